Source: an optimization exercise on an open RTL-to-GDS flow (aim: small area and a short achievable clock period). Production flows keep margins and buffers that such runs may drop. In this exercise RTL edits were held to simulation tests only and were not proved equivalent to the original. The runs stand in the order in which they began. Some may have run side by side, so a run need not build on the results above it, and the first need not be the original design. Some runs may be left out. An edit can pass the tests and still lose a function that they never use.

===== flow/run.sh =====
#!/bin/bash
# synth_recipe.tcl (not shown) runs the flow's synth.tcl, then flattens the netlist and writes it again
# the make line also repeats each setting of config.mk as NAME=value (left out here)
make -C /OpenROAD-flow-scripts/flow DESIGN_CONFIG=/design/flow/config.mk WORK_HOME=/design/flow/orfs CLKGATE_MAP_FILE= SYNTH_SCRIPT=/design/flow/synth_recipe.tcl finish

===== flow/design.v =====
`default_nettype none
package exu_cfg_pkg;
  localparam int XLEN    = 32;
  localparam int RF_NUM  = 32;
  localparam int RFIDX_W = 5;
  localparam int LANE_W  = 8;
  typedef logic [XLEN-1:0]    xlen_t;
  typedef logic [RFIDX_W-1:0] rfidx_t;
endpackage
`default_nettype wire
`default_nettype none
package exu_op_pkg;
  typedef enum logic [2:0] {
    OP_ADD  = 3'd0,
    OP_SUB  = 3'd1,
    OP_AND  = 3'd2,
    OP_OR   = 3'd3,
    OP_XOR  = 3'd4,
    OP_ADDI = 3'd5,
    OP_DOT  = 3'd6,
    OP_LOAD = 3'd7
  } exu_op_t;
endpackage
`default_nettype wire
`default_nettype none
module exu_regfile
(
  input  logic   clk,
  input  logic   i_rst,
  input  exu_cfg_pkg::rfidx_t i_rs1idx,
  input  exu_cfg_pkg::rfidx_t i_rs2idx,
  output exu_cfg_pkg::xlen_t       o_rs1,
  output exu_cfg_pkg::xlen_t       o_rs2,
  input  logic   i_wen,
  input  exu_cfg_pkg::rfidx_t i_wdidx,
  input  exu_cfg_pkg::xlen_t  i_wdat
);
  exu_cfg_pkg::xlen_t regs [exu_cfg_pkg::RF_NUM];
  always_ff @(posedge clk) begin
    if (i_rst) begin
      for (int i = 0; i < exu_cfg_pkg::RF_NUM; i++) begin
        regs[i] <= '0;
      end
    end else if (i_wen && (i_wdidx != '0)) begin
      regs[i_wdidx] <= i_wdat;
    end
  end
  assign o_rs1 = regs[i_rs1idx];
  assign o_rs2 = regs[i_rs2idx];
endmodule
`default_nettype wire
`default_nettype none
module exu_disp
#(
  parameter int OITF_DEPTH = 4,
  localparam int ITAG_W = (OITF_DEPTH > 1) ? $clog2(OITF_DEPTH) : 1
) (
  input  logic              clk,
  input  logic              i_rst,
  input  logic              i_valid,
  output logic                   o_ready,
  input  exu_op_pkg::exu_op_t           i_op,
  input  exu_cfg_pkg::rfidx_t            i_rs1idx,
  input  exu_cfg_pkg::rfidx_t            i_rs2idx,
  input  exu_cfg_pkg::rfidx_t            i_rdidx,
  input  exu_cfg_pkg::xlen_t             i_imm,
  input  exu_cfg_pkg::xlen_t             i_rs1,
  input  exu_cfg_pkg::xlen_t             i_rs2,
  input  logic              i_dis_ready,
  input  logic [ITAG_W-1:0] i_dis_itag,
  input  logic              i_match_rs1,
  input  logic              i_match_rs2,
  input  logic              i_match_rd,
  input  logic              i_oitf_empty,
  output logic                   o_oitf_ena,
  output logic                   o_exu_active,
  output logic                   o_alu_valid,
  input  logic              i_alu_ready,
  output exu_op_pkg::exu_op_t                o_alu_op,
  output exu_cfg_pkg::xlen_t                  o_alu_op1,
  output exu_cfg_pkg::xlen_t                  o_alu_op2,
  output exu_cfg_pkg::rfidx_t                 o_alu_rdidx,
  output logic                   o_alu_rdwen,
  output logic [ITAG_W-1:0]      o_alu_itag
);
  logic is_longp;
  logic rs2en;
  logic rdwen;
  logic dep_stall;
  logic oitf_stall;
  logic wait_q;
  assign is_longp = (i_op == exu_op_pkg::OP_LOAD);
  assign rs2en    = ((i_op != exu_op_pkg::OP_ADDI) && (i_op != exu_op_pkg::OP_LOAD));
  assign rdwen    = (i_rdidx != '0);
  assign dep_stall  = i_match_rs1 | (rs2en & i_match_rs2) | (rdwen & i_match_rd);
  assign oitf_stall = is_longp & ~i_dis_ready;
  assign o_alu_valid = i_valid & ~dep_stall & ~oitf_stall;
  assign o_ready     = ~dep_stall & ~oitf_stall & i_alu_ready;
  assign o_oitf_ena  = o_alu_valid & i_alu_ready & is_longp;
  assign o_alu_op    = i_op;
  assign o_alu_op1   = i_rs1;
  assign o_alu_op2   = rs2en ? i_rs2 : i_imm;
  assign o_alu_rdidx = i_rdidx;
  assign o_alu_rdwen = rdwen;
  assign o_alu_itag  = i_dis_itag;
  always_ff @(posedge clk) begin
    if (i_rst) begin
      wait_q <= 1'b0;
    end else begin
      wait_q <= i_valid & ~o_ready;
    end
  end
  assign o_exu_active = ~i_oitf_empty | i_valid | wait_q;
endmodule
`default_nettype wire
`default_nettype none
module exu_alu
#(
  parameter int ITAG_W = 2
) (
  input  logic              i_valid,
  output logic                   o_ready,
  input  exu_op_pkg::exu_op_t           i_op,
  input  exu_cfg_pkg::xlen_t             i_op1,
  input  exu_cfg_pkg::xlen_t             i_op2,
  input  exu_cfg_pkg::rfidx_t            i_rdidx,
  input  logic              i_rdwen,
  input  logic [ITAG_W-1:0] i_itag,
  output logic                   o_wbck_valid,
  input  logic              i_wbck_ready,
  output exu_cfg_pkg::xlen_t                  o_wbck_wdat,
  output exu_cfg_pkg::rfidx_t                 o_wbck_rdidx,
  output logic                   o_lsu_cmd_valid,
  input  logic              i_lsu_cmd_ready,
  output exu_cfg_pkg::xlen_t                  o_lsu_cmd_addr,
  output logic [ITAG_W-1:0]      o_lsu_cmd_itag
);
  localparam int LANES = exu_cfg_pkg::XLEN / exu_cfg_pkg::LANE_W;
  logic  is_load;
  exu_cfg_pkg::xlen_t sum;
  exu_cfg_pkg::xlen_t dot_sum;
  exu_cfg_pkg::xlen_t result;
  assign is_load = (i_op == exu_op_pkg::OP_LOAD);
  assign sum = i_op1 + i_op2;
  always_comb begin
    exu_cfg_pkg::xlen_t lane_a;
    exu_cfg_pkg::xlen_t lane_b;
    dot_sum = '0;
    for (int i = 0; i < LANES; i++) begin
      lane_a  = exu_cfg_pkg::xlen_t'(i_op1[i*exu_cfg_pkg::LANE_W +: exu_cfg_pkg::LANE_W]);
      lane_b  = exu_cfg_pkg::xlen_t'(i_op2[i*exu_cfg_pkg::LANE_W +: exu_cfg_pkg::LANE_W]);
      dot_sum = dot_sum + lane_a * lane_b;
    end
  end
  always_comb begin
    case (i_op)
      exu_op_pkg::OP_SUB:  result = i_op1 - i_op2;
      exu_op_pkg::OP_AND:  result = i_op1 & i_op2;
      exu_op_pkg::OP_OR:   result = i_op1 | i_op2;
      exu_op_pkg::OP_XOR:  result = i_op1 ^ i_op2;
      exu_op_pkg::OP_DOT:  result = dot_sum;
      default: result = sum;
    endcase
  end
  assign o_wbck_valid = i_valid & ~is_load & i_rdwen;
  assign o_wbck_wdat  = result;
  assign o_wbck_rdidx = i_rdidx;
  assign o_lsu_cmd_valid = i_valid & is_load;
  assign o_lsu_cmd_addr  = sum;
  assign o_lsu_cmd_itag  = i_itag;
  assign o_ready = is_load ? i_lsu_cmd_ready : (~i_rdwen | i_wbck_ready);
endmodule
`default_nettype wire
`default_nettype none
module exu_longp
#(
  parameter int OITF_DEPTH = 4,
  localparam int ITAG_W = (OITF_DEPTH > 1) ? $clog2(OITF_DEPTH) : 1
) (
  input  logic              clk,
  input  logic              i_rst,
  input  logic              i_dis_ena,
  input  exu_cfg_pkg::rfidx_t            i_dis_rdidx,
  input  logic              i_dis_rdwen,
  output logic                   o_dis_ready,
  output logic [ITAG_W-1:0]      o_dis_itag,
  input  exu_cfg_pkg::rfidx_t            i_rs1idx,
  input  exu_cfg_pkg::rfidx_t            i_rs2idx,
  input  exu_cfg_pkg::rfidx_t            i_rdidx,
  input  logic              i_rs1en,
  input  logic              i_rs2en,
  output logic                   o_match_rs1,
  output logic                   o_match_rs2,
  output logic                   o_match_rd,
  output logic                   o_oitf_empty,
  input  logic              i_lsu_valid,
  output logic                   o_lsu_ready,
  input  exu_cfg_pkg::xlen_t             i_lsu_wdat,
  input  logic [ITAG_W-1:0] i_lsu_itag,
  output logic                   o_wbck_valid,
  input  logic              i_wbck_ready,
  output exu_cfg_pkg::xlen_t                  o_wbck_wdat,
  output exu_cfg_pkg::rfidx_t                 o_wbck_rdidx
);
  logic [ITAG_W:0]         alc_ptr;
  logic [ITAG_W:0]         ret_ptr;
  logic [OITF_DEPTH-1:0]   ent_vld;
  exu_cfg_pkg::rfidx_t                  ent_rdidx [OITF_DEPTH];
  logic                    ent_rdwen [OITF_DEPTH];
  logic                    full;
  logic                    head_rdwen;
  logic                    ret_ena;
  logic                    hit_rs1;
  logic                    hit_rs2;
  logic                    hit_rd;
  logic [ITAG_W:0]         alc_ptr_inc;
  logic [ITAG_W:0]         ret_ptr_inc;
  always_comb begin
    if (alc_ptr[ITAG_W-1:0] == ITAG_W'(OITF_DEPTH - 1)) begin
      alc_ptr_inc = {~alc_ptr[ITAG_W], {ITAG_W{1'b0}}};
    end else begin
      alc_ptr_inc = {alc_ptr[ITAG_W], alc_ptr[ITAG_W-1:0] + 1'b1};
    end
    if (ret_ptr[ITAG_W-1:0] == ITAG_W'(OITF_DEPTH - 1)) begin
      ret_ptr_inc = {~ret_ptr[ITAG_W], {ITAG_W{1'b0}}};
    end else begin
      ret_ptr_inc = {ret_ptr[ITAG_W], ret_ptr[ITAG_W-1:0] + 1'b1};
    end
  end
  assign o_oitf_empty = (alc_ptr == ret_ptr);
  assign full         = (alc_ptr[ITAG_W-1:0] == ret_ptr[ITAG_W-1:0])
                      & (alc_ptr[ITAG_W] != ret_ptr[ITAG_W]);
  assign o_dis_ready  = ~full;
  assign o_dis_itag   = alc_ptr[ITAG_W-1:0];
  assign head_rdwen   = ent_rdwen[ret_ptr[ITAG_W-1:0]];
  assign o_lsu_ready  = ~o_oitf_empty & (i_lsu_itag == ret_ptr[ITAG_W-1:0])
                      & (~head_rdwen | i_wbck_ready);
  assign ret_ena      = i_lsu_valid & o_lsu_ready;
  assign o_wbck_valid = i_lsu_valid & ~o_oitf_empty & head_rdwen
                      & (i_lsu_itag == ret_ptr[ITAG_W-1:0]);
  assign o_wbck_wdat  = i_lsu_wdat;
  assign o_wbck_rdidx = ent_rdidx[ret_ptr[ITAG_W-1:0]];
  always_ff @(posedge clk) begin
    if (i_rst) begin
      alc_ptr <= '0;
      ret_ptr <= '0;
      ent_vld <= '0;
    end else begin
      if (i_dis_ena) begin
        ent_vld[alc_ptr[ITAG_W-1:0]] <= 1'b1;
        alc_ptr <= alc_ptr_inc;
      end
      if (ret_ena) begin
        ent_vld[ret_ptr[ITAG_W-1:0]] <= 1'b0;
        ret_ptr <= ret_ptr_inc;
      end
    end
  end
  always_ff @(posedge clk) begin
    if (i_dis_ena) begin
      ent_rdidx[alc_ptr[ITAG_W-1:0]] <= i_dis_rdidx;
      ent_rdwen[alc_ptr[ITAG_W-1:0]] <= i_dis_rdwen;
    end
  end
  always_comb begin
    hit_rs1 = 1'b0;
    hit_rs2 = 1'b0;
    hit_rd  = 1'b0;
    for (int i = 0; i < OITF_DEPTH; i++) begin
      if (ent_vld[i] && ent_rdwen[i]) begin
        hit_rs1 = hit_rs1 | (ent_rdidx[i] == i_rs1idx);
        hit_rs2 = hit_rs2 | (ent_rdidx[i] == i_rs2idx);
        hit_rd  = hit_rd  | (ent_rdidx[i] == i_rdidx);
      end
    end
  end
  assign o_match_rs1 = hit_rs1 & i_rs1en;
  assign o_match_rs2 = hit_rs2 & i_rs2en;
  assign o_match_rd  = hit_rd;
endmodule
`default_nettype wire
`default_nettype none
module exu_wbck
(
  input  logic   i_alu_valid,
  output logic        o_alu_ready,
  input  exu_cfg_pkg::xlen_t  i_alu_wdat,
  input  exu_cfg_pkg::rfidx_t i_alu_rdidx,
  input  logic   i_lp_valid,
  output logic        o_lp_ready,
  input  exu_cfg_pkg::xlen_t  i_lp_wdat,
  input  exu_cfg_pkg::rfidx_t i_lp_rdidx,
  output logic        o_rf_ena,
  output exu_cfg_pkg::rfidx_t      o_rf_rdidx,
  output exu_cfg_pkg::xlen_t       o_rf_wdat
);
  logic alu_grant;
  logic lp_grant;
  assign o_lp_ready  = 1'b1;
  assign o_alu_ready = ~i_lp_valid;
  assign lp_grant  = i_lp_valid & o_lp_ready;
  assign alu_grant = i_alu_valid & o_alu_ready;
  assign o_rf_ena   = lp_grant | alu_grant;
  assign o_rf_rdidx = lp_grant ? i_lp_rdidx : i_alu_rdidx;
  assign o_rf_wdat  = lp_grant ? i_lp_wdat  : i_alu_wdat;
endmodule
`default_nettype wire
`default_nettype none
module exu_top
#(
  parameter int OITF_DEPTH = 4,
  localparam int ITAG_W = (OITF_DEPTH > 1) ? $clog2(OITF_DEPTH) : 1
) (
  input  logic              clk,
  input  logic              i_rst,
  input  logic              i_valid,
  output logic                   o_ready,
  input  exu_op_pkg::exu_op_t           i_op,
  input  exu_cfg_pkg::rfidx_t            i_rs1idx,
  input  exu_cfg_pkg::rfidx_t            i_rs2idx,
  input  exu_cfg_pkg::rfidx_t            i_rdidx,
  input  exu_cfg_pkg::xlen_t             i_imm,
  output logic                   o_lsu_cmd_valid,
  input  logic              i_lsu_cmd_ready,
  output exu_cfg_pkg::xlen_t                  o_lsu_cmd_addr,
  output logic [ITAG_W-1:0]      o_lsu_cmd_itag,
  input  logic              i_lsu_valid,
  output logic                   o_lsu_ready,
  input  exu_cfg_pkg::xlen_t             i_lsu_wdat,
  input  logic [ITAG_W-1:0] i_lsu_itag,
  output logic                   o_wbck_ena,
  output exu_cfg_pkg::rfidx_t                 o_wbck_rdidx,
  output exu_cfg_pkg::xlen_t                  o_wbck_wdat,
  output logic                   o_oitf_empty,
  output logic                   o_exu_active
);
  exu_cfg_pkg::xlen_t               rf_rs1;
  exu_cfg_pkg::xlen_t               rf_rs2;
  logic                alu_valid;
  logic                alu_ready;
  exu_op_pkg::exu_op_t             alu_op;
  exu_cfg_pkg::xlen_t               alu_op1;
  exu_cfg_pkg::xlen_t               alu_op2;
  exu_cfg_pkg::rfidx_t              alu_rdidx;
  logic                alu_rdwen;
  logic [ITAG_W-1:0]   alu_itag;
  logic                oitf_ena;
  logic                dis_ready;
  logic [ITAG_W-1:0]   dis_itag;
  logic                match_rs1;
  logic                match_rs2;
  logic                match_rd;
  logic                alu_wb_valid;
  logic                alu_wb_ready;
  exu_cfg_pkg::xlen_t               alu_wb_wdat;
  exu_cfg_pkg::rfidx_t              alu_wb_rdidx;
  logic                lp_wb_valid;
  logic                lp_wb_ready;
  exu_cfg_pkg::xlen_t               lp_wb_wdat;
  exu_cfg_pkg::rfidx_t              lp_wb_rdidx;
  exu_regfile u_regfile (
    .clk      (clk),          .i_rst    (i_rst),
    .i_rs1idx (i_rs1idx),     .i_rs2idx (i_rs2idx),
    .o_rs1    (rf_rs1),       .o_rs2    (rf_rs2),
    .i_wen    (o_wbck_ena),   .i_wdidx  (o_wbck_rdidx),  .i_wdat (o_wbck_wdat)
  );
  exu_disp #(.OITF_DEPTH(OITF_DEPTH)) u_disp (
    .clk          (clk),          .i_rst        (i_rst),
    .i_valid      (i_valid),      .o_ready      (o_ready),      .i_op     (i_op),
    .i_rs1idx     (i_rs1idx),     .i_rs2idx     (i_rs2idx),     .i_rdidx  (i_rdidx),
    .i_imm        (i_imm),        .i_rs1        (rf_rs1),       .i_rs2    (rf_rs2),
    .i_dis_ready  (dis_ready),    .i_dis_itag   (dis_itag),
    .i_match_rs1  (match_rs1),    .i_match_rs2  (match_rs2),    .i_match_rd (match_rd),
    .i_oitf_empty (o_oitf_empty), .o_oitf_ena   (oitf_ena),     .o_exu_active (o_exu_active),
    .o_alu_valid  (alu_valid),    .i_alu_ready  (alu_ready),    .o_alu_op   (alu_op),
    .o_alu_op1    (alu_op1),      .o_alu_op2    (alu_op2),
    .o_alu_rdidx  (alu_rdidx),    .o_alu_rdwen  (alu_rdwen),    .o_alu_itag (alu_itag)
  );
  exu_alu #(.ITAG_W(ITAG_W)) u_alu (
    .i_valid         (alu_valid),       .o_ready         (alu_ready),
    .i_op            (alu_op),          .i_op1           (alu_op1),
    .i_op2           (alu_op2),         .i_rdidx         (alu_rdidx),
    .i_rdwen         (alu_rdwen),       .i_itag          (alu_itag),
    .o_wbck_valid    (alu_wb_valid),    .i_wbck_ready    (alu_wb_ready),
    .o_wbck_wdat     (alu_wb_wdat),     .o_wbck_rdidx    (alu_wb_rdidx),
    .o_lsu_cmd_valid (o_lsu_cmd_valid), .i_lsu_cmd_ready (i_lsu_cmd_ready),
    .o_lsu_cmd_addr  (o_lsu_cmd_addr),  .o_lsu_cmd_itag  (o_lsu_cmd_itag)
  );
  exu_longp #(.OITF_DEPTH(OITF_DEPTH)) u_longp (
    .clk          (clk),          .i_rst        (i_rst),
    .i_dis_ena    (oitf_ena),     .i_dis_rdidx  (alu_rdidx),    .i_dis_rdwen (alu_rdwen),
    .o_dis_ready  (dis_ready),    .o_dis_itag   (dis_itag),
    .i_rs1idx     (i_rs1idx),     .i_rs2idx     (i_rs2idx),     .i_rdidx     (i_rdidx),
    .i_rs1en      (i_valid),      .i_rs2en      (i_valid),
    .o_match_rs1  (match_rs1),    .o_match_rs2  (match_rs2),    .o_match_rd  (match_rd),
    .o_oitf_empty (o_oitf_empty),
    .i_lsu_valid  (i_lsu_valid),  .o_lsu_ready  (o_lsu_ready),
    .i_lsu_wdat   (i_lsu_wdat),   .i_lsu_itag   (i_lsu_itag),
    .o_wbck_valid (lp_wb_valid),  .i_wbck_ready (lp_wb_ready),
    .o_wbck_wdat  (lp_wb_wdat),   .o_wbck_rdidx (lp_wb_rdidx)
  );
  exu_wbck u_wbck (
    .i_alu_valid (alu_wb_valid), .o_alu_ready (alu_wb_ready),
    .i_alu_wdat  (alu_wb_wdat),  .i_alu_rdidx (alu_wb_rdidx),
    .i_lp_valid  (lp_wb_valid),  .o_lp_ready  (lp_wb_ready),
    .i_lp_wdat   (lp_wb_wdat),   .i_lp_rdidx  (lp_wb_rdidx),
    .o_rf_ena    (o_wbck_ena),   .o_rf_rdidx  (o_wbck_rdidx), .o_rf_wdat (o_wbck_wdat)
  );
endmodule
`default_nettype wire

===== flow/config.mk =====
export PLATFORM = sky130hd
export DESIGN_NAME = exu_top
export DESIGN_NICKNAME = exu_top
export VERILOG_FILES = /design/flow/design.v
export SDC_FILE = /design/flow/constraint.sdc
export NUM_CORES = 4
export LEC_CHECK = 0
export CAP_MARGIN = 20
export CORE_MARGIN = 2
export CORE_UTILIZATION = 40
export SLEW_MARGIN = 20

===== flow/constraint.sdc =====
create_clock -name core_clock -period 15.0 [get_ports {clk}]
set_input_delay 3.0000 -clock core_clock [delete_from_list [all_inputs] [get_ports {clk}]]
set_output_delay 3.0000 -clock core_clock [all_outputs]
set_load 0.01 [all_outputs]

==> out/summary.md, run 1 <==
### Logic synthesis
• Yosys top cell area share: 45.0%
• register bit count reported by yosys: 1061
• top cells by area, synth: edfxtp_1 (45%), mux4_2 (20%), nor2_1 (5.9%)
• synthesized area per cell: 12.5 um2
• number of warnings printed during yosys synthesis: 4
• most used standard cell by instance count after synthesis: nor2_1
• post-synth top area cell: edfxtp_1
• area of the mapped netlist: 0.0699 mm2
• number of enable flip-flop cells after synthesis: 1048
• Async SR Flop Fraction: 0%
• commonest register cell after synthesis: edfxtp_1
• Cell variety after synth: 88
• top cells by count, synth: nor2_1 (1100), edfxtp_1 (1048), mux4_2 (624)
• sequential area share after synthesis: 45.4%
• count of mapped cells out of synthesis: 5608

### Timing
• Worst Max-Slew Pin Slew: 1.18 ns
• final setup violation count: 0
• Max Clock Freq: 67.8 MHz
• Max-Slew Margin vs Limit: 21.2%
• total count of hold-check failures in the final report: 0
• post-route fraction of the period consumed by the critical path: 98.4%
• number of pins with negative max-slew slack in the final report: 0
• min Tclk post-route: 14.75 ns
• maximum clock skew at final layout: 0.0358 ns
• setup slack of the critical path after layout: 0.246 ns

### Finish
• FF+latch area: 0.0317 mm2
• share of layout cells above drive strength 1: 28.2%
• area used by multi-input combinational logic: 0.0357 mm2
• Nets: 6719
• synth-to-layout area growth: 20.0%
• count of filler cells inserted in the layout: 15500

### Drt
• post-DR wirelength/cell: 34.1 um
• Vias per Instance: 6.28
• Detailed Route WL: 293000 um
• number of violations reported at the end of detailed-routing iteration 0: 7540
• Antenna Violating Nets Remaining: 0
• first drt pass iteration count: 8
• remaining design rule violation count: 0
• vias post-DR: 54000

### CTS
• cts bufs inserted: 106
• Clock Root Buffer: clkbuf_16
• worst-skew pair later-pin latency: 0.75 ns
• Hold-fix buffers, CTS: 0
• Clock Sinks: 1061
• # H-tree levels: 3
• Clk pin slew, worst setup/hold paths: 0.06 ns
• TritonCTS clock tree: built
• Bufs on Longest Clock Path: 3

### Floorplan
• full die area: 0.178 mm2
• area of the placeable core: 0.174 mm2
• initial core utilization: 40.2%
• width of the die: 422 um
• count of boundary I/O pins: 166
• std cell rows: 153
• die boundary height: 422 um

### Placement
• Buffers on Ports: 165
• worst slack after detailed placement: -0.649 ns
• half-perimeter wire length of the detailed placement result: 197000 um
• placer's final routability congestion estimate: 0.967

### GRT
• vias in the first global route: 53700
• met1 Resource Use GR: 38.6%
• global-route total usage across every layer: 32.3%
• number of antenna violations at the first check in global routing: 15
• met2 track utilization from global routing: 51.0%
• maximum number of pins on one net before global-route repair: 58
• wire length of the first global-routing pass: 406000 um
• met3 usage: 8.96%
• Most Used Layer, Global Route: met2
• remaining global-route overflow: 0

### Worst setup path
• nature of the critical path startpoint: primary input
• crit path max fanout: 6
• library cell appearing most often on the critical path: fa_1
• data arrival time of the worst path: 11.75 ns
• critical path's slowest cell: fa_1
• critical path start-end classification: primary input to output pin
• worst stage delay on the critical path: 0.57 ns
• worst endpoint required time: 12.00 ns
• critical path capture point type: output pin

### Job
• Max Cap Viol: 0

### Worst hold path
• type of the most critical hold path: flop to flop

### Outcome
• result of the run: finished clean

==> through the flow <==
| step | hold WS (ns) | cells | instance area [um2] | setup TNS (ns) | utilization [%] |
|---|---|---|---|---|---|
| global placement | 0.511 | 8359 | 79200 | -4.01 | 45.6 |
| floorplan | 0.490 | 5639 | 70100 | 0 | - |
| detailed placement | 0.520 | 8359 | 79200 | -3.81 | 45.6 |
| global route | 0.555 | 8601 | 83900 | -0.113 | 48.2 |
| finish | 0.537 | 8604 | 83900 | 0 | 48.2 |
| CTS | 0.533 | 8571 | 83200 | 0 | 47.9 |
==> state kept, by name, summed over array words and instances (netlist names), named ones only <==
| register | count |
|---|---|
| u_longp.alc_ptr | 3 |
| u_regfile.regs | 1024 |
| u_longp.ent_rdidx | 20 |
| u_disp.wait_q | 1 |
| u_longp.ent_vld | 4 |
| u_longp.ent_rdwen | 4 |
| u_longp.ret_ptr | 3 |
==> cell type report <==
cell class / count / area share (%)
Sequential cell: 1061 / 37.8
Clock inverter: 66 / 0.782
Multi-Input combinational cell: 3701 / 42.6
Clock buffer: 133 / 3.33
Antenna cell: 7 / 0.0209
Tap cell: 2325 / 3.47
Inverter: 421 / 1.89
Timing Repair Buffer: 890 / 10.1
==> cells in the final DEF, fill, tap and decap left out, types with 144 or more instances in the layout <==
cell and n:
fa_1 178, inv_1 415, nor2_1 1096, clkdlybuf4s50_1 144, edfxtp_1 1048, nand2_1 207
a21oi_1 282, mux4_2 624, buf_4 620, ha_1 267
==> final timing paths <==
path	from	endpoint	slack, ns	cells past startpoint
min	u_longp.ent_vld[2]$_SDFF_PP0_	u_longp.ent_vld[2]$_SDFF_PP0_	0.54	2
max reg2reg	u_regfile.regs[31][11]$_SDFFCE_PN0P_	u_regfile.regs[1][15]$_SDFFCE_PN0P_	5.82	37
max	i_rs2idx[0]	o_wbck_wdat[13]	0.25	37
min reg2reg	u_longp.ent_vld[2]$_SDFF_PP0_	u_longp.ent_vld[2]$_SDFF_PP0_	0.54	2
==> routing by layer <==
layer  routed length, um  part of all wire, %  vias to the layer above
met5                  99                0.034                        -
met4               23700                  8.1                       14
met3               35500                   12                      983
met2              135000                   46                     3986
met1               99300                   34                    27300
li1                    -                    -                    21800
==> logic make-up (layout without fill, tap and decap cells) <==
group	Yosys count	after routing	share of synthesized area [%]
other	1	39	0.00536
muxes	703	703	21.3
buffers and inverters	877	1510	4.92
and+or+nand+nor	1602	1602	9.41
DFF	1061	1061	45.4
xor gates and xnor gates	160	160	2.00
adders and majority gates	449	449	9.95
AOI/OAI and AO/OA	755	755	7.07
==> critical path: cells and delay by family <==
family	cells	cell delay, ns
adder cells (fa/ha/maj)	9	3.74
buffers and inverters	12	1.62
AO/OA/AOI/OAI	9	1.35
multiplexers	2	1.02
AND/OR/NAND/NOR	4	0.78
XOR/XNOR	1	0.20
==> what timing repair did <==
action / 4_1_cts / 5_1_grt
gates resized for setup: 71 / 88
setup endpoints to repair: 8 / 8
cloned: 4 / 6
pin swaps: 10 / 32
setup buffers: 9 / 20
Power of run 1 is not shown: the default activity estimate is doubtful for this run.
==> run 2: changes to the inputs <==
--- a/flow/design.v
+++ b/flow/design.v
@@ -36,16 +36,34 @@
   input  exu_cfg_pkg::xlen_t  i_wdat
 );
-  exu_cfg_pkg::xlen_t regs [exu_cfg_pkg::RF_NUM];
+  localparam int N = exu_cfg_pkg::RF_NUM;
+  logic [N-1:1][exu_cfg_pkg::XLEN-1:0] regs;
+  logic [N-1:1] rvld;
+  logic [N-1:1] we;
+  logic [N-1:1] sel1;
+  logic [N-1:1] sel2;
+  always_comb begin
+    for (int i = 1; i < N; i++) begin
+      we[i]   = i_wen & (i_wdidx == exu_cfg_pkg::RFIDX_W'(i));
+      sel1[i] = rvld[i] & (i_rs1idx == exu_cfg_pkg::RFIDX_W'(i));
+      sel2[i] = rvld[i] & (i_rs2idx == exu_cfg_pkg::RFIDX_W'(i));
+    end
+  end
   always_ff @(posedge clk) begin
-    if (i_rst) begin
-      for (int i = 0; i < exu_cfg_pkg::RF_NUM; i++) begin
-        regs[i] <= '0;
-      end
-    end else if (i_wen && (i_wdidx != '0)) begin
-      regs[i_wdidx] <= i_wdat;
+    for (int i = 1; i < N; i++) begin
+      if (we[i]) regs[i] <= i_wdat;
+    end
+  end
+  always_ff @(posedge clk) begin
+    if (i_rst) rvld <= '0;
+    else       rvld <= rvld | we;
+  end
+  always_comb begin
+    o_rs1 = '0;
+    o_rs2 = '0;
+    for (int i = 1; i < N; i++) begin
+      o_rs1 = o_rs1 | ({exu_cfg_pkg::XLEN{sel1[i]}} & regs[i]);
+      o_rs2 = o_rs2 | ({exu_cfg_pkg::XLEN{sel2[i]}} & regs[i]);
     end
   end
-  assign o_rs1 = regs[i_rs1idx];
-  assign o_rs2 = regs[i_rs2idx];
 endmodule
 `default_nettype wire
@@ -61,12 +79,6 @@
   output logic                   o_ready,
   input  exu_op_pkg::exu_op_t           i_op,
-  input  exu_cfg_pkg::rfidx_t            i_rs1idx,
-  input  exu_cfg_pkg::rfidx_t            i_rs2idx,
   input  exu_cfg_pkg::rfidx_t            i_rdidx,
-  input  exu_cfg_pkg::xlen_t             i_imm,
-  input  exu_cfg_pkg::xlen_t             i_rs1,
-  input  exu_cfg_pkg::xlen_t             i_rs2,
   input  logic              i_dis_ready,
-  input  logic [ITAG_W-1:0] i_dis_itag,
   input  logic              i_match_rs1,
   input  logic              i_match_rs2,
@@ -77,10 +89,5 @@
   output logic                   o_alu_valid,
   input  logic              i_alu_ready,
-  output exu_op_pkg::exu_op_t                o_alu_op,
-  output exu_cfg_pkg::xlen_t                  o_alu_op1,
-  output exu_cfg_pkg::xlen_t                  o_alu_op2,
-  output exu_cfg_pkg::rfidx_t                 o_alu_rdidx,
-  output logic                   o_alu_rdwen,
-  output logic [ITAG_W-1:0]      o_alu_itag
+  output logic                   o_alu_rdwen
 );
   logic is_longp;
@@ -98,10 +105,5 @@
   assign o_ready     = ~dep_stall & ~oitf_stall & i_alu_ready;
   assign o_oitf_ena  = o_alu_valid & i_alu_ready & is_longp;
-  assign o_alu_op    = i_op;
-  assign o_alu_op1   = i_rs1;
-  assign o_alu_op2   = rs2en ? i_rs2 : i_imm;
-  assign o_alu_rdidx = i_rdidx;
   assign o_alu_rdwen = rdwen;
-  assign o_alu_itag  = i_dis_itag;
   always_ff @(posedge clk) begin
     if (i_rst) begin
@@ -122,6 +124,7 @@
   output logic                   o_ready,
   input  exu_op_pkg::exu_op_t           i_op,
-  input  exu_cfg_pkg::xlen_t             i_op1,
-  input  exu_cfg_pkg::xlen_t             i_op2,
+  input  exu_cfg_pkg::xlen_t             i_rs1,
+  input  exu_cfg_pkg::xlen_t             i_rs2,
+  input  exu_cfg_pkg::xlen_t             i_imm,
   input  exu_cfg_pkg::rfidx_t            i_rdidx,
   input  logic              i_rdwen,
@@ -130,4 +133,6 @@
   input  logic              i_wbck_ready,
   output exu_cfg_pkg::xlen_t                  o_wbck_wdat,
+  output logic                   o_wbck_dot,
+  output logic [17:0]            o_wbck_dot_sum,
   output exu_cfg_pkg::rfidx_t                 o_wbck_rdidx,
   output logic                   o_lsu_cmd_valid,
@@ -136,34 +141,33 @@
   output logic [ITAG_W-1:0]      o_lsu_cmd_itag
 );
-  localparam int LANES = exu_cfg_pkg::XLEN / exu_cfg_pkg::LANE_W;
+  localparam int XLEN = exu_cfg_pkg::XLEN;
   logic  is_load;
+  logic  use_imm;
+  logic  is_sub;
+  exu_cfg_pkg::xlen_t opb;
+  logic [XLEN:0] sum_x;
   exu_cfg_pkg::xlen_t sum;
-  exu_cfg_pkg::xlen_t dot_sum;
+  logic [17:0] dot_sum;
   exu_cfg_pkg::xlen_t result;
   assign is_load = (i_op == exu_op_pkg::OP_LOAD);
-  assign sum = i_op1 + i_op2;
-  always_comb begin
-    exu_cfg_pkg::xlen_t lane_a;
-    exu_cfg_pkg::xlen_t lane_b;
-    dot_sum = '0;
-    for (int i = 0; i < LANES; i++) begin
-      lane_a  = exu_cfg_pkg::xlen_t'(i_op1[i*exu_cfg_pkg::LANE_W +: exu_cfg_pkg::LANE_W]);
-      lane_b  = exu_cfg_pkg::xlen_t'(i_op2[i*exu_cfg_pkg::LANE_W +: exu_cfg_pkg::LANE_W]);
-      dot_sum = dot_sum + lane_a * lane_b;
-    end
-  end
+  assign use_imm = (i_op == exu_op_pkg::OP_ADDI) | is_load;
+  assign is_sub  = (i_op == exu_op_pkg::OP_SUB);
+  assign opb   = (use_imm ? i_imm : i_rs2) ^ {XLEN{is_sub}};
+  assign sum_x = {i_rs1, 1'b1} + {opb, is_sub};
+  assign sum   = sum_x[XLEN:1];
+  exu_dot u_dot (.i_a (i_rs1), .i_b (i_rs2), .o_sum (dot_sum));
   always_comb begin
     case (i_op)
-      exu_op_pkg::OP_SUB:  result = i_op1 - i_op2;
-      exu_op_pkg::OP_AND:  result = i_op1 & i_op2;
-      exu_op_pkg::OP_OR:   result = i_op1 | i_op2;
-      exu_op_pkg::OP_XOR:  result = i_op1 ^ i_op2;
-      exu_op_pkg::OP_DOT:  result = dot_sum;
+      exu_op_pkg::OP_AND:  result = i_rs1 & i_rs2;
+      exu_op_pkg::OP_OR:   result = i_rs1 | i_rs2;
+      exu_op_pkg::OP_XOR:  result = i_rs1 ^ i_rs2;
       default: result = sum;
     endcase
   end
-  assign o_wbck_valid = i_valid & ~is_load & i_rdwen;
-  assign o_wbck_wdat  = result;
-  assign o_wbck_rdidx = i_rdidx;
+  assign o_wbck_valid   = i_valid & ~is_load & i_rdwen;
+  assign o_wbck_wdat    = result;
+  assign o_wbck_dot     = (i_op == exu_op_pkg::OP_DOT);
+  assign o_wbck_dot_sum = dot_sum;
+  assign o_wbck_rdidx   = i_rdidx;
   assign o_lsu_cmd_valid = i_valid & is_load;
   assign o_lsu_cmd_addr  = sum;
@@ -173,4 +177,259 @@
 `default_nettype wire
 `default_nettype none
+module exu_dot (
+  input  logic [31:0] i_a,
+  input  logic [31:0] i_b,
+  output logic [17:0] o_sum
+);
+  logic [7:0] pp [4][8];
+  always_comb begin
+    for (int k = 0; k < 4; k++)
+      for (int i = 0; i < 8; i++)
+        for (int j = 0; j < 8; j++)
+          pp[k][i][j] = i_a[8*k+i] & i_b[8*k+j];
+  end
+  logic t1, t2, t3, t4, t5, t6, t7, t8, t9, t10, t11, t12, t13, t14, t15, t16, t17, t18, t19, t20, t21, t22, t23, t24, t25, t26, t27, t28, t29, t30, t31, t32, t33, t34, t35, t36, t37, t38, t39, t40, t41, t42, t43, t44, t45, t46, t47, t48, t49, t50, t51, t52, t53, t54, t55, t56, t57, t58, t59, t60, t61, t62, t63, t64, t65, t66, t67, t68, t69, t70, t71, t72, t73, t74, t75, t76, t77, t78, t79, t80, t81, t82, t83, t84, t85, t86, t87, t88, t89, t90, t91, t92, t93, t94, t95, t96, t97, t98, t99, t100, t101, t102, t103, t104, t105, t106, t107, t108, t109, t110, t111, t112, t113, t114, t115, t116, t117, t118, t119, t120, t121, t122, t123, t124, t125, t126, t127, t128, t129, t130, t131, t132, t133, t134, t135, t136, t137, t138, t139, t140, t141, t142, t143, t144, t145, t146, t147, t148, t149, t150, t151, t152, t153, t154, t155, t156, t157, t158, t159, t160, t161, t162, t163, t164, t165, t166, t167, t168, t169, t170, t171, t172, t173, t174, t175, t176, t177, t178, t179, t180, t181, t182, t183, t184, t185, t186, t187, t188, t189, t190, t191, t192, t193, t194, t195, t196, t197, t198, t199, t200, t201, t202, t203, t204, t205, t206, t207, t208, t209, t210, t211, t212, t213, t214, t215, t216, t217, t218, t219, t220, t221, t222, t223, t224, t225, t226, t227, t228, t229, t230, t231, t232, t233, t234, t235, t236, t237, t238, t239, t240, t241, t242, t243, t244, t245, t246, t247, t248, t249, t250, t251, t252, t253, t254, t255, t256, t257, t258, t259, t260, t261, t262, t263, t264, t265, t266, t267, t268, t269, t270, t271, t272, t273, t274, t275, t276, t277, t278, t279, t280, t281, t282, t283, t284, t285, t286, t287, t288, t289, t290, t291, t292, t293, t294, t295, t296, t297, t298, t299, t300, t301, t302, t303, t304, t305, t306, t307, t308, t309, t310, t311, t312, t313, t314, t315, t316, t317, t318, t319, t320, t321, t322, t323, t324, t325, t326, t327, t328, t329, t330, t331, t332, t333, t334, t335, t336, t337, t338, t339, t340, t341, t342, t343, t344, t345, t346, t347, t348, t349, t350, t351, t352, t353, t354, t355, t356, t357, t358, t359, t360, t361, t362, t363, t364, t365, t366, t367, t368, t369, t370, t371, t372, t373, t374, t375, t376, t377, t378, t379, t380, t381, t382, t383, t384, t385, t386, t387, t388, t389, t390, t391, t392, t393, t394, t395, t396, t397, t398, t399, t400, t401, t402, t403, t404, t405, t406, t407, t408, t409, t410, t411, t412, t413, t414, t415, t416, t417, t418, t419, t420, t421, t422, t423, t424, t425, t426, t427, t428, t429, t430, t431, t432, t433, t434, t435, t436, t437, t438, t439, t440, t441, t442, t443, t444, t445, t446, t447, t448, t449, t450, t451, t452, t453, t454, t455, t456, t457, t458, t459, t460, t461, t462, t463, t464, t465, t466, t467, t468, t469, t470;
+  assign t1 = pp[0][0][7] ^ pp[0][1][6] ^ pp[0][2][5];  assign t2 = (pp[0][0][7] & pp[0][1][6]) | (pp[0][0][7] & pp[0][2][5]) | (pp[0][1][6] & pp[0][2][5]);
+  assign t3 = pp[0][3][4] ^ pp[0][4][3] ^ pp[0][5][2];  assign t4 = (pp[0][3][4] & pp[0][4][3]) | (pp[0][3][4] & pp[0][5][2]) | (pp[0][4][3] & pp[0][5][2]);
+  assign t5 = pp[0][1][7] ^ pp[0][2][6] ^ pp[0][3][5];  assign t6 = (pp[0][1][7] & pp[0][2][6]) | (pp[0][1][7] & pp[0][3][5]) | (pp[0][2][6] & pp[0][3][5]);
+  assign t7 = pp[0][0][4] ^ pp[0][1][3];  assign t8 = pp[0][0][4] & pp[0][1][3];
+  assign t9 = pp[0][0][5] ^ pp[0][1][4] ^ pp[0][2][3];  assign t10 = (pp[0][0][5] & pp[0][1][4]) | (pp[0][0][5] & pp[0][2][3]) | (pp[0][1][4] & pp[0][2][3]);
+  assign t11 = pp[0][3][2] ^ pp[0][4][1] ^ pp[0][5][0];  assign t12 = (pp[0][3][2] & pp[0][4][1]) | (pp[0][3][2] & pp[0][5][0]) | (pp[0][4][1] & pp[0][5][0]);
+  assign t13 = pp[1][0][5] ^ pp[1][1][4] ^ pp[1][2][3];  assign t14 = (pp[1][0][5] & pp[1][1][4]) | (pp[1][0][5] & pp[1][2][3]) | (pp[1][1][4] & pp[1][2][3]);
+  assign t15 = pp[0][0][6] ^ pp[0][1][5] ^ pp[0][2][4];  assign t16 = (pp[0][0][6] & pp[0][1][5]) | (pp[0][0][6] & pp[0][2][4]) | (pp[0][1][5] & pp[0][2][4]);
+  assign t17 = pp[0][3][3] ^ pp[0][4][2] ^ pp[0][5][1];  assign t18 = (pp[0][3][3] & pp[0][4][2]) | (pp[0][3][3] & pp[0][5][1]) | (pp[0][4][2] & pp[0][5][1]);
+  assign t19 = pp[0][6][0] ^ pp[1][0][6] ^ pp[1][1][5];  assign t20 = (pp[0][6][0] & pp[1][0][6]) | (pp[0][6][0] & pp[1][1][5]) | (pp[1][0][6] & pp[1][1][5]);
+  assign t21 = pp[1][2][4] ^ pp[1][3][3] ^ pp[1][4][2];  assign t22 = (pp[1][2][4] & pp[1][3][3]) | (pp[1][2][4] & pp[1][4][2]) | (pp[1][3][3] & pp[1][4][2]);
+  assign t23 = pp[1][5][1] ^ pp[1][6][0] ^ pp[2][0][6];  assign t24 = (pp[1][5][1] & pp[1][6][0]) | (pp[1][5][1] & pp[2][0][6]) | (pp[1][6][0] & pp[2][0][6]);
+  assign t25 = pp[2][1][5] ^ pp[2][2][4] ^ pp[2][3][3];  assign t26 = (pp[2][1][5] & pp[2][2][4]) | (pp[2][1][5] & pp[2][3][3]) | (pp[2][2][4] & pp[2][3][3]);
+  assign t27 = pp[0][6][1] ^ pp[0][7][0] ^ pp[1][0][7];  assign t28 = (pp[0][6][1] & pp[0][7][0]) | (pp[0][6][1] & pp[1][0][7]) | (pp[0][7][0] & pp[1][0][7]);
+  assign t29 = pp[1][1][6] ^ pp[1][2][5] ^ pp[1][3][4];  assign t30 = (pp[1][1][6] & pp[1][2][5]) | (pp[1][1][6] & pp[1][3][4]) | (pp[1][2][5] & pp[1][3][4]);
+  assign t31 = pp[1][4][3] ^ pp[1][5][2] ^ pp[1][6][1];  assign t32 = (pp[1][4][3] & pp[1][5][2]) | (pp[1][4][3] & pp[1][6][1]) | (pp[1][5][2] & pp[1][6][1]);
+  assign t33 = pp[1][7][0] ^ pp[2][0][7] ^ pp[2][1][6];  assign t34 = (pp[1][7][0] & pp[2][0][7]) | (pp[1][7][0] & pp[2][1][6]) | (pp[2][0][7] & pp[2][1][6]);
+  assign t35 = pp[2][2][5] ^ pp[2][3][4] ^ pp[2][4][3];  assign t36 = (pp[2][2][5] & pp[2][3][4]) | (pp[2][2][5] & pp[2][4][3]) | (pp[2][3][4] & pp[2][4][3]);
+  assign t37 = pp[2][5][2] ^ pp[2][6][1] ^ pp[2][7][0];  assign t38 = (pp[2][5][2] & pp[2][6][1]) | (pp[2][5][2] & pp[2][7][0]) | (pp[2][6][1] & pp[2][7][0]);
+  assign t39 = pp[3][0][7] ^ pp[3][1][6] ^ pp[3][2][5];  assign t40 = (pp[3][0][7] & pp[3][1][6]) | (pp[3][0][7] & pp[3][2][5]) | (pp[3][1][6] & pp[3][2][5]);
+  assign t41 = pp[3][3][4] ^ pp[3][4][3];  assign t42 = pp[3][3][4] & pp[3][4][3];
+  assign t43 = pp[0][4][4] ^ pp[0][5][3] ^ pp[0][6][2];  assign t44 = (pp[0][4][4] & pp[0][5][3]) | (pp[0][4][4] & pp[0][6][2]) | (pp[0][5][3] & pp[0][6][2]);
+  assign t45 = pp[0][7][1] ^ pp[1][1][7] ^ pp[1][2][6];  assign t46 = (pp[0][7][1] & pp[1][1][7]) | (pp[0][7][1] & pp[1][2][6]) | (pp[1][1][7] & pp[1][2][6]);
+  assign t47 = pp[1][3][5] ^ pp[1][4][4] ^ pp[1][5][3];  assign t48 = (pp[1][3][5] & pp[1][4][4]) | (pp[1][3][5] & pp[1][5][3]) | (pp[1][4][4] & pp[1][5][3]);
+  assign t49 = pp[1][6][2] ^ pp[1][7][1] ^ pp[2][1][7];  assign t50 = (pp[1][6][2] & pp[1][7][1]) | (pp[1][6][2] & pp[2][1][7]) | (pp[1][7][1] & pp[2][1][7]);
+  assign t51 = pp[2][2][6] ^ pp[2][3][5] ^ pp[2][4][4];  assign t52 = (pp[2][2][6] & pp[2][3][5]) | (pp[2][2][6] & pp[2][4][4]) | (pp[2][3][5] & pp[2][4][4]);
+  assign t53 = pp[2][5][3] ^ pp[2][6][2] ^ pp[2][7][1];  assign t54 = (pp[2][5][3] & pp[2][6][2]) | (pp[2][5][3] & pp[2][7][1]) | (pp[2][6][2] & pp[2][7][1]);
+  assign t55 = pp[3][1][7] ^ pp[3][2][6] ^ pp[3][3][5];  assign t56 = (pp[3][1][7] & pp[3][2][6]) | (pp[3][1][7] & pp[3][3][5]) | (pp[3][2][6] & pp[3][3][5]);
+  assign t57 = pp[3][4][4] ^ pp[3][5][3] ^ pp[3][6][2];  assign t58 = (pp[3][4][4] & pp[3][5][3]) | (pp[3][4][4] & pp[3][6][2]) | (pp[3][5][3] & pp[3][6][2]);
+  assign t59 = pp[3][7][1] ^ t5;  assign t60 = pp[3][7][1] & t5;
+  assign t61 = pp[0][2][7] ^ pp[0][3][6] ^ pp[0][4][5];  assign t62 = (pp[0][2][7] & pp[0][3][6]) | (pp[0][2][7] & pp[0][4][5]) | (pp[0][3][6] & pp[0][4][5]);
+  assign t63 = pp[0][5][4] ^ pp[0][6][3] ^ pp[0][7][2];  assign t64 = (pp[0][5][4] & pp[0][6][3]) | (pp[0][5][4] & pp[0][7][2]) | (pp[0][6][3] & pp[0][7][2]);
+  assign t65 = pp[1][2][7] ^ pp[1][3][6] ^ pp[1][4][5];  assign t66 = (pp[1][2][7] & pp[1][3][6]) | (pp[1][2][7] & pp[1][4][5]) | (pp[1][3][6] & pp[1][4][5]);
+  assign t67 = pp[1][5][4] ^ pp[1][6][3] ^ pp[1][7][2];  assign t68 = (pp[1][5][4] & pp[1][6][3]) | (pp[1][5][4] & pp[1][7][2]) | (pp[1][6][3] & pp[1][7][2]);
+  assign t69 = pp[2][2][7] ^ pp[2][3][6] ^ pp[2][4][5];  assign t70 = (pp[2][2][7] & pp[2][3][6]) | (pp[2][2][7] & pp[2][4][5]) | (pp[2][3][6] & pp[2][4][5]);
+  assign t71 = pp[2][5][4] ^ pp[2][6][3] ^ pp[2][7][2];  assign t72 = (pp[2][5][4] & pp[2][6][3]) | (pp[2][5][4] & pp[2][7][2]) | (pp[2][6][3] & pp[2][7][2]);
+  assign t73 = pp[3][2][7] ^ pp[3][3][6] ^ pp[3][4][5];  assign t74 = (pp[3][2][7] & pp[3][3][6]) | (pp[3][2][7] & pp[3][4][5]) | (pp[3][3][6] & pp[3][4][5]);
+  assign t75 = pp[3][5][4] ^ pp[3][6][3];  assign t76 = pp[3][5][4] & pp[3][6][3];
+  assign t77 = pp[0][3][7] ^ pp[0][4][6] ^ pp[0][5][5];  assign t78 = (pp[0][3][7] & pp[0][4][6]) | (pp[0][3][7] & pp[0][5][5]) | (pp[0][4][6] & pp[0][5][5]);
+  assign t79 = pp[0][6][4] ^ pp[0][7][3] ^ pp[1][3][7];  assign t80 = (pp[0][6][4] & pp[0][7][3]) | (pp[0][6][4] & pp[1][3][7]) | (pp[0][7][3] & pp[1][3][7]);
+  assign t81 = pp[1][4][6] ^ pp[1][5][5] ^ pp[1][6][4];  assign t82 = (pp[1][4][6] & pp[1][5][5]) | (pp[1][4][6] & pp[1][6][4]) | (pp[1][5][5] & pp[1][6][4]);
+  assign t83 = pp[1][7][3] ^ pp[2][3][7] ^ pp[2][4][6];  assign t84 = (pp[1][7][3] & pp[2][3][7]) | (pp[1][7][3] & pp[2][4][6]) | (pp[2][3][7] & pp[2][4][6]);
+  assign t85 = pp[2][5][5] ^ pp[2][6][4];  assign t86 = pp[2][5][5] & pp[2][6][4];
+  assign t87 = pp[0][4][7] ^ pp[0][5][6] ^ pp[0][6][5];  assign t88 = (pp[0][4][7] & pp[0][5][6]) | (pp[0][4][7] & pp[0][6][5]) | (pp[0][5][6] & pp[0][6][5]);
+  assign t89 = pp[0][0][3] ^ pp[0][1][2] ^ pp[0][2][1];  assign t90 = (pp[0][0][3] & pp[0][1][2]) | (pp[0][0][3] & pp[0][2][1]) | (pp[0][1][2] & pp[0][2][1]);
+  assign t91 = pp[0][3][0] ^ pp[1][0][3];  assign t92 = pp[0][3][0] & pp[1][0][3];
+  assign t93 = pp[0][2][2] ^ pp[0][3][1] ^ pp[0][4][0];  assign t94 = (pp[0][2][2] & pp[0][3][1]) | (pp[0][2][2] & pp[0][4][0]) | (pp[0][3][1] & pp[0][4][0]);
+  assign t95 = pp[1][0][4] ^ pp[1][1][3] ^ pp[1][2][2];  assign t96 = (pp[1][0][4] & pp[1][1][3]) | (pp[1][0][4] & pp[1][2][2]) | (pp[1][1][3] & pp[1][2][2]);
+  assign t97 = pp[1][3][1] ^ pp[1][4][0] ^ pp[2][0][4];  assign t98 = (pp[1][3][1] & pp[1][4][0]) | (pp[1][3][1] & pp[2][0][4]) | (pp[1][4][0] & pp[2][0][4]);
+  assign t99 = pp[2][1][3] ^ pp[2][2][2] ^ pp[2][3][1];  assign t100 = (pp[2][1][3] & pp[2][2][2]) | (pp[2][1][3] & pp[2][3][1]) | (pp[2][2][2] & pp[2][3][1]);
+  assign t101 = pp[1][3][2] ^ pp[1][4][1] ^ pp[1][5][0];  assign t102 = (pp[1][3][2] & pp[1][4][1]) | (pp[1][3][2] & pp[1][5][0]) | (pp[1][4][1] & pp[1][5][0]);
+  assign t103 = pp[2][0][5] ^ pp[2][1][4] ^ pp[2][2][3];  assign t104 = (pp[2][0][5] & pp[2][1][4]) | (pp[2][0][5] & pp[2][2][3]) | (pp[2][1][4] & pp[2][2][3]);
+  assign t105 = pp[2][3][2] ^ pp[2][4][1] ^ pp[2][5][0];  assign t106 = (pp[2][3][2] & pp[2][4][1]) | (pp[2][3][2] & pp[2][5][0]) | (pp[2][4][1] & pp[2][5][0]);
+  assign t107 = pp[3][0][5] ^ pp[3][1][4] ^ pp[3][2][3];  assign t108 = (pp[3][0][5] & pp[3][1][4]) | (pp[3][0][5] & pp[3][2][3]) | (pp[3][1][4] & pp[3][2][3]);
+  assign t109 = pp[3][3][2] ^ pp[3][4][1] ^ pp[3][5][0];  assign t110 = (pp[3][3][2] & pp[3][4][1]) | (pp[3][3][2] & pp[3][5][0]) | (pp[3][4][1] & pp[3][5][0]);
+  assign t111 = pp[2][4][2] ^ pp[2][5][1] ^ pp[2][6][0];  assign t112 = (pp[2][4][2] & pp[2][5][1]) | (pp[2][4][2] & pp[2][6][0]) | (pp[2][5][1] & pp[2][6][0]);
+  assign t113 = pp[3][0][6] ^ pp[3][1][5] ^ pp[3][2][4];  assign t114 = (pp[3][0][6] & pp[3][1][5]) | (pp[3][0][6] & pp[3][2][4]) | (pp[3][1][5] & pp[3][2][4]);
+  assign t115 = pp[3][3][3] ^ pp[3][4][2] ^ pp[3][5][1];  assign t116 = (pp[3][3][3] & pp[3][4][2]) | (pp[3][3][3] & pp[3][5][1]) | (pp[3][4][2] & pp[3][5][1]);
+  assign t117 = pp[3][6][0] ^ t15 ^ t17;  assign t118 = (pp[3][6][0] & t15) | (pp[3][6][0] & t17) | (t15 & t17);
+  assign t119 = t19 ^ t21 ^ t23;  assign t120 = (t19 & t21) | (t19 & t23) | (t21 & t23);
+  assign t121 = t25 ^ t10;  assign t122 = t25 & t10;
+  assign t123 = pp[3][5][2] ^ pp[3][6][1] ^ pp[3][7][0];  assign t124 = (pp[3][5][2] & pp[3][6][1]) | (pp[3][5][2] & pp[3][7][0]) | (pp[3][6][1] & pp[3][7][0]);
+  assign t125 = t1 ^ t3 ^ t27;  assign t126 = (t1 & t3) | (t1 & t27) | (t3 & t27);
+  assign t127 = t29 ^ t31 ^ t33;  assign t128 = (t29 & t31) | (t29 & t33) | (t31 & t33);
+  assign t129 = t35 ^ t37 ^ t39;  assign t130 = (t35 & t37) | (t35 & t39) | (t37 & t39);
+  assign t131 = t41 ^ t16 ^ t18;  assign t132 = (t41 & t16) | (t41 & t18) | (t16 & t18);
+  assign t133 = t20 ^ t22 ^ t24;  assign t134 = (t20 & t22) | (t20 & t24) | (t22 & t24);
+  assign t135 = t2 ^ t4 ^ t43;  assign t136 = (t2 & t4) | (t2 & t43) | (t4 & t43);
+  assign t137 = t45 ^ t47 ^ t49;  assign t138 = (t45 & t47) | (t45 & t49) | (t47 & t49);
+  assign t139 = t51 ^ t53 ^ t55;  assign t140 = (t51 & t53) | (t51 & t55) | (t53 & t55);
+  assign t141 = t57 ^ t59 ^ t28;  assign t142 = (t57 & t59) | (t57 & t28) | (t59 & t28);
+  assign t143 = t30 ^ t32 ^ t34;  assign t144 = (t30 & t32) | (t30 & t34) | (t32 & t34);
+  assign t145 = t36 ^ t38 ^ t40;  assign t146 = (t36 & t38) | (t36 & t40) | (t38 & t40);
+  assign t147 = pp[3][7][2] ^ t6 ^ t61;  assign t148 = (pp[3][7][2] & t6) | (pp[3][7][2] & t61) | (t6 & t61);
+  assign t149 = t63 ^ t65 ^ t67;  assign t150 = (t63 & t65) | (t63 & t67) | (t65 & t67);
+  assign t151 = t69 ^ t71 ^ t73;  assign t152 = (t69 & t71) | (t69 & t73) | (t71 & t73);
+  assign t153 = t75 ^ t44 ^ t46;  assign t154 = (t75 & t44) | (t75 & t46) | (t44 & t46);
+  assign t155 = t48 ^ t50 ^ t52;  assign t156 = (t48 & t50) | (t48 & t52) | (t50 & t52);
+  assign t157 = t54 ^ t56 ^ t58;  assign t158 = (t54 & t56) | (t54 & t58) | (t56 & t58);
+  assign t159 = pp[2][7][3] ^ pp[3][3][7] ^ pp[3][4][6];  assign t160 = (pp[2][7][3] & pp[3][3][7]) | (pp[2][7][3] & pp[3][4][6]) | (pp[3][3][7] & pp[3][4][6]);
+  assign t161 = pp[3][5][5] ^ pp[3][6][4] ^ pp[3][7][3];  assign t162 = (pp[3][5][5] & pp[3][6][4]) | (pp[3][5][5] & pp[3][7][3]) | (pp[3][6][4] & pp[3][7][3]);
+  assign t163 = t77 ^ t79 ^ t81;  assign t164 = (t77 & t79) | (t77 & t81) | (t79 & t81);
+  assign t165 = t83 ^ t85 ^ t62;  assign t166 = (t83 & t85) | (t83 & t62) | (t85 & t62);
+  assign t167 = t64 ^ t66 ^ t68;  assign t168 = (t64 & t66) | (t64 & t68) | (t66 & t68);
+  assign t169 = t70 ^ t72 ^ t74;  assign t170 = (t70 & t72) | (t70 & t74) | (t72 & t74);
+  assign t171 = pp[0][7][4] ^ pp[1][4][7] ^ pp[1][5][6];  assign t172 = (pp[0][7][4] & pp[1][4][7]) | (pp[0][7][4] & pp[1][5][6]) | (pp[1][4][7] & pp[1][5][6]);
+  assign t173 = pp[1][6][5] ^ pp[1][7][4] ^ pp[2][4][7];  assign t174 = (pp[1][6][5] & pp[1][7][4]) | (pp[1][6][5] & pp[2][4][7]) | (pp[1][7][4] & pp[2][4][7]);
+  assign t175 = pp[2][5][6] ^ pp[2][6][5] ^ pp[2][7][4];  assign t176 = (pp[2][5][6] & pp[2][6][5]) | (pp[2][5][6] & pp[2][7][4]) | (pp[2][6][5] & pp[2][7][4]);
+  assign t177 = pp[3][4][7] ^ pp[3][5][6] ^ pp[3][6][5];  assign t178 = (pp[3][4][7] & pp[3][5][6]) | (pp[3][4][7] & pp[3][6][5]) | (pp[3][5][6] & pp[3][6][5]);
+  assign t179 = pp[3][7][4] ^ t87 ^ t78;  assign t180 = (pp[3][7][4] & t87) | (pp[3][7][4] & t78) | (t87 & t78);
+  assign t181 = t80 ^ t82 ^ t84;  assign t182 = (t80 & t82) | (t80 & t84) | (t82 & t84);
+  assign t183 = pp[0][5][7] ^ pp[0][6][6] ^ pp[0][7][5];  assign t184 = (pp[0][5][7] & pp[0][6][6]) | (pp[0][5][7] & pp[0][7][5]) | (pp[0][6][6] & pp[0][7][5]);
+  assign t185 = pp[1][5][7] ^ pp[1][6][6] ^ pp[1][7][5];  assign t186 = (pp[1][5][7] & pp[1][6][6]) | (pp[1][5][7] & pp[1][7][5]) | (pp[1][6][6] & pp[1][7][5]);
+  assign t187 = pp[2][5][7] ^ pp[2][6][6] ^ pp[2][7][5];  assign t188 = (pp[2][5][7] & pp[2][6][6]) | (pp[2][5][7] & pp[2][7][5]) | (pp[2][6][6] & pp[2][7][5]);
+  assign t189 = pp[0][0][2] ^ pp[0][1][1] ^ pp[0][2][0];  assign t190 = (pp[0][0][2] & pp[0][1][1]) | (pp[0][0][2] & pp[0][2][0]) | (pp[0][1][1] & pp[0][2][0]);
+  assign t191 = pp[1][0][2] ^ pp[1][1][1];  assign t192 = pp[1][0][2] & pp[1][1][1];
+  assign t193 = pp[1][1][2] ^ pp[1][2][1] ^ pp[1][3][0];  assign t194 = (pp[1][1][2] & pp[1][2][1]) | (pp[1][1][2] & pp[1][3][0]) | (pp[1][2][1] & pp[1][3][0]);
+  assign t195 = pp[2][0][3] ^ pp[2][1][2] ^ pp[2][2][1];  assign t196 = (pp[2][0][3] & pp[2][1][2]) | (pp[2][0][3] & pp[2][2][1]) | (pp[2][1][2] & pp[2][2][1]);
+  assign t197 = pp[2][3][0] ^ pp[3][0][3] ^ pp[3][1][2];  assign t198 = (pp[2][3][0] & pp[3][0][3]) | (pp[2][3][0] & pp[3][1][2]) | (pp[3][0][3] & pp[3][1][2]);
+  assign t199 = pp[2][4][0] ^ pp[3][0][4] ^ pp[3][1][3];  assign t200 = (pp[2][4][0] & pp[3][0][4]) | (pp[2][4][0] & pp[3][1][3]) | (pp[3][0][4] & pp[3][1][3]);
+  assign t201 = pp[3][2][2] ^ pp[3][3][1] ^ pp[3][4][0];  assign t202 = (pp[3][2][2] & pp[3][3][1]) | (pp[3][2][2] & pp[3][4][0]) | (pp[3][3][1] & pp[3][4][0]);
+  assign t203 = t7 ^ t93 ^ t95;  assign t204 = (t7 & t93) | (t7 & t95) | (t93 & t95);
+  assign t205 = t97 ^ t99;  assign t206 = t97 & t99;
+  assign t207 = t9 ^ t11 ^ t13;  assign t208 = (t9 & t11) | (t9 & t13) | (t11 & t13);
+  assign t209 = t8 ^ t101 ^ t103;  assign t210 = (t8 & t101) | (t8 & t103) | (t101 & t103);
+  assign t211 = t105 ^ t107 ^ t109;  assign t212 = (t105 & t107) | (t105 & t109) | (t107 & t109);
+  assign t213 = t94 ^ t96 ^ t98;  assign t214 = (t94 & t96) | (t94 & t98) | (t96 & t98);
+  assign t215 = t12 ^ t14 ^ t111;  assign t216 = (t12 & t14) | (t12 & t111) | (t14 & t111);
+  assign t217 = t113 ^ t115 ^ t117;  assign t218 = (t113 & t115) | (t113 & t117) | (t115 & t117);
+  assign t219 = t119 ^ t121 ^ t102;  assign t220 = (t119 & t121) | (t119 & t102) | (t121 & t102);
+  assign t221 = t104 ^ t106 ^ t108;  assign t222 = (t104 & t106) | (t104 & t108) | (t106 & t108);
+  assign t223 = t26 ^ t123 ^ t125;  assign t224 = (t26 & t123) | (t26 & t125) | (t123 & t125);
+  assign t225 = t127 ^ t129 ^ t131;  assign t226 = (t127 & t129) | (t127 & t131) | (t129 & t131);
+  assign t227 = t133 ^ t112 ^ t114;  assign t228 = (t133 & t112) | (t133 & t114) | (t112 & t114);
+  assign t229 = t116 ^ t118 ^ t120;  assign t230 = (t116 & t118) | (t116 & t120) | (t118 & t120);
+  assign t231 = t42 ^ t135 ^ t137;  assign t232 = (t42 & t135) | (t42 & t137) | (t135 & t137);
+  assign t233 = t139 ^ t141 ^ t143;  assign t234 = (t139 & t141) | (t139 & t143) | (t141 & t143);
+  assign t235 = t145 ^ t124 ^ t126;  assign t236 = (t145 & t124) | (t145 & t126) | (t124 & t126);
+  assign t237 = t128 ^ t130 ^ t132;  assign t238 = (t128 & t130) | (t128 & t132) | (t130 & t132);
+  assign t239 = t60 ^ t147 ^ t149;  assign t240 = (t60 & t147) | (t60 & t149) | (t147 & t149);
+  assign t241 = t151 ^ t153 ^ t155;  assign t242 = (t151 & t153) | (t151 & t155) | (t153 & t155);
+  assign t243 = t157 ^ t136 ^ t138;  assign t244 = (t157 & t136) | (t157 & t138) | (t136 & t138);
+  assign t245 = t140 ^ t142 ^ t144;  assign t246 = (t140 & t142) | (t140 & t144) | (t142 & t144);
+  assign t247 = t76 ^ t159 ^ t161;  assign t248 = (t76 & t159) | (t76 & t161) | (t159 & t161);
+  assign t249 = t163 ^ t165 ^ t167;  assign t250 = (t163 & t165) | (t163 & t167) | (t165 & t167);
+  assign t251 = t169 ^ t148 ^ t150;  assign t252 = (t169 & t148) | (t169 & t150) | (t148 & t150);
+  assign t253 = t152 ^ t154 ^ t156;  assign t254 = (t152 & t154) | (t152 & t156) | (t154 & t156);
+  assign t255 = t86 ^ t171 ^ t173;  assign t256 = (t86 & t171) | (t86 & t173) | (t171 & t173);
+  assign t257 = t175 ^ t177 ^ t179;  assign t258 = (t175 & t177) | (t175 & t179) | (t177 & t179);
+  assign t259 = t181 ^ t160 ^ t162;  assign t260 = (t181 & t160) | (t181 & t162) | (t160 & t162);
+  assign t261 = t164 ^ t166 ^ t168;  assign t262 = (t164 & t166) | (t164 & t168) | (t166 & t168);
+  assign t263 = pp[3][5][7] ^ pp[3][6][6] ^ pp[3][7][5];  assign t264 = (pp[3][5][7] & pp[3][6][6]) | (pp[3][5][7] & pp[3][7][5]) | (pp[3][6][6] & pp[3][7][5]);
+  assign t265 = t88 ^ t183 ^ t185;  assign t266 = (t88 & t183) | (t88 & t185) | (t183 & t185);
+  assign t267 = t187 ^ t172 ^ t174;  assign t268 = (t187 & t172) | (t187 & t174) | (t172 & t174);
+  assign t269 = t176 ^ t178 ^ t180;  assign t270 = (t176 & t178) | (t176 & t180) | (t178 & t180);
+  assign t271 = pp[0][6][7] ^ pp[0][7][6] ^ pp[1][6][7];  assign t272 = (pp[0][6][7] & pp[0][7][6]) | (pp[0][6][7] & pp[1][6][7]) | (pp[0][7][6] & pp[1][6][7]);
+  assign t273 = pp[1][7][6] ^ pp[2][6][7] ^ pp[2][7][6];  assign t274 = (pp[1][7][6] & pp[2][6][7]) | (pp[1][7][6] & pp[2][7][6]) | (pp[2][6][7] & pp[2][7][6]);
+  assign t275 = pp[3][6][7] ^ pp[3][7][6] ^ t184;  assign t276 = (pp[3][6][7] & pp[3][7][6]) | (pp[3][6][7] & t184) | (pp[3][7][6] & t184);
+  assign t277 = pp[0][0][1] ^ pp[0][1][0] ^ pp[1][0][1];  assign t278 = (pp[0][0][1] & pp[0][1][0]) | (pp[0][0][1] & pp[1][0][1]) | (pp[0][1][0] & pp[1][0][1]);
+  assign t279 = pp[1][2][0] ^ pp[2][0][2] ^ pp[2][1][1];  assign t280 = (pp[1][2][0] & pp[2][0][2]) | (pp[1][2][0] & pp[2][1][1]) | (pp[2][0][2] & pp[2][1][1]);
+  assign t281 = pp[2][2][0] ^ pp[3][0][2] ^ pp[3][1][1];  assign t282 = (pp[2][2][0] & pp[3][0][2]) | (pp[2][2][0] & pp[3][1][1]) | (pp[3][0][2] & pp[3][1][1]);
+  assign t283 = pp[3][2][1] ^ pp[3][3][0] ^ t89;  assign t284 = (pp[3][2][1] & pp[3][3][0]) | (pp[3][2][1] & t89) | (pp[3][3][0] & t89);
+  assign t285 = t91 ^ t193 ^ t195;  assign t286 = (t91 & t193) | (t91 & t195) | (t193 & t195);
+  assign t287 = t197 ^ t190;  assign t288 = t197 & t190;
+  assign t289 = t90 ^ t92 ^ t199;  assign t290 = (t90 & t92) | (t90 & t199) | (t92 & t199);
+  assign t291 = t201 ^ t203 ^ t205;  assign t292 = (t201 & t203) | (t201 & t205) | (t203 & t205);
+  assign t293 = t194 ^ t196 ^ t198;  assign t294 = (t194 & t196) | (t194 & t198) | (t196 & t198);
+  assign t295 = t100 ^ t207 ^ t209;  assign t296 = (t100 & t207) | (t100 & t209) | (t207 & t209);
+  assign t297 = t211 ^ t213 ^ t200;  assign t298 = (t211 & t213) | (t211 & t200) | (t213 & t200);
+  assign t299 = t202 ^ t204 ^ t206;  assign t300 = (t202 & t204) | (t202 & t206) | (t204 & t206);
+  assign t301 = t110 ^ t215 ^ t217;  assign t302 = (t110 & t215) | (t110 & t217) | (t215 & t217);
+  assign t303 = t219 ^ t221 ^ t208;  assign t304 = (t219 & t221) | (t219 & t208) | (t221 & t208);
+  assign t305 = t210 ^ t212 ^ t214;  assign t306 = (t210 & t212) | (t210 & t214) | (t212 & t214);
+  assign t307 = t122 ^ t223 ^ t225;  assign t308 = (t122 & t223) | (t122 & t225) | (t223 & t225);
+  assign t309 = t227 ^ t229 ^ t216;  assign t310 = (t227 & t229) | (t227 & t216) | (t229 & t216);
+  assign t311 = t218 ^ t220 ^ t222;  assign t312 = (t218 & t220) | (t218 & t222) | (t220 & t222);
+  assign t313 = t134 ^ t231 ^ t233;  assign t314 = (t134 & t231) | (t134 & t233) | (t231 & t233);
+  assign t315 = t235 ^ t237 ^ t224;  assign t316 = (t235 & t237) | (t235 & t224) | (t237 & t224);
+  assign t317 = t226 ^ t228 ^ t230;  assign t318 = (t226 & t228) | (t226 & t230) | (t228 & t230);
+  assign t319 = t146 ^ t239 ^ t241;  assign t320 = (t146 & t239) | (t146 & t241) | (t239 & t241);
+  assign t321 = t243 ^ t245 ^ t232;  assign t322 = (t243 & t245) | (t243 & t232) | (t245 & t232);
+  assign t323 = t234 ^ t236 ^ t238;  assign t324 = (t234 & t236) | (t234 & t238) | (t236 & t238);
+  assign t325 = t158 ^ t247 ^ t249;  assign t326 = (t158 & t247) | (t158 & t249) | (t247 & t249);
+  assign t327 = t251 ^ t253 ^ t240;  assign t328 = (t251 & t253) | (t251 & t240) | (t253 & t240);
+  assign t329 = t242 ^ t244 ^ t246;  assign t330 = (t242 & t244) | (t242 & t246) | (t244 & t246);
+  assign t331 = t170 ^ t255 ^ t257;  assign t332 = (t170 & t255) | (t170 & t257) | (t255 & t257);
+  assign t333 = t259 ^ t261 ^ t248;  assign t334 = (t259 & t261) | (t259 & t248) | (t261 & t248);
+  assign t335 = t250 ^ t252 ^ t254;  assign t336 = (t250 & t252) | (t250 & t254) | (t252 & t254);
+  assign t337 = t182 ^ t263 ^ t265;  assign t338 = (t182 & t263) | (t182 & t265) | (t263 & t265);
+  assign t339 = t267 ^ t269 ^ t256;  assign t340 = (t267 & t269) | (t267 & t256) | (t269 & t256);
+  assign t341 = t258 ^ t260 ^ t262;  assign t342 = (t258 & t260) | (t258 & t262) | (t260 & t262);
+  assign t343 = t186 ^ t188 ^ t271;  assign t344 = (t186 & t188) | (t186 & t271) | (t188 & t271);
+  assign t345 = t273 ^ t275 ^ t264;  assign t346 = (t273 & t275) | (t273 & t264) | (t275 & t264);
+  assign t347 = t266 ^ t268 ^ t270;  assign t348 = (t266 & t268) | (t266 & t270) | (t268 & t270);
+  assign t349 = pp[0][7][7] ^ pp[1][7][7] ^ pp[2][7][7];  assign t350 = (pp[0][7][7] & pp[1][7][7]) | (pp[0][7][7] & pp[2][7][7]) | (pp[1][7][7] & pp[2][7][7]);
+  assign t351 = pp[3][7][7] ^ t272 ^ t274;  assign t352 = (pp[3][7][7] & t272) | (pp[3][7][7] & t274) | (t272 & t274);
+  assign t353 = pp[1][1][0] ^ pp[2][0][1] ^ pp[2][1][0];  assign t354 = (pp[1][1][0] & pp[2][0][1]) | (pp[1][1][0] & pp[2][1][0]) | (pp[2][0][1] & pp[2][1][0]);
+  assign t355 = pp[3][2][0] ^ t189 ^ t191;  assign t356 = (pp[3][2][0] & t189) | (pp[3][2][0] & t191) | (t189 & t191);
+  assign t357 = t279 ^ t281;  assign t358 = t279 & t281;
+  assign t359 = t192 ^ t283 ^ t285;  assign t360 = (t192 & t283) | (t192 & t285) | (t283 & t285);
+  assign t361 = t287 ^ t280 ^ t282;  assign t362 = (t287 & t280) | (t287 & t282) | (t280 & t282);
+  assign t363 = t289 ^ t291 ^ t293;  assign t364 = (t289 & t291) | (t289 & t293) | (t291 & t293);
+  assign t365 = t284 ^ t286 ^ t288;  assign t366 = (t284 & t286) | (t284 & t288) | (t286 & t288);
+  assign t367 = t295 ^ t297 ^ t299;  assign t368 = (t295 & t297) | (t295 & t299) | (t297 & t299);
+  assign t369 = t290 ^ t292 ^ t294;  assign t370 = (t290 & t292) | (t290 & t294) | (t292 & t294);
+  assign t371 = t301 ^ t303 ^ t305;  assign t372 = (t301 & t303) | (t301 & t305) | (t303 & t305);
+  assign t373 = t296 ^ t298 ^ t300;  assign t374 = (t296 & t298) | (t296 & t300) | (t298 & t300);
+  assign t375 = t307 ^ t309 ^ t311;  assign t376 = (t307 & t309) | (t307 & t311) | (t309 & t311);
+  assign t377 = t302 ^ t304 ^ t306;  assign t378 = (t302 & t304) | (t302 & t306) | (t304 & t306);
+  assign t379 = t313 ^ t315 ^ t317;  assign t380 = (t313 & t315) | (t313 & t317) | (t315 & t317);
+  assign t381 = t308 ^ t310 ^ t312;  assign t382 = (t308 & t310) | (t308 & t312) | (t310 & t312);
+  assign t383 = t319 ^ t321 ^ t323;  assign t384 = (t319 & t321) | (t319 & t323) | (t321 & t323);
+  assign t385 = t314 ^ t316 ^ t318;  assign t386 = (t314 & t316) | (t314 & t318) | (t316 & t318);
+  assign t387 = t325 ^ t327 ^ t329;  assign t388 = (t325 & t327) | (t325 & t329) | (t327 & t329);
+  assign t389 = t320 ^ t322 ^ t324;  assign t390 = (t320 & t322) | (t320 & t324) | (t322 & t324);
+  assign t391 = t331 ^ t333 ^ t335;  assign t392 = (t331 & t333) | (t331 & t335) | (t333 & t335);
+  assign t393 = t326 ^ t328 ^ t330;  assign t394 = (t326 & t328) | (t326 & t330) | (t328 & t330);
+  assign t395 = t337 ^ t339 ^ t341;  assign t396 = (t337 & t339) | (t337 & t341) | (t339 & t341);
+  assign t397 = t332 ^ t334 ^ t336;  assign t398 = (t332 & t334) | (t332 & t336) | (t334 & t336);
+  assign t399 = t343 ^ t345 ^ t347;  assign t400 = (t343 & t345) | (t343 & t347) | (t345 & t347);
+  assign t401 = t338 ^ t340 ^ t342;  assign t402 = (t338 & t340) | (t338 & t342) | (t340 & t342);
+  assign t403 = t276 ^ t349 ^ t351;  assign t404 = (t276 & t349) | (t276 & t351) | (t349 & t351);
+  assign t405 = t344 ^ t346 ^ t348;  assign t406 = (t344 & t346) | (t344 & t348) | (t346 & t348);
+  assign t407 = pp[0][0][0] ^ pp[1][0][0];  assign t408 = pp[0][0][0] & pp[1][0][0];
+  assign t409 = pp[3][0][1] ^ pp[3][1][0] ^ t277;  assign t410 = (pp[3][0][1] & pp[3][1][0]) | (pp[3][0][1] & t277) | (pp[3][1][0] & t277);
+  assign t411 = t278 ^ t355 ^ t357;  assign t412 = (t278 & t355) | (t278 & t357) | (t355 & t357);
+  assign t413 = t359 ^ t361 ^ t356;  assign t414 = (t359 & t361) | (t359 & t356) | (t361 & t356);
+  assign t415 = t363 ^ t365 ^ t360;  assign t416 = (t363 & t365) | (t363 & t360) | (t365 & t360);
+  assign t417 = t367 ^ t369 ^ t364;  assign t418 = (t367 & t369) | (t367 & t364) | (t369 & t364);
+  assign t419 = t371 ^ t373 ^ t368;  assign t420 = (t371 & t373) | (t371 & t368) | (t373 & t368);
+  assign t421 = t375 ^ t377 ^ t372;  assign t422 = (t375 & t377) | (t375 & t372) | (t377 & t372);
+  assign t423 = t379 ^ t381 ^ t376;  assign t424 = (t379 & t381) | (t379 & t376) | (t381 & t376);
+  assign t425 = t383 ^ t385 ^ t380;  assign t426 = (t383 & t385) | (t383 & t380) | (t385 & t380);
+  assign t427 = t387 ^ t389 ^ t384;  assign t428 = (t387 & t389) | (t387 & t384) | (t389 & t384);
+  assign t429 = t391 ^ t393 ^ t388;  assign t430 = (t391 & t393) | (t391 & t388) | (t393 & t388);
+  assign t431 = t395 ^ t397 ^ t392;  assign t432 = (t395 & t397) | (t395 & t392) | (t397 & t392);
+  assign t433 = t399 ^ t401 ^ t396;  assign t434 = (t399 & t401) | (t399 & t396) | (t401 & t396);
+  assign t435 = t403 ^ t405 ^ t400;  assign t436 = (t403 & t405) | (t403 & t400) | (t405 & t400);
+  assign t437 = t350 ^ t352 ^ t404;  assign t438 = (t350 & t352) | (t350 & t404) | (t352 & t404);
+  assign t439 = pp[2][0][0] ^ pp[3][0][0];  assign t440 = pp[2][0][0] & pp[3][0][0];
+  assign t441 = t353 ^ t409 ^ t408;  assign t442 = (t353 & t409) | (t353 & t408) | (t409 & t408);
+  assign t443 = t354 ^ t411 ^ t410;  assign t444 = (t354 & t411) | (t354 & t410) | (t411 & t410);
+  assign t445 = t358 ^ t413 ^ t412;  assign t446 = (t358 & t413) | (t358 & t412) | (t413 & t412);
+  assign t447 = t362 ^ t415 ^ t414;  assign t448 = (t362 & t415) | (t362 & t414) | (t415 & t414);
+  assign t449 = t366 ^ t417 ^ t416;  assign t450 = (t366 & t417) | (t366 & t416) | (t417 & t416);
+  assign t451 = t370 ^ t419 ^ t418;  assign t452 = (t370 & t419) | (t370 & t418) | (t419 & t418);
+  assign t453 = t374 ^ t421 ^ t420;  assign t454 = (t374 & t421) | (t374 & t420) | (t421 & t420);
+  assign t455 = t378 ^ t423 ^ t422;  assign t456 = (t378 & t423) | (t378 & t422) | (t423 & t422);
+  assign t457 = t382 ^ t425 ^ t424;  assign t458 = (t382 & t425) | (t382 & t424) | (t425 & t424);
+  assign t459 = t386 ^ t427 ^ t426;  assign t460 = (t386 & t427) | (t386 & t426) | (t427 & t426);
+  assign t461 = t390 ^ t429 ^ t428;  assign t462 = (t390 & t429) | (t390 & t428) | (t429 & t428);
+  assign t463 = t394 ^ t431 ^ t430;  assign t464 = (t394 & t431) | (t394 & t430) | (t431 & t430);
+  assign t465 = t398 ^ t433 ^ t432;  assign t466 = (t398 & t433) | (t398 & t432) | (t433 & t432);
+  assign t467 = t402 ^ t435 ^ t434;  assign t468 = (t402 & t435) | (t402 & t434) | (t435 & t434);
+  assign t469 = t406 ^ t437 ^ t436;  assign t470 = (t406 & t437) | (t406 & t436) | (t437 & t436);
+  logic [17:0] row_a, row_b;
+  assign row_a = {1'b0, t438, t469, t467, t465, t463, t461, t459, t457, t455, t453, t451, t449, t447, t445, t443, t441, t407};
+  assign row_b = {1'b0, t470, t468, t466, t464, t462, t460, t458, t456, t454, t452, t450, t448, t446, t444, t442, t440, t439};
+  assign o_sum = row_a + row_b;
+endmodule
+`default_nettype wire
+`default_nettype none
 module exu_longp
 #(
@@ -286,4 +545,6 @@
   output logic        o_alu_ready,
   input  exu_cfg_pkg::xlen_t  i_alu_wdat,
+  input  logic   i_alu_dot,
+  input  logic [17:0] i_alu_dot_sum,
   input  exu_cfg_pkg::rfidx_t i_alu_rdidx,
   input  logic   i_lp_valid,
@@ -297,11 +558,15 @@
   logic alu_grant;
   logic lp_grant;
+  logic dot_sel;
+  exu_cfg_pkg::xlen_t other;
   assign o_lp_ready  = 1'b1;
   assign o_alu_ready = ~i_lp_valid;
-  assign lp_grant  = i_lp_valid & o_lp_ready;
+  assign lp_grant  = i_lp_valid;
   assign alu_grant = i_alu_valid & o_alu_ready;
   assign o_rf_ena   = lp_grant | alu_grant;
   assign o_rf_rdidx = lp_grant ? i_lp_rdidx : i_alu_rdidx;
-  assign o_rf_wdat  = lp_grant ? i_lp_wdat  : i_alu_wdat;
+  assign dot_sel   = ~lp_grant & i_alu_dot;
+  assign other     = lp_grant ? i_lp_wdat : i_alu_wdat;
+  assign o_rf_wdat = dot_sel ? {14'b0, i_alu_dot_sum} : other;
 endmodule
 `default_nettype wire
@@ -339,10 +604,5 @@
   logic                alu_valid;
   logic                alu_ready;
-  exu_op_pkg::exu_op_t             alu_op;
-  exu_cfg_pkg::xlen_t               alu_op1;
-  exu_cfg_pkg::xlen_t               alu_op2;
-  exu_cfg_pkg::rfidx_t              alu_rdidx;
   logic                alu_rdwen;
-  logic [ITAG_W-1:0]   alu_itag;
   logic                oitf_ena;
   logic                dis_ready;
@@ -354,4 +614,6 @@
   logic                alu_wb_ready;
   exu_cfg_pkg::xlen_t               alu_wb_wdat;
+  logic                alu_wb_dot;
+  logic [17:0]         alu_wb_dot_sum;
   exu_cfg_pkg::rfidx_t              alu_wb_rdidx;
   logic                lp_wb_valid;
@@ -368,20 +630,19 @@
     .clk          (clk),          .i_rst        (i_rst),
     .i_valid      (i_valid),      .o_ready      (o_ready),      .i_op     (i_op),
-    .i_rs1idx     (i_rs1idx),     .i_rs2idx     (i_rs2idx),     .i_rdidx  (i_rdidx),
-    .i_imm        (i_imm),        .i_rs1        (rf_rs1),       .i_rs2    (rf_rs2),
-    .i_dis_ready  (dis_ready),    .i_dis_itag   (dis_itag),
+    .i_rdidx      (i_rdidx),
+    .i_dis_ready  (dis_ready),
     .i_match_rs1  (match_rs1),    .i_match_rs2  (match_rs2),    .i_match_rd (match_rd),
     .i_oitf_empty (o_oitf_empty), .o_oitf_ena   (oitf_ena),     .o_exu_active (o_exu_active),
-    .o_alu_valid  (alu_valid),    .i_alu_ready  (alu_ready),    .o_alu_op   (alu_op),
-    .o_alu_op1    (alu_op1),      .o_alu_op2    (alu_op2),
-    .o_alu_rdidx  (alu_rdidx),    .o_alu_rdwen  (alu_rdwen),    .o_alu_itag (alu_itag)
+    .o_alu_valid  (alu_valid),    .i_alu_ready  (alu_ready),    .o_alu_rdwen (alu_rdwen)
   );
   exu_alu #(.ITAG_W(ITAG_W)) u_alu (
     .i_valid         (alu_valid),       .o_ready         (alu_ready),
-    .i_op            (alu_op),          .i_op1           (alu_op1),
-    .i_op2           (alu_op2),         .i_rdidx         (alu_rdidx),
-    .i_rdwen         (alu_rdwen),       .i_itag          (alu_itag),
+    .i_op            (i_op),            .i_rs1           (rf_rs1),
+    .i_rs2           (rf_rs2),          .i_imm           (i_imm),
+    .i_rdidx         (i_rdidx),
+    .i_rdwen         (alu_rdwen),       .i_itag          (dis_itag),
     .o_wbck_valid    (alu_wb_valid),    .i_wbck_ready    (alu_wb_ready),
-    .o_wbck_wdat     (alu_wb_wdat),     .o_wbck_rdidx    (alu_wb_rdidx),
+    .o_wbck_wdat     (alu_wb_wdat),     .o_wbck_dot      (alu_wb_dot),
+    .o_wbck_dot_sum  (alu_wb_dot_sum),  .o_wbck_rdidx    (alu_wb_rdidx),
     .o_lsu_cmd_valid (o_lsu_cmd_valid), .i_lsu_cmd_ready (i_lsu_cmd_ready),
     .o_lsu_cmd_addr  (o_lsu_cmd_addr),  .o_lsu_cmd_itag  (o_lsu_cmd_itag)
@@ -389,5 +650,5 @@
   exu_longp #(.OITF_DEPTH(OITF_DEPTH)) u_longp (
     .clk          (clk),          .i_rst        (i_rst),
-    .i_dis_ena    (oitf_ena),     .i_dis_rdidx  (alu_rdidx),    .i_dis_rdwen (alu_rdwen),
+    .i_dis_ena    (oitf_ena),     .i_dis_rdidx  (i_rdidx),      .i_dis_rdwen (alu_rdwen),
     .o_dis_ready  (dis_ready),    .o_dis_itag   (dis_itag),
     .i_rs1idx     (i_rs1idx),     .i_rs2idx     (i_rs2idx),     .i_rdidx     (i_rdidx),
@@ -402,5 +663,6 @@
   exu_wbck u_wbck (
     .i_alu_valid (alu_wb_valid), .o_alu_ready (alu_wb_ready),
-    .i_alu_wdat  (alu_wb_wdat),  .i_alu_rdidx (alu_wb_rdidx),
+    .i_alu_wdat  (alu_wb_wdat),  .i_alu_dot   (alu_wb_dot),
+    .i_alu_dot_sum (alu_wb_dot_sum), .i_alu_rdidx (alu_wb_rdidx),
     .i_lp_valid  (lp_wb_valid),  .o_lp_ready  (lp_wb_ready),
     .i_lp_wdat   (lp_wb_wdat),   .i_lp_rdidx  (lp_wb_rdidx),
==> run 2 against run 1 <==
Effect of this change:
- die area down 18%
- non-clock buffer count up 222
- fmax down 0.35%
- clock-buffer cell count down 4
- sequential share of layout area up 4.2 points
- setup slack worse by 0.052 ns
- utilization up 4.5 points
- via count down 2.5%
- final cell count down 13%
- synthesized cell count down 19%
- critical path depth up 1
- wire length up 11%
- critical path type unchanged
- highest routed layer unchanged
==> out/summary.md, run 2 <==
### Logic synthesis
• main combinational cell family by area after synthesis: compound AO/OA/AOI/OAI gates, was multiplexers
• Yosys top cell area share: 53.4%, was 45.0%
• top cells by area, synth: edfxtp_1 (53%), fa_1 (7.8%), a22oi_1 (5.5%), was edfxtp_1 (45%), mux4_2 (20%), nor2_1 (5.9%)
• register bit count reported by yosys: 1060, was 1061
• post-synth top area cell: edfxtp_1, unchanged
• simple logic cell fraction of the synthesized area: 9.22%, was 9.41%
• Async SR Flop Fraction: 0%, unchanged
• most used standard cell by instance count after synthesis: edfxtp_1, was nor2_1
• commonest register cell after synthesis: edfxtp_1, unchanged
• Cell variety after synth: 91, was 88
• fraction of synthesized area in multiplexers: 1.02%, was 21.3%
• number of enable flip-flop cells after synthesis: 1016, was 1048
• synthesized area per cell: 12.6 um2, was 12.5 um2
• share of the synthesized netlist area taken by xor and xnor gates: 2.14%, was 2.00%
• fraction of the mapped netlist area in compound gates: 17.6%, was 7.07%
• top cells by count, synth: edfxtp_1 (1016), a22oi_1 (421), inv_1 (347), was nor2_1 (1100), edfxtp_1 (1048), mux4_2 (624)
• count of mapped cells out of synthesis: 4552, was 5608
• share of synthesized cell area in full adder, half adder and majority cells: 10.8%, was 9.95%
• sequential area share after synthesis: 54.9%, was 45.4%
• area of the mapped netlist: 0.0571 mm2, was 0.0699 mm2
• number of warnings printed during yosys synthesis: 6, was 4

### Worst setup path
• nature of the critical path startpoint: primary input, unchanged
• data arrival time of the worst path: 11.81 ns, was 11.75 ns
• critical path start-end classification: primary input to output pin, unchanged
• critical path's slowest cell: fa_1, unchanged
• worst endpoint required time: 12.00 ns, about the same
• worst stage delay on the critical path: 0.55 ns, was 0.57 ns
• end of the worst register-to-register path: u_regfile.regs[369]$_DFFE_PP_, was u_regfile.regs[1][15]$_SDFFCE_PN0P_
• critical path capture point type: output pin, unchanged
• library cell appearing most often on the critical path: fa_1, unchanged
• Worst R2R Path Depth: 37, unchanged
• r2r startpoint: u_regfile.rvld[4]$_SDFF_PP0_, was u_regfile.regs[31][11]$_SDFFCE_PN0P_
• register-to-register setup slack: 5.85 ns, was 5.82 ns
• crit path max fanout: 5, was 6

### Placement
• placer's final routability congestion estimate: 1.04, was 0.967
• worst slack after detailed placement: -1.41 ns, was -0.649 ns
• Placed Instance Area: 0.0695 mm2, was 0.0792 mm2
• Buffers on Ports: 165, unchanged
• half-perimeter wire length of the detailed placement result: 226000 um, was 197000 um

### CTS
• # H-tree levels: 3, unchanged
• cts bufs inserted: 113, was 106
• Clock Root Buffer: clkbuf_16, unchanged
• Clock Sinks: 1060, was 1061
• TritonCTS clock tree: built, unchanged
• worst-skew pair later-pin latency: 0.77 ns, was 0.75 ns
• Clk pin slew, worst setup/hold paths: 0.06 ns, about the same
• Bufs on Longest Clock Path: 3, unchanged

### Finish
• flip-flop count of the largest register after layout: 992, was 1024
• synth-to-layout area growth: 30.8%, was 20.0%
• post-route cell area: 0.0747 mm2, was 0.0839 mm2
• leading cell type in the layout, fill and taps excluded: edfxtp_1, was nor2_1
• most frequent cells in the layout: edfxtp_1 (1016), buf_4 (738), a22oi_1 (418), inv_1 (330), nor2_1 (265), was nor2_1 (1096), edfxtp_1 (1048), mux4_2 (624), buf_4 (620), inv_1 (415)
• count of filler cells inserted in the layout: 12200, was 15500
• share of layout cells above drive strength 1: 25.7%, was 28.2%
• Nets: 5934, was 6719
• register with the most flip-flops: u_regfile.regs, unchanged

### Floorplan
• count of boundary I/O pins: 166, unchanged
• initial core utilization: 40.4%, was 40.2%
• area of the placeable core: 0.142 mm2, was 0.174 mm2
• width of the die: 382 um, was 422 um
• die boundary height: 382 um, was 422 um
• std cell rows: 138, was 153
• full die area: 0.146 mm2, was 0.178 mm2

### Drt
• number of violations reported at the end of detailed-routing iteration 0: 10700, was 7540
• remaining design rule violation count: 0, unchanged
• Vias per Instance: 7.04, was 6.28
• Detailed Route WL: 324000 um, was 293000 um
• post-DR wirelength/cell: 43.4 um, was 34.1 um
• Antenna Violating Nets Remaining: 0, unchanged
• vias post-DR: 52700, was 54000
• first drt pass iteration count: 12, was 8

### Timing
• Max-Slew Margin vs Limit: 16.8%, was 21.2%
• number of pins with negative max-slew slack in the final report: 0, unchanged
• unrepaired setup endpoints after global routing: yes
• maximum clock skew at final layout: 0.0546 ns, was 0.0358 ns
• min Tclk post-route: 14.81 ns, was 14.75 ns
• total count of hold-check failures in the final report: 0, unchanged
• setup slack of the critical path after layout: 0.194 ns, was 0.246 ns
• Worst Max-Slew Pin Slew: 1.25 ns, was 1.18 ns
• Max Clock Freq: 67.5 MHz, was 67.8 MHz
• final setup violation count: 0, unchanged
• post-route fraction of the period consumed by the critical path: 98.7%, was 98.4%
• Min Hold Slack: 0.535 ns, was 0.537 ns

### Worst hold path
• Hold Crit Start: u_longp.ent_vld[3]$_SDFF_PP0_, was u_longp.ent_vld[2]$_SDFF_PP0_
• hold-critical path depth: 2, unchanged
• end of the worst hold path: u_longp.ent_vld[3]$_SDFF_PP0_, was u_longp.ent_vld[2]$_SDFF_PP0_
• type of the most critical hold path: flop to flop, unchanged

### GRT
• maximum number of pins on one net before global-route repair: 43, was 58
• number of antenna violations at the first check in global routing: 11, was 15
• wire length of the first global-routing pass: 432000 um, was 406000 um
• remaining global-route overflow: 0, unchanged
• vias in the first global route: 50900, was 53700
• global-route total usage across every layer: 43.4%, was 32.3%

### Outcome
• result of the run: finished clean, unchanged

### Job
• Max Cap Viol: 0, unchanged

-- run 2: worst max-delay path by stage --
stage,start,to,slack (ns),cells past startpoint
finish,i_rs2idx[3],o_wbck_wdat[17],0.19,38
global route,i_rs1idx[0],o_wbck_wdat[17],-0.02,40
CTS,i_rs1idx[4],o_wbck_wdat[17],0.0007,38
detailed placement,i_rs2idx[2],o_wbck_wdat[17],-1.41,37
global placement,i_rs2idx[2],o_wbck_wdat[17],-1.38,37
floorplan,i_rs1idx[4],o_wbck_wdat[11],0.11,31
-- run 2: layer usage --
layer	GRT usage, %	part of all wire (%)	routed length, um	up-vias
li1	-	-	-	19800
met1	53.7	34	111000	25900
met2	62.8	41	135000	5341
met3	16.1	15	48400	1540
met4	30.3	9.2	29800	12
met5	0	0.025	82	-
-- run 2: cell type report --
| type | instances | area, um2 | share of cell area (%) |
|---|---|---|---|
| repair buffers | 1112 | 11300 | 15.1 |
| diodes | 7 | 17.5 | 0.0234 |
| well taps | 1890 | 2360 | 3.17 |
| flip-flops and latches | 1060 | 31400 | 42.0 |
| multi-input cells | 2848 | 24500 | 32.7 |
| clock inverters | 84 | 930 | 1.24 |
| inverters | 352 | 1330 | 1.78 |
| clock buffers | 129 | 2960 | 3.96 |
-- run 2: worst max-delay path, delay by kind of cell --
family                     cells  cell delay (ns)
and+or+nand+nor               10             1.64
adders and majority gates      8             3.83
buffers and inverters         15             2.01
AOI/OAI and AO/OA              5             1.27
-- run 2: per-stage QoR --
stage                     util [%]  setup TNS, ns  instances
after floorplan                  -              0       4552
after global placement        49.1          -6.22       7197
after detailed placement      49.1          -6.19       7197
after CTS                     52.4              0       7448
after global routing          52.8        -0.0261       7475
final                         52.8              0       7482
-- run 2: timing repair --
action / in CTS / in global routing
setup buffers: 35 / 26
gates cloned: 4 / 1
resized for setup: 138 / 88
pin swaps: 52 / 47
setup endpoints to repair: 9 / 11
hold buffers: 0 / 0
-- run 2: kinds of logic after synthesis --
family          count (synthesis)
xor+xnor                      139
mux                            51
fa+ha+maj                     358
buf+inv                       644
simple gates                 1033
compound gates               1267
flops                        1060
Power of run 2 is not shown: the default activity estimate is doubtful for this run.
==> run 3: changes to the inputs <==
==> flow/flow/run.sh (new file) <==
#!/bin/bash
# Own flow: the standard layout (standard.sh, unchanged synthesis), with
# the input and output port buffers made of buf_2 cells instead of the delay
# cells that buffer_ports picks by default. Every port still gets a buffer.
set -euo pipefail
bash standard.sh BUFFER_PORTS_ARGS="-buffer_cell sky130_fd_sc_hd__buf_2" finish > flow_make.log 2>&1
==> flow/standard.sh (new file) <==
#!/bin/bash
# synth_recipe.tcl (not shown) runs the flow's synth.tcl, then flattens the netlist and writes it again
# the make line also repeats each setting of config.mk as NAME=value (left out here)
make -C /OpenROAD-flow-scripts/flow DESIGN_CONFIG=/design/flow/config.mk WORK_HOME=/design/flow/orfs CLKGATE_MAP_FILE= SYNTH_SCRIPT=/design/flow/synth_recipe.tcl "${@:-finish}"
removed: flow/run.sh
==> run 3 against run 2 <==
Effect of this change:
- still clean on timing, DRC and antenna
- die area did not move
- sequential share of layout area increased by 2.6 points
- register-to-register slack improved by 0.02 ns
- utilization decreased by 3.1 points
- wire length decreased by 4.9%
- setup slack got worse by 0.013 ns
- worst hold slack got worse by 0.015 ns
- fmax is essentially flat
- global-route usage decreased by 2.3 points
- via count fell by 2.9%
- non-clock buffer count down 322
- critical path type unchanged
==> out/summary.md, run 3 <==
### Worst setup path
• critical path's slowest cell: fa_1, unchanged
• end of the worst register-to-register path: u_regfile.regs[783]$_DFFE_PP_, was u_regfile.regs[369]$_DFFE_PP_
• library cell appearing most often on the critical path: fa_1, unchanged
• r2r startpoint: u_regfile.rvld[24]$_SDFF_PP0_, was u_regfile.rvld[4]$_SDFF_PP0_
• nature of the critical path startpoint: primary input, unchanged
• worst endpoint required time: 12.00 ns, about the same
• worst stage delay on the critical path: 0.55 ns, about the same
• data arrival time of the worst path: 11.82 ns, was 11.81 ns
• crit path max fanout: 16, was 5
• critical path start-end classification: primary input to output pin, unchanged
• Worst R2R Path Depth: 36, was 37
• register-to-register setup slack: 5.87 ns, was 5.85 ns
• critical path capture point type: output pin, unchanged

### Finish
• most frequent cells in the layout: edfxtp_1 (1016), buf_4 (475), a22oi_1 (421), inv_1 (339), nor2_1 (267), was edfxtp_1 (1016), buf_4 (738), a22oi_1 (418), inv_1 (330), nor2_1 (265)
• synth-to-layout area growth: 23.0%, was 30.8%
• Nets: 5610, was 5934
• register with the most flip-flops: u_regfile.regs, unchanged
• leading cell type in the layout, fill and taps excluded: edfxtp_1, unchanged
• flip-flop count of the largest register after layout: 992, unchanged
• post-route cell area: 0.0703 mm2, was 0.0747 mm2
• share of layout cells above drive strength 1: 22.3%, was 25.7%

### CTS
• TritonCTS clock tree: built, unchanged
• Clock Sinks: 1060, unchanged
• Clock Root Buffer: clkbuf_16, unchanged
• Bufs on Longest Clock Path: 3, unchanged
• cts bufs inserted: 111, was 113
• Clk pin slew, worst setup/hold paths: 0.06 ns, about the same
• Hold-fix buffers, CTS: 0, unchanged
• # H-tree levels: 3, unchanged
• worst-skew pair later-pin latency: 0.76 ns, was 0.77 ns

### Floorplan
• width of the die: 382 um, unchanged
• std cell rows: 138, unchanged
• count of boundary I/O pins: 166, unchanged
• initial core utilization: 40.4%, unchanged
• area of the placeable core: 0.142 mm2, unchanged
• full die area: 0.146 mm2, unchanged
• die boundary height: 382 um, unchanged

### Logic synthesis
• Async SR Flop Fraction: 0%, unchanged
• register bit count reported by yosys: 1060, unchanged
• Yosys top cell area share: 53.4%, unchanged
• count of mapped cells out of synthesis: 4552, unchanged
• share of synthesized cell area in full adder, half adder and majority cells: 10.8%, unchanged
• most used standard cell by instance count after synthesis: edfxtp_1, unchanged
• synthesized area per cell: 12.6 um2, unchanged
• Cell variety after synth: 91, unchanged
• main combinational cell family by area after synthesis: compound AO/OA/AOI/OAI gates, unchanged
• number of enable flip-flop cells after synthesis: 1016, unchanged
• area of the mapped netlist: 0.0571 mm2, unchanged
• simple logic cell fraction of the synthesized area: 9.22%, unchanged
• top cells by area, synth: edfxtp_1 (53%), fa_1 (7.8%), a22oi_1 (5.5%), unchanged
• commonest register cell after synthesis: edfxtp_1, unchanged
• share of the synthesized netlist area taken by xor and xnor gates: 2.14%, unchanged
• sequential area share after synthesis: 54.9%, unchanged
• number of warnings printed during yosys synthesis: 6, unchanged
• post-synth top area cell: edfxtp_1, unchanged
• fraction of synthesized area in multiplexers: 1.02%, unchanged
• top cells by count, synth: edfxtp_1 (1016), a22oi_1 (421), inv_1 (347), unchanged
• fraction of the mapped netlist area in compound gates: 17.6%, unchanged

### Placement
• half-perimeter wire length of the detailed placement result: 207000 um, was 226000 um
• placer's final routability congestion estimate: 1.05, was 1.04
• Placed Instance Area: 0.0660 mm2, was 0.0695 mm2
• Buffers on Ports: 165, unchanged

### Drt
• Antenna Violating Nets Remaining: 0, unchanged
• Detailed Route WL: 308000 um, was 324000 um
• number of violations reported at the end of detailed-routing iteration 0: 11300, was 10700
• first drt pass iteration count: 14, was 12
• post-DR wirelength/cell: 43.1 um, was 43.4 um
• Vias per Instance: 7.15, was 7.04
• vias post-DR: 51100, was 52700
• remaining design rule violation count: 0, unchanged

### Timing
• final setup violation count: 0, unchanged
• Min Hold Slack: 0.519 ns, was 0.535 ns
• min Tclk post-route: 14.82 ns, was 14.81 ns
• maximum clock skew at final layout: 0.0555 ns, was 0.0546 ns
• post-route fraction of the period consumed by the critical path: 98.8%, was 98.7%
• number of pins with negative max-slew slack in the final report: 0, unchanged
• Max Clock Freq: 67.5 MHz, about the same
• total count of hold-check failures in the final report: 0, unchanged
• Worst Max-Slew Pin Slew: 1.17 ns, was 1.25 ns
• Max-Slew Margin vs Limit: 21.9%, was 16.8%

### GRT
• number of antenna violations at the first check in global routing: 11, unchanged
• global-route total usage across every layer: 41.1%, was 43.4%
• vias in the first global route: 48800, was 50900
• remaining global-route overflow: 0, unchanged
• wire length of the first global-routing pass: 411000 um, was 432000 um
• maximum number of pins on one net before global-route repair: 43, unchanged

### Outcome
• result of the run: finished clean, unchanged

### Job
• Max Cap Viol: 0, unchanged

### Worst hold path
• Hold Crit Start: u_regfile.rvld[3]$_SDFF_PP0_, was u_longp.ent_vld[3]$_SDFF_PP0_
• type of the most critical hold path: flop to flop, unchanged
• hold-critical path depth: 2, unchanged
• end of the worst hold path: u_regfile.rvld[3]$_SDFF_PP0_, was u_longp.ent_vld[3]$_SDFF_PP0_

run 3: cell counts after synthesis:
No cell type changed its count.
run 3: area by class of cell:
cell class | count | area, um2
Clock buffer | 125 | 2850
Clock inverter | 84 | 961
Tap cell | 1890 | 2360
Inverter | 352 | 1340
Fill cell | 12500 | 71300
Multi-Input combinational cell | 2848 | 24000
Sequential cell | 1060 | 31400
Timing Repair Buffer | 790 | 7370
Antenna cell | 9 | 22.5
run 3: how the worst max path moves through the flow:
stage,startpoint,to,depth (start not counted)
floorplan,i_rs1idx[4],o_wbck_wdat[11],31
global placement,i_rs2idx[4],o_wbck_wdat[15],39
detailed placement,i_rs2idx[4],o_wbck_wdat[15],39
CTS,i_rs2idx[0],o_wbck_wdat[15],38
global route,i_rs2idx[3],o_wbck_wdat[15],40
finish,i_rs2idx[1],o_wbck_wdat[15],40
run 3: logic make-up after synthesis:
logic type / after synthesis
fa+ha+maj: 358
xor+xnor: 139
flops: 1060
buf+inv: 644
compound gates: 1267
mux: 51
simple gates: 1033
run 3: timing repair:
action                     in CTS  in global routing
cloned                          0                  1
hold endpoints to repair        0                  0
gates resized for setup         7                 67
pin swaps                       1                 10
setup endpoints to repair       6                  8
setup buffers                   1                 22
run 3: critical path: cells and delay by family:
| family | cells | cell delay (ns) |
|---|---|---|
| AO/OA/AOI/OAI | 5 | 1.02 |
| AND/OR/NAND/NOR | 10 | 1.64 |
| XOR/XNOR | 1 | 0.17 |
| buffers and inverters | 16 | 2.08 |
| adder cells (fa/ha/maj) | 8 | 3.84 |
run 3: per-stage QoR:
stage | cells | TNS, ns | util [%] | worst slack, ns
2_1_floorplan | 4552 | 0 | - | 0.107
3_3_place_gp | 6916 | -1.32 | 46.6 | -0.369
3_5_place_dp | 6916 | -0.858 | 46.6 | -0.260
4_1_cts | 7126 | 0 | 49.3 | 0.0408
5_1_grt | 7149 | -0.0418 | 49.6 | -0.0418
6_report | 7158 | 0 | 49.7 | 0.181
run 3: metal layers:
layer	part of all wire, %	global-route usage, %	wire length (um)	up-vias
li1	-	-	-	19200
met1	34	50.7	105000	25100
met2	41	59.9	127000	5435
met3	16	15.2	48600	1474
met4	9.0	28.1	27800	16
met5	0.045	0.198	138	-
Power of run 3 is not shown: the default activity estimate is doubtful for this run.
==> run 4: changes to the inputs <==
--- a/flow/config.mk
+++ b/flow/config.mk
@@ -9,3 +9,5 @@
 export CORE_MARGIN = 2
 export CORE_UTILIZATION = 40
+export CTS_CLUSTER_DIAMETER = 100
+export CTS_CLUSTER_SIZE = 30
 export SLEW_MARGIN = 20
==> run 4 against run 3 <==
Effect of this change:
- via count fell by 0.90%
- clock skew fell by 0.0042 ns
- setup slack got worse by 0.0069 ns
- fmax barely moved
- first-iteration DRC count is 0.81% lower
- design area is 3.3% lower
- utilization decreased by 1.7 points
- critical path type unchanged
- highest routed layer unchanged
==> out/summary.md, run 4 <==
### Finish
• Nets: 5551, was 5610
• most frequent cells in the layout: edfxtp_1 (1016), buf_4 (483), a22oi_1 (421), inv_1 (339), nor2_1 (267), was edfxtp_1 (1016), buf_4 (475), a22oi_1 (421), inv_1 (339), nor2_1 (267)
• share of layout cells above drive strength 1: 21.0%, was 22.3%
• leading cell type in the layout, fill and taps excluded: edfxtp_1, unchanged
• register with the most flip-flops: u_regfile.regs, unchanged
• post-route cell area: 0.0680 mm2, was 0.0703 mm2
• synth-to-layout area growth: 18.9%, was 23.0%
• flip-flop count of the largest register after layout: 992, unchanged

### Logic synthesis
• area of the mapped netlist: 0.0571 mm2, unchanged
• number of enable flip-flop cells after synthesis: 1016, unchanged
• top cells by count, synth: edfxtp_1 (1016), a22oi_1 (421), inv_1 (347), unchanged
• post-synth top area cell: edfxtp_1, unchanged
• Yosys top cell area share: 53.4%, unchanged
• number of warnings printed during yosys synthesis: 6, unchanged
• Async SR Flop Fraction: 0%, unchanged
• most used standard cell by instance count after synthesis: edfxtp_1, unchanged
• Cell variety after synth: 91, unchanged
• synthesized area per cell: 12.6 um2, unchanged
• count of mapped cells out of synthesis: 4552, unchanged
• register bit count reported by yosys: 1060, unchanged
• commonest register cell after synthesis: edfxtp_1, unchanged
• top cells by area, synth: edfxtp_1 (53%), fa_1 (7.8%), a22oi_1 (5.5%), unchanged
• sequential area share after synthesis: 54.9%, unchanged

### GRT
• global-route total usage across every layer: 40.8%, was 41.1%
• vias in the first global route: 48000, was 48800
• remaining global-route overflow: 0, unchanged
• maximum number of pins on one net before global-route repair: 43, unchanged
• number of antenna violations at the first check in global routing: 12, was 11
• wire length of the first global-routing pass: 407000 um, was 411000 um

### Drt
• Antenna Violating Nets Remaining: 0, unchanged
• vias post-DR: 50700, was 51100
• number of violations reported at the end of detailed-routing iteration 0: 11200, was 11300
• Vias per Instance: 7.22, was 7.15
• remaining design rule violation count: 0, unchanged
• Detailed Route WL: 307000 um, was 308000 um
• first drt pass iteration count: 12, was 14
• post-DR wirelength/cell: 43.7 um, was 43.1 um

### Worst setup path
• Critical path origin: i_rs2idx[3], was i_rs2idx[1]
• critical path start-end classification: primary input to output pin, unchanged
• worst setup path endpoint: o_wbck_wdat[15], unchanged
• critical path capture point type: output pin, unchanged
• register-to-register setup slack: 5.91 ns, was 5.87 ns
• library cell appearing most often on the critical path: fa_1, unchanged
• end of the worst register-to-register path: u_regfile.regs[848]$_DFFE_PP_, was u_regfile.regs[783]$_DFFE_PP_
• crit path max fanout: 16, unchanged
• data arrival time of the worst path: 11.83 ns, was 11.82 ns
• Worst R2R Path Depth: 36, unchanged
• critical path's slowest cell: fa_1, unchanged
• worst stage delay on the critical path: 0.55 ns, about the same
• r2r startpoint: u_regfile.rvld[13]$_SDFF_PP0_, was u_regfile.rvld[24]$_SDFF_PP0_
• worst endpoint required time: 12.00 ns, about the same
• nature of the critical path startpoint: primary input, unchanged

### Job
• Max Cap Viol: 0, unchanged

### Floorplan
• full die area: 0.146 mm2, unchanged
• area of the placeable core: 0.142 mm2, unchanged
• width of the die: 382 um, unchanged
• std cell rows: 138, unchanged
• die boundary height: 382 um, unchanged
• initial core utilization: 40.4%, unchanged
• count of boundary I/O pins: 166, unchanged

### Outcome
• result of the run: finished clean, unchanged

### Placement
• half-perimeter wire length of the detailed placement result: 207000 um, unchanged
• placer's final routability congestion estimate: 1.05, unchanged
• Placed Instance Area: 0.0660 mm2, unchanged
• Buffers on Ports: 165, unchanged

### CTS
• worst-skew pair later-pin latency: 0.72 ns, was 0.76 ns
• Clock Root Buffer: clkbuf_16, unchanged
• Bufs on Longest Clock Path: 3, unchanged
• Clk pin slew, worst setup/hold paths: 0.10 ns, was 0.06 ns
• TritonCTS clock tree: built, unchanged
• Clock Sinks: 1060, unchanged
• cts bufs inserted: 45, was 111
• Hold-fix buffers, CTS: 0, unchanged
• # H-tree levels: 2, was 3

### Timing
• number of pins with negative max-slew slack in the final report: 0, unchanged
• final setup violation count: 0, unchanged
• min Tclk post-route: 14.83 ns, was 14.82 ns
• post-route fraction of the period consumed by the critical path: 98.8%, about the same
• Max Clock Freq: 67.5 MHz, about the same
• Max-Slew Margin vs Limit: 20.7%, was 21.9%
• total count of hold-check failures in the final report: 0, unchanged
• maximum clock skew at final layout: 0.0513 ns, was 0.0555 ns
• Worst Max-Slew Pin Slew: 1.19 ns, was 1.17 ns

### Worst hold path
• type of the most critical hold path: flop to flop, unchanged
• hold-critical path depth: 2, unchanged

-- run 4: cell types whose count changed in the layout (fill, tap and decap cells not counted), sizes merged --
cell,change
buf,+8
clkinv,-43
inv,+1
clkbuf,-79
clkinvlp,-8
bufinv,-16
-- run 4: cell families (layout without fill, tap and decap cells) --
group                    count (synthesis)  after routing  share of synthesized area [%]
other                                    0              9                              0
AND/OR/NAND/NOR                       1033           1033                           9.22
buffers and inverters                  644           1214                           4.28
multiplexers                            51             51                           1.02
flip-flops                            1060           1060                           54.9
XOR/XNOR                               139            139                           2.14
adder cells (fa/ha/maj)                358            358                           10.8
AO/OA/AOI/OAI                         1267           1267                           17.6
-- run 4: stage by stage --
stage / worst slack, ns / utilization [%] / hold WS (ns) / setup TNS, ns / cells
global placement: -0.369 / 46.6 / 0.491 / -1.32 / 6916
global route: -0.0995 / 48.0 / 0.563 / -0.329 / 7013
finish: 0.174 / 48.0 / 0.527 / 0 / 7021
detailed placement: -0.260 / 46.6 / 0.505 / -0.858 / 6916
floorplan: 0.107 / - / 0.461 / 0 / 4552
CTS: 0.0408 / 47.6 / 0.527 / 0 / 6981
-- run 4: worst min path at each step --
| stage | from | end |
|---|---|---|
| after detailed placement | u_regfile.rvld[12]$_SDFF_PP0_ | u_regfile.rvld[12]$_SDFF_PP0_ |
| after global placement | u_regfile.rvld[3]$_SDFF_PP0_ | u_regfile.rvld[3]$_SDFF_PP0_ |
| after CTS | u_regfile.rvld[3]$_SDFF_PP0_ | u_regfile.rvld[3]$_SDFF_PP0_ |
| after global routing | u_regfile.rvld[12]$_SDFF_PP0_ | u_regfile.rvld[12]$_SDFF_PP0_ |
| after floorplan | u_regfile.rvld[3]$_SDFF_PP0_ | u_regfile.rvld[3]$_SDFF_PP0_ |
| final | u_regfile.rvld[3]$_SDFF_PP0_ | u_regfile.rvld[3]$_SDFF_PP0_ |
-- run 4: area by class of cell --
cell class                      count  area (um2)
Clock inverter                     18         210
Tap cell                         1890        2360
Antenna cell                        9        22.5
Clock buffer                       47        1180
Sequential cell                  1060       31400
Inverter                          352        1340
Timing Repair Buffer              797        7410
Fill cell                       12700       73600
Multi-Input combinational cell   2848       24000
-- run 4: worst max-delay path, delay by kind of cell --
kind / cells / cell delay, ns
adders and majority gates: 8 / 3.83
buffers and inverters: 18 / 2.31
xor gates and xnor gates: 1 / 0.13
AOI/OAI and AO/OA: 4 / 0.94
and+or+nand+nor: 10 / 1.53
-- run 4: metal layers --
metal | part of all wire, % | GRT usage [%] | vias to the layer above
li1 | - | - | 18900
met1 | 34 | 50.2 | 25000
met2 | 41 | 59.6 | 5276
met3 | 16 | 15.0 | 1467
met4 | 9.1 | 27.5 | 18
met5 | 0.11 | 0.992 | -
-- run 4: what timing repair did --
item	4_1_cts	5_1_grt
endpoints found under the setup margin	6	9
gates resized for setup	7	70
setup buffers	0	30
cloned	0	1
pin swaps	0	18
Power of run 4 is not shown: the default activity estimate is doubtful for this run.
==> run 5: changes to the inputs <==
--- a/flow/design.v
+++ b/flow/design.v
@@ -159,7 +159,7 @@
   always_comb begin
     case (i_op)
-      exu_op_pkg::OP_AND:  result = i_rs1 & i_rs2;
-      exu_op_pkg::OP_OR:   result = i_rs1 | i_rs2;
-      exu_op_pkg::OP_XOR:  result = i_rs1 ^ i_rs2;
+      exu_op_pkg::OP_AND:  result = i_rs1 & opb;
+      exu_op_pkg::OP_OR:   result = i_rs1 | opb;
+      exu_op_pkg::OP_XOR:  result = i_rs1 ^ opb;
       default: result = sum;
     endcase
@@ -464,7 +464,6 @@
   logic [ITAG_W:0]         alc_ptr;
   logic [ITAG_W:0]         ret_ptr;
-  logic [OITF_DEPTH-1:0]   ent_vld;
+  logic [OITF_DEPTH-1:0]   ent_live;
   exu_cfg_pkg::rfidx_t                  ent_rdidx [OITF_DEPTH];
-  logic                    ent_rdwen [OITF_DEPTH];
   logic                    full;
   logic                    head_rdwen;
@@ -492,5 +491,5 @@
   assign o_dis_ready  = ~full;
   assign o_dis_itag   = alc_ptr[ITAG_W-1:0];
-  assign head_rdwen   = ent_rdwen[ret_ptr[ITAG_W-1:0]];
+  assign head_rdwen   = ent_live[ret_ptr[ITAG_W-1:0]];
   assign o_lsu_ready  = ~o_oitf_empty & (i_lsu_itag == ret_ptr[ITAG_W-1:0])
                       & (~head_rdwen | i_wbck_ready);
@@ -504,12 +503,12 @@
       alc_ptr <= '0;
       ret_ptr <= '0;
-      ent_vld <= '0;
+      ent_live <= '0;
     end else begin
       if (i_dis_ena) begin
-        ent_vld[alc_ptr[ITAG_W-1:0]] <= 1'b1;
+        ent_live[alc_ptr[ITAG_W-1:0]] <= i_dis_rdwen;
         alc_ptr <= alc_ptr_inc;
       end
       if (ret_ena) begin
-        ent_vld[ret_ptr[ITAG_W-1:0]] <= 1'b0;
+        ent_live[ret_ptr[ITAG_W-1:0]] <= 1'b0;
         ret_ptr <= ret_ptr_inc;
       end
@@ -519,5 +518,4 @@
     if (i_dis_ena) begin
       ent_rdidx[alc_ptr[ITAG_W-1:0]] <= i_dis_rdidx;
-      ent_rdwen[alc_ptr[ITAG_W-1:0]] <= i_dis_rdwen;
     end
   end
@@ -527,5 +525,5 @@
     hit_rd  = 1'b0;
     for (int i = 0; i < OITF_DEPTH; i++) begin
-      if (ent_vld[i] && ent_rdwen[i]) begin
+      if (ent_live[i]) begin
         hit_rs1 = hit_rs1 | (ent_rdidx[i] == i_rs1idx);
         hit_rs2 = hit_rs2 | (ent_rdidx[i] == i_rs2idx);
--- a/flow/config.mk
+++ b/flow/config.mk
@@ -9,5 +9,6 @@
 export CORE_MARGIN = 2
 export CORE_UTILIZATION = 40
-export CTS_CLUSTER_DIAMETER = 100
-export CTS_CLUSTER_SIZE = 30
+export CTS_CLUSTER_DIAMETER = 80
+export CTS_CLUSTER_SIZE = 20
+export SETUP_SLACK_MARGIN = 0.05
 export SLEW_MARGIN = 20
==> run 5 against run 4 <==
Effect of this change:
- still clean on timing, DRC and antenna
- die area fell by 1.2%
- utilization fell by 0.078 points
- sequential share of layout area rose by 0.52 points
- fmax rose by 0.43%
- global-route usage rose by 1.5 points
- wire length rose by 2.2%
- clock skew fell by 0.012 ns
- critical path depth fell by 7
- setup slack improved by 0.063 ns
- sequential cell count fell by 4
- worst hold slack improved by 0.021 ns
- critical path type unchanged
==> out/summary.md, run 5 <==
### Placement
• worst slack after detailed placement: -0.239 ns, was -0.260 ns
• placer's final routability congestion estimate: 1.08, was 1.05
• Placed Cells: 6851, was 6916
• Buffers on Ports: 165, unchanged
• half-perimeter wire length of the detailed placement result: 215000 um, was 207000 um
• Placed Instance Area: 0.0644 mm2, was 0.0660 mm2

### Logic synthesis
• Cell variety after synth: 81, was 91
• most used standard cell by instance count after synthesis: edfxtp_1, unchanged
• top cells by count, synth: edfxtp_1 (1012), a22oi_1 (435), inv_1 (330), was edfxtp_1 (1016), a22oi_1 (421), inv_1 (347)
• register bit count reported by yosys: 1056, was 1060
• Yosys top cell area share: 53.8%, was 53.4%
• area of the mapped netlist: 0.0564 mm2, was 0.0571 mm2
• number of enable flip-flop cells after synthesis: 1012, was 1016
• commonest register cell after synthesis: edfxtp_1, unchanged
• number of warnings printed during yosys synthesis: 6, unchanged
• synthesized area per cell: 12.5 um2, was 12.6 um2
• top cells by area, synth: edfxtp_1 (54%), fa_1 (7.9%), a22oi_1 (5.8%), was edfxtp_1 (53%), fa_1 (7.8%), a22oi_1 (5.5%)
• sequential area share after synthesis: 55.4%, was 54.9%
• post-synth top area cell: edfxtp_1, unchanged
• Async SR Flop Fraction: 0%, unchanged
• count of mapped cells out of synthesis: 4531, was 4552

### Finish
• area used by multi-input combinational logic: 0.0236 mm2, was 0.0240 mm2
• most frequent cells in the layout: edfxtp_1 (1012), buf_4 (488), a22oi_1 (435), inv_1 (326), nand2_1 (242), was edfxtp_1 (1016), buf_4 (483), a22oi_1 (421), inv_1 (339), nor2_1 (267)
• flip-flop count of the largest register after layout: 992, unchanged
• Nets: 5477, was 5551
• Layout Cells excl Fill: 6963, was 7021
• FF+latch area: 0.0313 mm2, was 0.0314 mm2
• leading cell type in the layout, fill and taps excluded: edfxtp_1, unchanged
• synth-to-layout area growth: 18.6%, was 18.9%
• post-route cell area: 0.0669 mm2, was 0.0680 mm2
• count of filler cells inserted in the layout: 12500, was 12700
• register with the most flip-flops: u_regfile.regs, unchanged
• share of layout cells above drive strength 1: 21.0%, about the same

### Worst setup path
• data arrival time of the worst path: 11.76 ns, was 11.83 ns
• library cell appearing most often on the critical path: fa_1, unchanged
• crit path max fanout: 16, unchanged
• end of the worst register-to-register path: u_regfile.regs[877]$_DFFE_PP_, was u_regfile.regs[848]$_DFFE_PP_
• critical path capture point type: output pin, unchanged
• worst stage delay on the critical path: 0.56 ns, was 0.55 ns
• critical path start-end classification: primary input to output pin, unchanged
• Worst R2R Path Depth: 32, was 36
• register-to-register setup slack: 5.91 ns, about the same
• worst endpoint required time: 12.00 ns, about the same
• r2r startpoint: u_regfile.rvld[21]$_SDFF_PP0_, was u_regfile.rvld[13]$_SDFF_PP0_
• critical path's slowest cell: fa_1, unchanged
• nature of the critical path startpoint: primary input, unchanged

### CTS
• Bufs on Longest Clock Path: 3, unchanged
• Clock Root Buffer: clkbuf_16, unchanged
• Clock Sinks: 1056, was 1060
• cts bufs inserted: 66, was 45
• Hold-fix buffers, CTS: 0, unchanged
• worst-skew pair later-pin latency: 0.72 ns, about the same
• TritonCTS clock tree: built, unchanged
• # H-tree levels: 3, was 2
• Clk pin slew, worst setup/hold paths: 0.09 ns, was 0.10 ns

### Floorplan
• die boundary height: 380 um, was 382 um
• initial core utilization: 40.4%, about the same
• full die area: 0.144 mm2, was 0.146 mm2
• count of boundary I/O pins: 166, unchanged
• std cell rows: 137, was 138
• area of the placeable core: 0.140 mm2, was 0.142 mm2
• width of the die: 380 um, was 382 um

### Drt
• remaining design rule violation count: 0, unchanged
• post-DR wirelength/cell: 45.1 um, was 43.7 um
• first drt pass iteration count: 10, was 12
• Antenna Violating Nets Remaining: 0, unchanged
• Vias per Instance: 7.19, was 7.22
• Detailed Route WL: 314000 um, was 307000 um
• vias post-DR: 50100, was 50700
• number of violations reported at the end of detailed-routing iteration 0: 11200, about the same

### Worst hold path
• Hold Crit Start: u_longp.alc_ptr[2]$_SDFFE_PP0P_, was u_regfile.rvld[3]$_SDFF_PP0_
• type of the most critical hold path: flop to flop, unchanged
• end of the worst hold path: u_longp.alc_ptr[2]$_SDFFE_PP0P_, was u_regfile.rvld[3]$_SDFF_PP0_
• hold-critical path depth: 2, unchanged

### Timing
• maximum clock skew at final layout: 0.0393 ns, was 0.0513 ns
• Max-Slew Margin vs Limit: 20.8%, was 20.7%
• post-route fraction of the period consumed by the critical path: 98.4%, was 98.8%
• setup slack of the critical path after layout: 0.237 ns, was 0.174 ns
• Min Hold Slack: 0.548 ns, was 0.527 ns
• Worst Max-Slew Pin Slew: 1.19 ns, about the same
• min Tclk post-route: 14.76 ns, was 14.83 ns
• number of pins with negative max-slew slack in the final report: 0, unchanged
• unrepaired setup endpoints after global routing: no
• final setup violation count: 0, unchanged
• Max Clock Freq: 67.7 MHz, was 67.5 MHz
• total count of hold-check failures in the final report: 0, unchanged

### GRT
• wire length of the first global-routing pass: 416000 um, was 407000 um
• maximum number of pins on one net before global-route repair: 55, was 43
• remaining global-route overflow: 0, unchanged
• global-route total usage across every layer: 42.2%, was 40.8%
• vias in the first global route: 47800, was 48000
• number of antenna violations at the first check in global routing: 9, was 12

### Job
• Max Cap Viol: 0, unchanged

### Outcome
• result of the run: finished clean, unchanged

## run 5: cells by family after synthesis
group	count (synthesis)	synth area share [%]
compound gates	1437	19.4
buf+inv	627	4.26
fa+ha+maj	328	10.2
xor+xnor	139	2.16
flops	1056	55.4
mux	14	0.364
simple gates	930	8.15
## run 5: worst max-delay path by stage
| stage | start | endpoint | slack, ns | cells past startpoint |
|---|---|---|---|---|
| finish | i_rs1idx[1] | o_wbck_wdat[14] | 0.24 | 34 |
| global route | i_rs1idx[3] | o_wbck_wdat[17] | 0.04 | 34 |
| CTS | i_rs1idx[4] | o_wbck_wdat[17] | 0.07 | 34 |
| detailed placement | i_rs1idx[2] | o_wbck_wdat[14] | -0.24 | 33 |
| global placement | i_rs1idx[1] | o_wbck_wdat[14] | -0.43 | 33 |
| floorplan | i_rs1idx[0] | o_wbck_wdat[15] | 0.45 | 32 |
## run 5: final cells by class
| type | instances | share of cell area [%] |
|---|---|---|
| clock inverter | 16 | 0.290 |
| timing repair buffer | 755 | 9.69 |
| tap | 1876 | 3.51 |
| inverter | 333 | 1.87 |
| sequential | 1056 | 46.7 |
| antenna | 4 | 0.0150 |
| multi-input combinational | 2848 | 35.3 |
| clock buffer | 75 | 2.64 |
## run 5: per-stage QoR
step | setup TNS, ns | util, %
after global placement | -1.55 | 46.1
after global routing | 0 | 47.9
after floorplan | 0 | -
after CTS | 0 | 47.6
after detailed placement | -0.670 | 46.1
final | 0 | 47.9
## run 5: metal layers
metal	GRT usage (%)	part of all wire (%)	vias up	routed length, um
met5	0	0.013	-	42
met4	29.3	9.1	6	28600
met3	15.2	15	1402	45600
met2	62.2	42	5167	132000
met1	51.6	34	24700	108000
li1	-	-	18800	-
## run 5: critical path: cells and delay by family
| kind | cells | cell delay [ns] |
|---|---|---|
| AOI/OAI and AO/OA | 8 | 1.75 |
| buffers and inverters | 12 | 1.74 |
| xor gates and xnor gates | 1 | 0.20 |
| and+or+nand+nor | 5 | 1.16 |
| adders and majority gates | 8 | 3.88 |
## run 5: timing repair
item                       CTS  global route
gates resized for setup     15            78
pin swaps                    2            15
setup endpoints to repair    6             7
setup buffers                5            12
Power of run 5 is not shown: the default activity estimate is doubtful for this run.

==> separate check: timing with driven ports <==
The flow's constraints put no driver on any port. The routed layouts listed below were extracted and timed again, unchanged, in two steps.
Step 1 sets driving cells, clkbuf_16 on the clock port and buf_2 on the other inputs (assumed; they add their load-dependent delay and slew).
Step 2 times the ports against the registers' clock, not the clock port: input delays grow and output delays shrink by t, the midpoint of the rising clock arrivals with the driver on.
a / b / c = no drivers / after step 1 / after step 2; a / b = the first two.
| run | t, ns | setup slack, ns | latest minus earliest clock arrival (ns) | worst register clock-pin slew, ns |
|---|---|---|---|---|
| run 1 | 0.805 | 0.246 / 0.000 / 0.000 | 0.036 / 0.035 | 0.07 / 0.07 |
| run 2 | 0.828 | 0.194 / 0.173 / 0.173 | 0.055 / 0.055 | 0.07 / 0.07 |
| run 3 | 0.804 | 0.181 / 0.161 / 0.161 | 0.055 / 0.055 | 0.07 / 0.07 |
| run 4 | 0.768 | 0.174 / 0.152 / 0.152 | 0.052 / 0.051 | 0.12 / 0.12 |
| run 5 | 0.767 | 0.237 / 0.214 / 0.214 | 0.039 / 0.040 | 0.09 / 0.09 |
For run 1, which loses most, drivers alone change the setup slack by -0.246 ns; drivers and shift together by -0.246 ns.
